This design comes from an exercise in tuning for a short achievable clock period and few clock cycles per item on the open sky130 flow, not from production work. The RTL was checked by simulation tests, not by an equivalence proof against the original design. The runs stand in the order in which they began. Some may have run side by side, so a run need not build on the results above it, and the first need not be the original design. The series may have gaps, and a smaller design here may also do less where the tests do not look. Power is estimated from default activity; no workload was simulated.

==> run.sh <==
#!/bin/bash
# synth_recipe.tcl (not shown) runs the flow's synth.tcl, then flattens the netlist and writes it again
# the make line also repeats each setting of config.mk as NAME=value (left out here)
make -C /OpenROAD-flow-scripts/flow DESIGN_CONFIG=/design/flow/config.mk WORK_HOME=/design/flow/orfs CLKGATE_MAP_FILE= SYNTH_SCRIPT=/design/flow/synth_recipe.tcl finish
==> config.mk <==
export PLATFORM = sky130hd
export DESIGN_NAME = cpu_top
export DESIGN_NICKNAME = cpu_top
export VERILOG_FILES = /design/flow/design.v
export SDC_FILE = /design/flow/constraint.sdc
export NUM_CORES = 4
export LEC_CHECK = 0
export CAP_MARGIN = 20
export CORE_MARGIN = 2
export CORE_UTILIZATION = 40
export SLEW_MARGIN = 20
==> constraint.sdc <==
create_clock -name core_clock -period 7.0 [get_ports {clk}]
set_input_delay 1.4000 -clock core_clock [delete_from_list [all_inputs] [get_ports {clk}]]
set_output_delay 1.4000 -clock core_clock [all_outputs]
set_load 0.01 [all_outputs]
==> design.v <==
package cpu_pkg;
    typedef logic [32-1:0] word_t;
    typedef logic [5-1:0] reg_addr_t;
    typedef enum logic [6:0] {
        OP_REG    = 7'b0110011,
        OP_IMM    = 7'b0010011,
        OP_LUI    = 7'b0110111,
        OP_JAL    = 7'b1101111,
        OP_BRANCH = 7'b1100011,
        OP_LOAD   = 7'b0000011,
        OP_STORE  = 7'b0100011
    } opcode_e;
    typedef enum logic [3:0] {
        ALU_ADD,
        ALU_SUB,
        ALU_AND,
        ALU_OR,
        ALU_XOR,
        ALU_SLT,
        ALU_SLTU,
        ALU_SLL,
        ALU_SRL,
        ALU_SRA
    } alu_op_e;
    typedef enum logic [2:0] {
        BR_NONE,
        BR_EQ,
        BR_NE,
        BR_LT,
        BR_GE,
        BR_LTU,
        BR_GEU
    } branch_e;
    typedef enum logic [2:0] {
        ST_IF,
        ST_IW,
        ST_ID,
        ST_EXE,
        ST_WB,
        ST_ST,
        ST_LD,
        ST_RDW
    } state_e;
    typedef struct packed {
        reg_addr_t rs1;
        reg_addr_t rs2;
        reg_addr_t rd;
        word_t     imm;
        alu_op_e   alu_op;
        logic      use_imm;
        branch_e   branch;
        logic      is_jal;
        logic      is_lui;
        logic      is_load;
        logic      is_store;
        logic      reg_write;
    } ctrl_t;
    typedef struct packed {
        word_t                  addr;
        word_t                  wdata;
        logic [32/8-1:0] wstrb;
        logic                   write;
        logic                   read;
    } mem_req_t;
    typedef struct packed {
        logic      valid;
        logic      wen;
        reg_addr_t waddr;
        word_t     wdata;
        word_t     pc;
    } retire_t;
    typedef struct packed {
        logic zero;
        logic neg_signed;
        logic lt_unsigned;
    } alu_flags_t;
endpackage
module cpu_decoder (
    input  cpu_pkg::word_t instruction,
    output cpu_pkg::ctrl_t ctrl
);
    logic [2:0]       funct3;
    logic             is_reg_op;
    cpu_pkg::word_t   imm_i;
    cpu_pkg::word_t   imm_s;
    cpu_pkg::word_t   imm_b;
    cpu_pkg::word_t   imm_j;
    cpu_pkg::word_t   imm_u;
    cpu_pkg::alu_op_e arith_op;
    cpu_pkg::branch_e branch_kind;
    assign funct3    = instruction[14:12];
    assign is_reg_op = (instruction[6:0] == cpu_pkg::OP_REG);
    assign imm_i = {{20{instruction[31]}}, instruction[31:20]};
    assign imm_s = {{20{instruction[31]}}, instruction[31:25], instruction[11:7]};
    assign imm_b = {{19{instruction[31]}}, instruction[31], instruction[7],
                    instruction[30:25], instruction[11:8], 1'b0};
    assign imm_j = {{11{instruction[31]}}, instruction[31], instruction[19:12],
                    instruction[20], instruction[30:21], 1'b0};
    assign imm_u = {instruction[31:12], 12'b0};
    always_comb begin
        case (funct3)
            3'b000:  arith_op = (is_reg_op && instruction[30]) ? cpu_pkg::ALU_SUB
                                                                : cpu_pkg::ALU_ADD;
            3'b001:  arith_op = cpu_pkg::ALU_SLL;
            3'b010:  arith_op = cpu_pkg::ALU_SLT;
            3'b011:  arith_op = cpu_pkg::ALU_SLTU;
            3'b100:  arith_op = cpu_pkg::ALU_XOR;
            3'b101:  arith_op = instruction[30] ? cpu_pkg::ALU_SRA : cpu_pkg::ALU_SRL;
            3'b110:  arith_op = cpu_pkg::ALU_OR;
            default: arith_op = cpu_pkg::ALU_AND;
        endcase
    end
    always_comb begin
        case (funct3)
            3'b000:  branch_kind = cpu_pkg::BR_EQ;
            3'b001:  branch_kind = cpu_pkg::BR_NE;
            3'b100:  branch_kind = cpu_pkg::BR_LT;
            3'b101:  branch_kind = cpu_pkg::BR_GE;
            3'b110:  branch_kind = cpu_pkg::BR_LTU;
            3'b111:  branch_kind = cpu_pkg::BR_GEU;
            default: branch_kind = cpu_pkg::BR_NONE;
        endcase
    end
    always_comb begin
        ctrl        = '0;
        ctrl.rs1    = instruction[19:15];
        ctrl.rs2    = instruction[24:20];
        ctrl.rd     = instruction[11:7];
        ctrl.imm    = imm_i;
        ctrl.alu_op = cpu_pkg::ALU_ADD;
        ctrl.branch = cpu_pkg::BR_NONE;
        case (instruction[6:0])
            cpu_pkg::OP_REG: begin
                ctrl.alu_op    = arith_op;
                ctrl.reg_write = 1'b1;
            end
            cpu_pkg::OP_IMM: begin
                ctrl.alu_op    = arith_op;
                ctrl.use_imm   = 1'b1;
                ctrl.reg_write = 1'b1;
            end
            cpu_pkg::OP_LUI: begin
                ctrl.imm       = imm_u;
                ctrl.is_lui    = 1'b1;
                ctrl.reg_write = 1'b1;
            end
            cpu_pkg::OP_JAL: begin
                ctrl.imm       = imm_j;
                ctrl.is_jal    = 1'b1;
                ctrl.reg_write = 1'b1;
            end
            cpu_pkg::OP_BRANCH: begin
                ctrl.imm    = imm_b;
                ctrl.alu_op = cpu_pkg::ALU_SUB;
                ctrl.branch = branch_kind;
            end
            cpu_pkg::OP_LOAD: begin
                if (funct3 == 3'b010) begin
                    ctrl.use_imm   = 1'b1;
                    ctrl.is_load   = 1'b1;
                    ctrl.reg_write = 1'b1;
                end
            end
            cpu_pkg::OP_STORE: begin
                if (funct3 == 3'b010) begin
                    ctrl.imm      = imm_s;
                    ctrl.use_imm  = 1'b1;
                    ctrl.is_store = 1'b1;
                end
            end
            default: ;
        endcase
    end
endmodule
module cpu_alu (
    input  cpu_pkg::word_t      a,
    input  cpu_pkg::word_t      b,
    input  cpu_pkg::alu_op_e    op,
    output cpu_pkg::word_t      result,
    output cpu_pkg::alu_flags_t flags
);
    logic [32:0] diff;
    logic               overflow;
    logic [4:0]         shamt;
    assign diff     = {1'b0, a} - {1'b0, b};
    assign overflow = (a[32-1] ^ b[32-1]) & (a[32-1] ^ diff[32-1]);
    assign shamt    = b[4:0];
    assign flags.zero        = (diff[32-1:0] == '0);
    assign flags.neg_signed  = diff[32-1] ^ overflow;
    assign flags.lt_unsigned = diff[32];
    always_comb begin
        case (op)
            cpu_pkg::ALU_ADD:  result = a + b;
            cpu_pkg::ALU_SUB:  result = diff[32-1:0];
            cpu_pkg::ALU_AND:  result = a & b;
            cpu_pkg::ALU_OR:   result = a | b;
            cpu_pkg::ALU_XOR:  result = a ^ b;
            cpu_pkg::ALU_SLT:  result = {{(32-1){1'b0}}, flags.neg_signed};
            cpu_pkg::ALU_SLTU: result = {{(32-1){1'b0}}, flags.lt_unsigned};
            cpu_pkg::ALU_SLL:  result = a << shamt;
            cpu_pkg::ALU_SRL:  result = a >> shamt;
            cpu_pkg::ALU_SRA:  result = $signed(a) >>> shamt;
            default:           result = '0;
        endcase
    end
endmodule
module cpu_regfile (
    input  logic               clk,
    input  cpu_pkg::reg_addr_t raddr1,
    input  cpu_pkg::reg_addr_t raddr2,
    output cpu_pkg::word_t     rdata1,
    output cpu_pkg::word_t     rdata2,
    input  logic               wen,
    input  cpu_pkg::reg_addr_t waddr,
    input  cpu_pkg::word_t     wdata
);
    cpu_pkg::word_t regs [32];
    always_ff @(posedge clk) begin
        if (wen && waddr != '0) begin
            regs[waddr] <= wdata;
        end
    end
    assign rdata1 = (raddr1 == '0) ? '0 : regs[raddr1];
    assign rdata2 = (raddr2 == '0) ? '0 : regs[raddr2];
endmodule
module cpu_control (
    input  logic                clk,
    input  logic                rst,
    input  logic                inst_req_ready,
    input  logic                inst_valid,
    input  cpu_pkg::word_t      instruction,
    output cpu_pkg::word_t      pc,
    output logic                inst_req_valid,
    output logic                inst_ready,
    output cpu_pkg::word_t      inst_word,
    input  cpu_pkg::ctrl_t      ctrl,
    input  cpu_pkg::word_t      rdata1,
    input  cpu_pkg::word_t      rdata2,
    output cpu_pkg::word_t      alu_a,
    output cpu_pkg::word_t      alu_b,
    output cpu_pkg::alu_op_e    alu_op,
    input  cpu_pkg::word_t      alu_result,
    input  cpu_pkg::alu_flags_t alu_flags,
    output logic                rf_wen,
    output cpu_pkg::reg_addr_t  rf_waddr,
    output cpu_pkg::word_t      rf_wdata,
    output cpu_pkg::mem_req_t   mem_req,
    input  logic                mem_req_ready,
    input  cpu_pkg::word_t      read_data,
    input  logic                read_data_valid,
    output logic                read_data_ready,
    output cpu_pkg::retire_t    retire
);
    cpu_pkg::state_e state_q;
    cpu_pkg::state_e state_d;
    cpu_pkg::word_t  pc_q;
    logic            req_valid_q;
    cpu_pkg::word_t  inst_q;
    cpu_pkg::word_t  inst_pc_q;
    cpu_pkg::ctrl_t  ctrl_q;
    cpu_pkg::word_t  op1_q;
    cpu_pkg::word_t  op2_q;
    cpu_pkg::word_t  res_q;
    cpu_pkg::word_t  load_q;
    logic            taken;
    logic            redirect;
    always_comb begin
        case (ctrl_q.branch)
            cpu_pkg::BR_EQ:  taken = alu_flags.zero;
            cpu_pkg::BR_NE:  taken = !alu_flags.zero;
            cpu_pkg::BR_LT:  taken = alu_flags.neg_signed;
            cpu_pkg::BR_GE:  taken = !alu_flags.neg_signed;
            cpu_pkg::BR_LTU: taken = alu_flags.lt_unsigned;
            cpu_pkg::BR_GEU: taken = !alu_flags.lt_unsigned;
            default:         taken = 1'b0;
        endcase
    end
    assign redirect = taken || ctrl_q.is_jal;
    always_comb begin
        state_d = state_q;
        case (state_q)
            cpu_pkg::ST_IF:  if (inst_req_valid && inst_req_ready) state_d = cpu_pkg::ST_IW;
            cpu_pkg::ST_IW:  if (inst_valid) state_d = cpu_pkg::ST_ID;
            cpu_pkg::ST_ID:  state_d = cpu_pkg::ST_EXE;
            cpu_pkg::ST_EXE: begin
                if (ctrl_q.is_store) begin
                    state_d = cpu_pkg::ST_ST;
                end else if (ctrl_q.is_load) begin
                    state_d = cpu_pkg::ST_LD;
                end else if (ctrl_q.reg_write) begin
                    state_d = cpu_pkg::ST_WB;
                end else begin
                    state_d = cpu_pkg::ST_IF;
                end
            end
            cpu_pkg::ST_ST:  if (mem_req_ready) state_d = cpu_pkg::ST_IF;
            cpu_pkg::ST_LD:  if (mem_req_ready) state_d = cpu_pkg::ST_RDW;
            cpu_pkg::ST_RDW: if (read_data_valid) state_d = cpu_pkg::ST_WB;
            default:         state_d = cpu_pkg::ST_IF;
        endcase
    end
    always_ff @(posedge clk) begin
        if (rst) begin
            state_q     <= cpu_pkg::ST_IF;
            pc_q        <= 32'h0000_0000;
            req_valid_q <= 1'b0;
        end else begin
            state_q     <= state_d;
            req_valid_q <= (state_d == cpu_pkg::ST_IF);
            if (inst_req_valid && inst_req_ready) begin
                pc_q <= pc_q + 32'd4;
            end else if (state_q == cpu_pkg::ST_EXE && redirect) begin
                pc_q <= inst_pc_q + ctrl_q.imm;
            end
        end
    end
    always_ff @(posedge clk) begin
        if (state_q == cpu_pkg::ST_IW && inst_valid) begin
            inst_q    <= instruction;
            inst_pc_q <= pc_q - 32'd4;
        end
        if (state_q == cpu_pkg::ST_ID) begin
            ctrl_q <= ctrl;
            op1_q  <= rdata1;
            op2_q  <= rdata2;
        end
        if (state_q == cpu_pkg::ST_EXE) begin
            res_q <= alu_result;
        end
        if (state_q == cpu_pkg::ST_RDW && read_data_valid) begin
            load_q <= read_data;
        end
    end
    assign pc              = pc_q;
    assign inst_req_valid  = req_valid_q;
    assign inst_ready      = (state_q == cpu_pkg::ST_IW);
    assign inst_word       = inst_q;
    assign read_data_ready = (state_q == cpu_pkg::ST_RDW);
    assign alu_a  = op1_q;
    assign alu_b  = ctrl_q.use_imm ? ctrl_q.imm : op2_q;
    assign alu_op = ctrl_q.alu_op;
    assign mem_req.addr  = {res_q[32-1:2], 2'b00};
    assign mem_req.wdata = op2_q;
    assign mem_req.wstrb = '1;
    assign mem_req.write = (state_q == cpu_pkg::ST_ST);
    assign mem_req.read  = (state_q == cpu_pkg::ST_LD);
    always_comb begin
        if (ctrl_q.is_lui) begin
            rf_wdata = ctrl_q.imm;
        end else if (ctrl_q.is_jal) begin
            rf_wdata = inst_pc_q + 32'd4;
        end else if (ctrl_q.is_load) begin
            rf_wdata = load_q;
        end else begin
            rf_wdata = res_q;
        end
    end
    assign rf_wen   = (state_q == cpu_pkg::ST_WB) && ctrl_q.reg_write;
    assign rf_waddr = ctrl_q.rd;
    assign retire.valid = (state_q == cpu_pkg::ST_WB) ||
                          (state_q == cpu_pkg::ST_EXE && state_d == cpu_pkg::ST_IF) ||
                          (state_q == cpu_pkg::ST_ST && mem_req_ready);
    assign retire.wen   = rf_wen;
    assign retire.waddr = rf_waddr;
    assign retire.wdata = rf_wdata;
    assign retire.pc    = inst_pc_q;
endmodule
module cpu_core (
    input  logic              clk,
    input  logic              rst,
    output cpu_pkg::word_t    pc,
    output logic              inst_req_valid,
    input  logic              inst_req_ready,
    input  cpu_pkg::word_t    instruction,
    input  logic              inst_valid,
    output logic              inst_ready,
    output cpu_pkg::mem_req_t mem_req,
    input  logic              mem_req_ready,
    input  cpu_pkg::word_t    read_data,
    input  logic              read_data_valid,
    output logic              read_data_ready,
    output cpu_pkg::retire_t  retire
);
    cpu_pkg::word_t      inst_word;
    cpu_pkg::ctrl_t      ctrl;
    cpu_pkg::word_t      rdata1;
    cpu_pkg::word_t      rdata2;
    cpu_pkg::word_t      alu_a;
    cpu_pkg::word_t      alu_b;
    cpu_pkg::alu_op_e    alu_op;
    cpu_pkg::word_t      alu_result;
    cpu_pkg::alu_flags_t alu_flags;
    logic                rf_wen;
    cpu_pkg::reg_addr_t  rf_waddr;
    cpu_pkg::word_t      rf_wdata;
    cpu_control u_control (
        .clk             (clk),
        .rst             (rst),
        .inst_req_ready  (inst_req_ready),
        .inst_valid      (inst_valid),
        .instruction     (instruction),
        .pc              (pc),
        .inst_req_valid  (inst_req_valid),
        .inst_ready      (inst_ready),
        .inst_word       (inst_word),
        .ctrl            (ctrl),
        .rdata1          (rdata1),
        .rdata2          (rdata2),
        .alu_a           (alu_a),
        .alu_b           (alu_b),
        .alu_op          (alu_op),
        .alu_result      (alu_result),
        .alu_flags       (alu_flags),
        .rf_wen          (rf_wen),
        .rf_waddr        (rf_waddr),
        .rf_wdata        (rf_wdata),
        .mem_req         (mem_req),
        .mem_req_ready   (mem_req_ready),
        .read_data       (read_data),
        .read_data_valid (read_data_valid),
        .read_data_ready (read_data_ready),
        .retire          (retire)
    );
    cpu_decoder u_decoder (
        .instruction (inst_word),
        .ctrl        (ctrl)
    );
    cpu_regfile u_regfile (
        .clk    (clk),
        .raddr1 (ctrl.rs1),
        .raddr2 (ctrl.rs2),
        .rdata1 (rdata1),
        .rdata2 (rdata2),
        .wen    (rf_wen),
        .waddr  (rf_waddr),
        .wdata  (rf_wdata)
    );
    cpu_alu u_alu (
        .a      (alu_a),
        .b      (alu_b),
        .op     (alu_op),
        .result (alu_result),
        .flags  (alu_flags)
    );
endmodule
module cpu_top (
    input  logic        clk,
    input  logic        rst,
    output logic [31:0] pc,
    output logic        inst_req_valid,
    input  logic        inst_req_ready,
    input  logic [31:0] instruction,
    input  logic        inst_valid,
    output logic        inst_ready,
    output logic [31:0] mem_addr,
    output logic [31:0] mem_wdata,
    output logic [3:0]  mem_wstrb,
    output logic        mem_write,
    output logic        mem_read,
    input  logic        mem_req_ready,
    input  logic [31:0] read_data,
    input  logic        read_data_valid,
    output logic        read_data_ready,
    output logic        retire_valid,
    output logic        retire_wen,
    output logic [4:0]  retire_waddr,
    output logic [31:0] retire_wdata,
    output logic [31:0] retire_pc
);
    cpu_pkg::mem_req_t mem_req;
    cpu_pkg::retire_t  retire;
    cpu_core u_core (
        .clk             (clk),
        .rst             (rst),
        .pc              (pc),
        .inst_req_valid  (inst_req_valid),
        .inst_req_ready  (inst_req_ready),
        .instruction     (instruction),
        .inst_valid      (inst_valid),
        .inst_ready      (inst_ready),
        .mem_req         (mem_req),
        .mem_req_ready   (mem_req_ready),
        .read_data       (read_data),
        .read_data_valid (read_data_valid),
        .read_data_ready (read_data_ready),
        .retire          (retire)
    );
    assign mem_addr     = mem_req.addr;
    assign mem_wdata    = mem_req.wdata;
    assign mem_wstrb    = mem_req.wstrb;
    assign mem_write    = mem_req.write;
    assign mem_read     = mem_req.read;
    assign retire_valid = retire.valid;
    assign retire_wen   = retire.wen;
    assign retire_waddr = retire.waddr;
    assign retire_wdata = retire.wdata;
    assign retire_pc    = retire.pc;
endmodule
==> results of run 1 <==
## routing by layer
metal  up-vias  wire [µm]  track usage (%)
met3       427      20200             4.85
met4         4      12100             12.0
li1      19300          -                -
met5         -         34                0
met1     24500      99500             37.2
met2      2425     121000             45.5
## kinds of logic after synthesis
kind of cell	Yosys count	share of synthesized area [%]
AO/OA/AOI/OAI	812	7.51
XOR/XNOR	121	1.51
adder cells (fa/ha/maj)	135	2.46
AND/OR/NAND/NOR	956	6.42
flip-flops	1302	55.4
other	2	0.0107
multiplexers	870	23.9
buffers and inverters	471	2.83
## Yosys cell counts, types with 19 or more instances
cell type / number / area, µm²
mux4_2: 641 / 14400
edfxtp_1: 1266 / 38000
or3_1: 19 / 119
nand2b_1: 19 / 119
nor2_1: 375 / 1410
buf_1: 70 / 263
a21o_1: 55 / 413
buf_4: 48 / 360
mux2i_1: 227 / 2270
xnor2_1: 79 / 692
ha_1: 131 / 1640
nor2b_1: 38 / 238
dfxtp_1: 36 / 721
a21oi_1: 192 / 961
o31ai_1: 22 / 165
o221ai_1: 20 / 175
nand3_1: 68 / 340
a31oi_1: 41 / 257
inv_1: 105 / 394
a211oi_1: 39 / 293
nand2_1: 215 / 807
clkbuf_1: 225 / 845
o211ai_1: 39 / 293
o21ai_0: 209 / 1050
xor2_1: 42 / 368
nand4_1: 21 / 131
nor3_1: 74 / 370
## layout make-up
type	count	area, µm²	share of cell area [%]
Clock inverter	93	785	0.974
Antenna cell	4	10.0	0.0124
Timing Repair Buffer	429	3970	4.93
Clock buffer	174	3810	4.73
Inverter	112	422	0.524
Sequential cell	1302	38700	48.1
Multi-Input combinational cell	2932	29900	37.1
Tap cell	2325	2910	3.61
## power by group through the flow
stage | Sequential (µW) | Clock (µW) | Combinational [µW]
finish | 9220 | 7470 | 4920
detailed placement | 9380 | 0 | 4820
CTS | 9210 | 7600 | 4840
global route | 9230 | 7890 | 5190
global placement | 9370 | 0 | 4840
floorplan | 9300 | 0 | 2950
## critical path: stages, from the launching register on
cell and delay (ns):
edfxtp_1 0.40, buf_12 0.22, mux2i_1 0.54, ha_1 0.36, a21oi_1 0.12, o31ai_1 0.39
a31o_2 0.22, and3_1 0.20, a21oi_1 0.12, o21ai_1 0.23, a21oi_1 0.10, nor2_1 0.11
nor2_1 0.07, fa_1 0.57, nand3b_1 0.14, a21oi_1 0.15, nand3_1 0.08, a2111oi_0 0.33
nand4_1 0.16, nor4_2 0.31, o2111ai_1 0.18, nor4_2 0.29, buf_4 0.18, nand3_1 0.10
o211a_1 0.19, or4_1 0.50, a311oi_1 0.26
## sequential cells by signal, indices dropped and copies added, names as in the netlist, 32 cells and up
register                    cells
u_core.u_control.res_q         32
u_core.u_control.load_q        32
u_core.u_control.pc_q          32
u_core.u_regfile.regs        1024
u_core.u_control.op2_q         32
u_core.u_control.inst_pc_q     32
u_core.u_control.inst_q        32
u_core.u_control.op1_q         32
u_core.u_control.ctrl_q        50
## metrics by stage
stage | power [µW] | area [µm²]
global placement | 14200 | 75900
detailed placement | 14200 | 75900
CTS | 21700 | 80500
finish | 21600 | 80500
global route | 22300 | 80500
floorplan | 12300 | 70100
## final timing paths
check | startpoint | to | slack (ns) | depth (start not counted)
setup / recovery | u_core.u_control.ctrl_q[8] | u_core.u_control.pc_q[3] | 0.40 | 26
hold / removal | u_core.u_control.pc_q[1] | u_core.u_control.inst_pc_q[1] | 0.49 | 0
setup reg to reg | u_core.u_control.ctrl_q[8] | u_core.u_control.pc_q[3] | 0.40 | 26
hold reg to reg | u_core.u_control.pc_q[1] | u_core.u_control.inst_pc_q[1] | 0.49 | 0
==> impl_metrics.yaml, run 1 <==
drt:
  vias_per_cell: 6.34
  drc: 0
  drt-initial-drc-count: 5759
  ant_nets: 0
  drt_first_pass_iters: 6
  finalWirelength_mm: 253
  wl_per_cell_um: 34.3
  vias: 46700
critical_path:
  worstPathRequired_ns: 7.73
  cp_max_fo: 19
  critPathKind: "reg -> reg"
  worst_ep_arrival_time_ns: 7.33
  end_kind: "register"
  setup.worst_path.start_class: "register"
finish:
  final_cell_mix: "1266 x edfxtp_1, 641 x mux4_2, 345 x nor2_1"
  area_delta_synth_final_pct: 15.1
  stdcell_count: 7371
  drive_gt1_share_pct: 23.2
  mostFrequentLayoutCell: "edfxtp_1"
  fin_util_pct: 46.3
  nNetsFinal: 5129
  fillers: 15300
timing:
  clock.fmax_ghz: 0.151
  rsz0062_at_grt: "false"
  hold_viol_final: 0
  tightestPinTransition_ns: 1.25
  fin_hold_ws_ns: 0.489
  setup_viol: 0
  fin_tns_setup_ns: 0
  setup_slack_ns: 0.397
  finClkSkew_ns: 0.0373
  min_period_ns: 6.60
  finalMaxSlewViolations: 0
  slew-limit-headroom_pct: 16.8
  finalCritPeriodShare_pct: 94.3
floorplanning:
  die_area_mm2: 0.178
  die_x_um: 422
  io_pins: 246
  dieHeight_um: 422
  coreArea_mm2: 0.174
  initial_core_util_pct: 40.3
  row_count: 153
logic_synthesis:
  ys_warn_count: 4
  synth-seq-area-share_pct: 55.4
  syn_avg_cell_area_um2: 15.0
  synth_cell_type_count: 105
  async_flop_share_pct: 0
  synth-seq-cells: 1302
  syn_inst: 4669
  synth-edff-count: 1266
  syn_area_mm2: 0.0700
  ys.flop_type: "edfxtp_1"
power_and_ir_drop:
  p_leak_uw: 0.0269
  p_sw_share_pct: 30.9
  switching_power_uw: 6670
  vdd_ir_drop_max_uv: 178
  power_frac_comb_pct: 22.8
  p_int_uw: 14900
  pwr-share-seq_pct: 42.7
  p_per_area_mw_per_mm2: 268
  clkPwrFrac_pct: 34.6
global_routing:
  track_usage_pct: 28.0
  grt_pass1_vias: 46300
  antenna_found_initial: 12
  grt_max_degree: 114
  grt_pass1_wl_mm: 356
  globalRoute.totalOverflow: 0
cts:
  cts_setup_buffers: 0
  clock_path_buffers: 3
  clk_pin_slew_ns: 0.06
  cts_buffers: 147
  ctsHoldBuffers: 0
  cts-root-buf: "clkbuf_16"
  cts_resized: 0
  clock_latency_ns: 0.82
  cts_tree: "done"
  numClockSinks: 1302
  htreeDepth: 4
place:
  dp_cells: 7100
  place_congestion: 1.01
  post-place-ws_ns: 0.379
  portBuffers: 239
  hpwl_mm: 170
run:
  max_cap_viol_count: 0
min_path:
  hold_class: "reg -> reg"
outcome:
  status: "complete, no violations"
Testbench counts, summed over its fixed seeds: cycles 122,877, instructions 24,269.
==> run 2, diff against run 1 <==
==> design.v (replaced) <==
package cpu_pkg;
    typedef logic [32-1:0] word_t;
    typedef logic [5-1:0] reg_addr_t;
    typedef struct packed {
        word_t                  addr;
        word_t                  wdata;
        logic [32/8-1:0] wstrb;
        logic                   write;
        logic                   read;
    } mem_req_t;
    typedef struct packed {
        logic      valid;
        logic      wen;
        reg_addr_t waddr;
        word_t     wdata;
        word_t     pc;
    } retire_t;
endpackage
module cpu_ks_add (
    input  logic [31:0] a,
    input  logic [31:0] b,
    input  logic        ci,
    output logic [31:0] s,
    output logic        co
);
    logic [31:0] g [6];
    logic [31:0] p [6];
    logic [31:0] p0;
    assign p0   = a ^ b;
    assign g[0] = (a & b) | {31'd0, p0[0] & ci};
    assign p[0] = p0;
    for (genvar l = 0; l < 5; l++) begin : g_lvl
        for (genvar i = 0; i < 32; i++) begin : g_bit
            if (i >= (1 << l)) begin : g_op
                assign g[l+1][i] = g[l][i] | (p[l][i] & g[l][i-(1<<l)]);
                assign p[l+1][i] = p[l][i] & p[l][i-(1<<l)];
            end else begin : g_pass
                assign g[l+1][i] = g[l][i];
                assign p[l+1][i] = p[l][i];
            end
        end
    end
    assign s  = p0 ^ {g[5][30:0], ci};
    assign co = g[5][31];
endmodule
module cpu_core (
    input  logic              clk,
    input  logic              rst,
    output cpu_pkg::word_t    pc,
    output logic              inst_req_valid,
    input  logic              inst_req_ready,
    input  cpu_pkg::word_t    instruction,
    input  logic              inst_valid,
    output logic              inst_ready,
    output cpu_pkg::mem_req_t mem_req,
    input  logic              mem_req_ready,
    input  cpu_pkg::word_t    read_data,
    input  logic              read_data_valid,
    output logic              read_data_ready,
    output cpu_pkg::retire_t  retire
);
    localparam int QD = 4;    
    localparam int BN = 8;    
    logic [31:0] pc_q;
    logic        req_q;
    logic [31:0] tgt_q;
    logic        tgt_v;
    logic [3:0]  n_out;
    logic [3:0]  n_disc;
    logic [2:0]  mf   [QD];    
    logic [1:0]  mf_rd, mf_wr;
    logic [31:0] q_w  [QD];    
    logic [2:0]  q_m  [QD];
    logic [QD-1:0] qt;         
    logic [2:0]  q_cnt;
    logic [31:0] q0_nx;
    logic [31:0] dpc_q;        
    logic        fix_q;        
    logic [18:0] hi_q, hp_q, hm_q;
    logic [10:0] hjp_q, hjm_q;
    logic        hi_stale;
    logic        bt_v   [BN];
    logic [31:0] bt_tag [BN];
    logic [31:0] bt_tgt [BN];
    logic [1:0]  bt_ctr [BN];
    logic [2:0]  bt_rp;
    logic        up_v;
    logic [31:0] up_pc;
    logic [31:0] up_tgt;
    logic        up_tk;
    logic        up_jal;
    logic        e_v;
    logic [31:0] e_pc;
    logic [31:0] e_a, e_b, e_sd;
    logic [31:0] e_imm;        
    logic [4:0]  e_rd;
    logic        e_wen, e_load, e_store, e_br, e_jal, e_pred;
    logic [9:0]  e_sel;        
    logic [5:0]  e_bc;         
    logic [4:0]  e_sa;                
    logic        e_ma, e_mb, e_ms, e_msa;
    logic        e_wa, e_wb, e_ws, e_wsa;
    logic [31:2] ma_n;                
    logic [31:0] pc_n;                
    logic        mis_q;
    logic [31:0] alt_q;
    logic        m_v;
    logic [31:0] m_pc;
    logic [31:0] m_res;
    logic [31:0] m_sd;
    logic [4:0]  m_rd;
    logic        m_wen, m_load;
    logic        mrd_q, mwr_q;
    logic        w_v;
    logic [31:0] w_pc;
    logic [31:0] w_res;
    logic [4:0]  w_rd;
    logic        w_wen, w_load, w_got;
    logic [31:1] w_we;         
    logic        r_v;
    logic [31:0] r_pc;
    logic [31:0] r_res;
    logic [4:0]  r_rd;
    logic        r_wen;
    logic [31:0] rf_q [1:31];
    logic [31:0] rfv  [32];
    logic w_hold, m_hold, freeze, hz, e_adv;
    logic w_avail;
    logic [31:0] wb_data;
    assign w_hold  = w_v && w_load && !w_got && !read_data_valid;
    assign m_hold  = (mrd_q || mwr_q) && !mem_req_ready;
    assign freeze  = w_hold || m_hold;
    assign w_avail = !w_load || w_got || read_data_valid;
    assign wb_data = (w_load && !w_got) ? read_data : w_res;
    assign hz    = e_v && (e_ma || e_mb || e_ms || e_msa || e_wa || e_wb || e_ws || e_wsa);
    assign e_adv = !freeze && !hz;
    logic          acc, rsp, rsp_good, q_ne;
    logic          d_valid, d_fire, d_redir, d_pred;
    logic [31:0]   d_w;
    logic [2:0]    d_meta;
    logic [31:0]   d_tgt, d_pc4;
    logic          redir;
    logic [31:0]   redir_pc;
    logic [3:0]    n_out_nx;
    logic          q_push, q_pop;
    logic [BN-1:0] f_hit_v;
    logic          f_hit, f_tk;
    logic [1:0]    f_ctr;
    logic [31:0]   f_tgt;
    logic [31:0]   f_next;
    always_comb begin
        f_ctr = '0;
        f_tgt = '0;
        for (int i = 0; i < BN; i++) begin
            f_hit_v[i] = bt_v[i] && (bt_tag[i] == pc_q);
            f_ctr = f_ctr | ({2{f_hit_v[i]}} & bt_ctr[i]);
            f_tgt = f_tgt | ({32{f_hit_v[i] && bt_ctr[i][1]}} & bt_tgt[i]);
        end
    end
    assign f_hit  = |f_hit_v;
    assign f_tk   = f_ctr[1];
    assign f_next = f_tk ? f_tgt : pc_q + 32'd4;
    assign acc      = req_q && inst_req_ready;
    assign rsp      = inst_valid;
    assign rsp_good = rsp && (n_disc == 4'd0);
    logic q_ne1, q_ne2;       
    assign q_ne     = q_ne1;
    assign d_valid  = q_ne || rsp_good;
    assign d_w[15:0]  = q_ne1  ? q_w[0][15:0]  : instruction[15:0];
    assign d_w[31:16] = !q_ne2 ? q_w[0][31:16] : instruction[31:16];
    assign d_meta   = q_ne ? q_m[0] : mf[mf_rd];
    assign d_fire   = d_valid && e_adv && !mis_q && !fix_q && !hi_stale;
    assign redir    = mis_q || fix_q || d_redir;
    assign redir_pc = mis_q ? alt_q : (fix_q ? dpc_q : d_tgt);
    assign q_pop    = d_fire && q_ne;
    assign q0_nx    = (q_pop && qt[1]) ? q_w[1] : instruction;
    assign q_cnt    = {2'd0, qt[0]} + {2'd0, qt[1]} + {2'd0, qt[2]} + {2'd0, qt[3]};
    assign q_push   = rsp_good && !(d_fire && !q_ne);
    assign n_out_nx = n_out + {3'd0, acc} - {3'd0, rsp};
    logic [31:0] pc_nx, pc_a;
    logic        hold;
    assign hold = req_q && !acc;
    always_comb begin
        pc_a = pc_q;
        if (!hold) begin
            if (mis_q)      pc_a = alt_q;
            else if (fix_q) pc_a = dpc_q;
            else if (tgt_v) pc_a = tgt_q;
            else if (acc)   pc_a = f_next;
        end
    end
    assign pc_nx = (!hold && d_redir) ? d_tgt : pc_a;
    always_ff @(posedge clk) begin
        if (rst) begin
            pc_q   <= 32'h0000_0000;
            pc_n   <= ~32'h0000_0000;
            req_q  <= 1'b1;
            tgt_v  <= 1'b0;
            n_out  <= '0;
            n_disc <= '0;
            mf_rd  <= '0;
            mf_wr  <= '0;
            qt     <= '0;
            q_ne1  <= 1'b0;
            q_ne2  <= 1'b1;
            dpc_q  <= 32'h0000_0000;
            fix_q  <= 1'b0;
            hi_q   <= '0;
            hp_q   <= 19'd1;
            hm_q   <= '1;
            hjp_q  <= 11'd1;
            hjm_q  <= '1;
        end else begin
            n_out <= n_out_nx;
            pc_q <= pc_nx;
            pc_n <= ~pc_nx;
            if (req_q && !acc) begin
                if (redir) begin
                    tgt_v <= 1'b1;
                    tgt_q <= redir_pc;
                end
            end else begin
                tgt_v <= 1'b0;
            end
            req_q <= (req_q && !acc) ||
                     ({1'b0, n_out_nx} + {2'b0, q_cnt} + {4'd0, rsp_good} < 5'(QD));
            if (acc) mf_wr <= mf_wr + 2'd1;
            if (rsp) mf_rd <= mf_rd + 2'd1;
            if (redir)
                n_disc <= n_out_nx;
            else
                n_disc <= n_disc - {3'd0, (rsp && n_disc != 4'd0)} + {3'd0, (acc && tgt_v)};
            if (redir) begin
                qt    <= '0;
                q_ne1 <= 1'b0;
                q_ne2 <= 1'b1;
            end else if (q_push && !q_pop) begin
                qt    <= {qt[QD-2:0], 1'b1};
                q_ne1 <= 1'b1;
                q_ne2 <= 1'b0;
            end else if (q_pop && !q_push) begin
                qt    <= {1'b0, qt[QD-1:1]};
                q_ne1 <= qt[1];
                q_ne2 <= !qt[1];
            end
            if (mis_q)       dpc_q <= alt_q;
            else if (d_fire) dpc_q <= d_pred ? d_tgt : d_pc4;
            fix_q <= d_fire && !d_pred && d_hit && d_ctr[1];
            hi_q  <= dpc_q[31:13];
            hp_q  <= dpc_q[31:13] + 19'd1;
            hm_q  <= dpc_q[31:13] - 19'd1;
            hjp_q <= dpc_q[31:21] + 11'd1;
            hjm_q <= dpc_q[31:21] - 11'd1;
        end
    end
    always_ff @(posedge clk) begin
        for (int i = 0; i < QD; i++) begin
            if (q_pop) begin
                if (q_push && qt[i] && (i + 1 == QD || !qt[(i+1)%QD])) begin
                    q_w[i] <= instruction;
                    q_m[i] <= mf[mf_rd];
                end else if (i + 1 < QD) begin
                    q_w[i] <= q_w[i+1];
                    q_m[i] <= q_m[i+1];
                end
            end else if (q_push && !qt[i] && (i == 0 || qt[(i+QD-1)%QD])) begin
                q_w[i] <= instruction;
                q_m[i] <= mf[mf_rd];
            end
        end
        if (acc) mf[mf_wr] <= {f_hit, f_ctr};
    end
    logic [6:0]  opc;
    logic [2:0]  f3;
    logic [4:0]  rs1, rs2, rd;
    logic        is_op, is_opi, is_lui, is_jal, is_br, is_lw, is_sw;
    logic        use1, use2, d_wen;
    logic [31:0] imm_i, imm_s, imm_b, imm_j, imm_u;
    logic [31:0] rd1, rd2;
    logic [9:0]  d_sel;
    logic [5:0]  d_bc;
    logic        d_hit, d_static, d_rsh;
    logic [1:0]  d_ctr;
    assign opc = d_w[6:0];
    assign f3  = d_w[14:12];
    assign rs1 = d_w[19:15];
    assign rs2 = d_w[24:20];
    assign rd  = d_w[11:7];
    assign is_op  = (opc == 7'b0110011);
    assign is_opi = (opc == 7'b0010011);
    assign is_lui = (opc == 7'b0110111);
    assign is_jal = (opc == 7'b1101111);
    assign is_br  = (opc == 7'b1100011) && (f3[2:1] != 2'b01);
    assign is_lw  = (opc == 7'b0000011) && (f3 == 3'b010);
    assign is_sw  = (opc == 7'b0100011) && (f3 == 3'b010);
    assign use1  = is_op || is_opi || is_br || is_lw || is_sw;
    assign use2  = is_op || is_br || is_sw;
    assign d_wen = is_op || is_opi || is_lui || is_jal || is_lw;
    assign d_rsh = is_op && (f3 == 3'b001 || f3 == 3'b101);
    assign imm_i = {{20{d_w[31]}}, d_w[31:20]};
    assign imm_s = {{20{d_w[31]}}, d_w[31:25], d_w[11:7]};
    assign imm_b = {{19{d_w[31]}}, d_w[31], d_w[7], d_w[30:25], d_w[11:8], 1'b0};
    assign imm_j = {{11{d_w[31]}}, d_w[31], d_w[19:12], d_w[20], d_w[30:21], 1'b0};
    assign imm_u = {d_w[31:12], 12'b0};
    logic [31:0] d_tgt_b, d_tgt_j;
    logic [13:0] lo_b;
    logic [21:0] lo_j;
    logic [18:0] up_b0, up_b1;
    logic [10:0] up_j0, up_j1;
    assign hi_stale = (hi_q != dpc_q[31:13]);
    assign lo_b  = {1'b0, dpc_q[12:0]} + {1'b0, imm_b[12:0]};
    assign lo_j  = {1'b0, dpc_q[20:0]} + {1'b0, imm_j[20:0]};
    assign up_b0 = d_w[31] ? hm_q : hi_q;     
    assign up_b1 = d_w[31] ? hi_q : hp_q;     
    assign d_tgt_b = {lo_b[13] ? up_b1 : up_b0, lo_b[12:0]};
    assign up_j0 = d_w[31] ? hjm_q : hi_q[18:8];
    assign up_j1 = d_w[31] ? hi_q[18:8] : hjp_q;
    assign d_tgt_j = {lo_j[21] ? up_j1 : up_j0, lo_j[20:0]};
    assign d_tgt   = is_jal ? d_tgt_j : d_tgt_b;
    assign d_pc4 = dpc_q + 32'd4;
    assign d_hit = d_meta[2];
    assign d_ctr = d_meta[1:0];
    always_comb begin
        if (rs1 == rs2)   d_static = (f3 == 3'b000) || (f3 == 3'b101) || (f3 == 3'b111);
        else if (d_w[31]) d_static = 1'b1;
        else              d_static = (f3 == 3'b001);
    end
    assign d_pred  = is_jal || (is_br && (d_hit ? d_ctr[1] : d_static));
    assign d_redir = d_fire && d_pred && !(d_hit && d_ctr[1]);
    always_comb begin
        d_sel = '0;
        if (is_op || is_opi) begin
            case (f3)
                3'b000: if (is_op && d_w[30]) d_sel[1] = 1'b1; else d_sel[0] = 1'b1;
                3'b001: d_sel[7] = 1'b1;
                3'b010: d_sel[5] = 1'b1;
                3'b011: d_sel[6] = 1'b1;
                3'b100: d_sel[4] = 1'b1;
                3'b101: if (d_w[30]) d_sel[9] = 1'b1; else d_sel[8] = 1'b1;
                3'b110: d_sel[3] = 1'b1;
                default: d_sel[2] = 1'b1;
            endcase
        end else begin
            d_sel[0] = 1'b1;
        end
    end
    always_comb begin
        case (f3)
            3'b000:  d_bc = 6'b000001;
            3'b001:  d_bc = 6'b000010;
            3'b100:  d_bc = 6'b000100;
            3'b101:  d_bc = 6'b001000;
            3'b110:  d_bc = 6'b010000;
            default: d_bc = 6'b100000;
        endcase
    end
    assign rfv[0] = '0;
    for (genvar i = 1; i < 32; i++) begin : g_rfv
        assign rfv[i] = rf_q[i];
    end
    assign rd1 = rfv[rs1];
    assign rd2 = rfv[rs2];
    logic c1e, c1m, c1w, c2e, c2m, c2w;
    assign c1e = e_v && e_wen && (e_rd == rs1) && (rs1 != 5'd0);
    assign c1m = m_v && m_wen && (m_rd == rs1) && (rs1 != 5'd0);
    assign c1w = w_v && w_wen && (w_rd == rs1) && (rs1 != 5'd0);
    assign c2e = e_v && e_wen && (e_rd == rs2) && (rs2 != 5'd0);
    assign c2m = m_v && m_wen && (m_rd == rs2) && (rs2 != 5'd0);
    assign c2w = w_v && w_wen && (w_rd == rs2) && (rs2 != 5'd0);
    logic fe1, fe2, fes, fesa;
    assign fe1  = use1 && c1e && !e_load;
    assign fe2  = use2 && !is_sw && c2e && !e_load;
    assign fes  = is_sw && c2e && !e_load;
    assign fesa = d_rsh && c2e && !e_load;
    logic [31:0] d_a, d_r2;
    always_comb begin
        if (c1m && !m_load) d_a = m_res;
        else if (c1w)       d_a = wb_data;
        else                d_a = rd1;
        if (c2m && !m_load) d_r2 = m_res;
        else if (c2w)       d_r2 = wb_data;
        else                d_r2 = rd2;
    end
    logic [31:0] fa, fb, fs;
    logic [31:0] r_add, r_sub, r_sll, r_srl, r_sra, res;
    logic        eq, lt, ltu, taken, mis;
    assign fa = e_a;
    assign fb = e_b;
    assign fs = e_sd;
    logic co_add, co_sub;
    cpu_ks_add u_add (.a(fa), .b(fb),  .ci(1'b0), .s(r_add), .co(co_add));
    cpu_ks_add u_sub (.a(fa), .b(~fb), .ci(1'b1), .s(r_sub), .co(co_sub));
    assign r_sll = fa << e_sa;
    assign r_srl = fa >> e_sa;
    assign r_sra = $signed(fa) >>> e_sa;
    assign eq    = ~|(fa ^ fb);
    assign ltu   = !co_sub;
    assign lt    = (fa[31] ^ fb[31]) ? fa[31] : ltu;
    logic [31:0] r_oth;
    assign r_oth = ({32{e_sel[2]}} & (fa & fb)) |
                 ({32{e_sel[3]}} & (fa | fb)) |
                 ({32{e_sel[4]}} & (fa ^ fb)) |
                 ({32{e_sel[5]}} & {31'd0, lt}) |
                 ({32{e_sel[6]}} & {31'd0, ltu}) |
                 ({32{e_sel[7]}} & r_sll) |
                 ({32{e_sel[8]}} & r_srl) |
                 ({32{e_sel[9]}} & r_sra);
    assign res = e_sel[0] ? r_add : (e_sel[1] ? r_sub : r_oth);
    assign taken = (e_bc[0] && eq) || (e_bc[1] && !eq) ||
                   (e_bc[2] && lt) || (e_bc[3] && !lt) ||
                   (e_bc[4] && ltu) || (e_bc[5] && !ltu);
    assign mis   = e_br && (taken != e_pred);
    logic [31:0] e_tgt, e_pc4;
    logic        co_et;
    cpu_ks_add u_etgt (.a(e_pc), .b(e_imm), .ci(1'b0), .s(e_tgt), .co(co_et));
    assign e_pc4 = e_pc + 32'd4;
    logic e_go, wb_done;
    assign e_go    = e_v && e_adv && !mis_q;    
    assign wb_done = w_v && !freeze;
    always_ff @(posedge clk) begin
        if (rst) begin
            e_v   <= 1'b0;
            m_v   <= 1'b0;
            w_v   <= 1'b0;
            r_v   <= 1'b0;
            mis_q <= 1'b0;
            mrd_q <= 1'b0;
            mwr_q <= 1'b0;
            up_v  <= 1'b0;
        end else begin
            if (mis_q)      e_v <= 1'b0;
            else if (e_adv) e_v <= d_fire;
            mis_q <= e_go && mis;
            if (!freeze) begin
                m_v   <= e_go;
                w_v   <= m_v;
                mrd_q <= e_go && e_load;
                mwr_q <= e_go && e_store;
            end else if (mem_req_ready) begin
                mrd_q <= 1'b0;
                mwr_q <= 1'b0;
            end
            r_v  <= wb_done;
            up_v <= e_go && (e_br || e_jal);
        end
    end
    always_ff @(posedge clk) begin
        alt_q <= e_pred ? e_pc4 : e_tgt;
        if (e_adv) begin
            e_pc    <= dpc_q;
            e_a     <= fe1 ? res : (is_jal ? dpc_q : (is_lui ? 32'd0 : d_a));
            e_b     <= fe2 ? res : (is_jal ? 32'd4 : is_lui ? imm_u : is_sw ? imm_s : is_opi || is_lw ? imm_i : d_r2);
            e_sd    <= fes ? res : d_r2;
            e_imm   <= is_jal ? imm_j : imm_b;
            e_rd    <= rd;
            e_wen   <= d_wen;
            e_load  <= is_lw;
            e_store <= is_sw;
            e_br    <= is_br;
            e_jal   <= is_jal;
            e_pred  <= d_pred;
            e_sel   <= d_sel;
            e_bc    <= d_bc;
            e_ma    <= use1 && c1e && e_load;
            e_wa    <= use1 && !c1e && c1m && m_load;
            e_mb    <= use2 && !is_sw && c2e && e_load;
            e_wb    <= use2 && !is_sw && !c2e && c2m && m_load;
            e_ms    <= is_sw && c2e && e_load;
            e_ws    <= is_sw && !c2e && c2m && m_load;
            e_sa    <= fesa ? res[4:0] : (is_opi ? imm_i[4:0] : d_r2[4:0]);
            e_msa   <= d_rsh && c2e && e_load;
            e_wsa   <= d_rsh && !c2e && c2m && m_load;
        end else begin
            if (e_ma) begin
                if (!freeze) begin
                    e_ma <= 1'b0; e_wa <= 1'b1;
                end
            end else if (e_wa && w_avail) begin
                e_a <= wb_data; e_wa <= 1'b0;
            end
            if (e_mb) begin
                if (!freeze) begin
                    e_mb <= 1'b0; e_wb <= 1'b1;
                end
            end else if (e_wb && w_avail) begin
                e_b <= wb_data; e_wb <= 1'b0;
            end
            if (e_msa) begin
                if (!freeze) begin
                    e_msa <= 1'b0; e_wsa <= 1'b1;
                end
            end else if (e_wsa && w_avail) begin
                e_sa <= wb_data[4:0]; e_wsa <= 1'b0;
            end
            if (e_ms) begin
                if (!freeze) begin
                    e_ms <= 1'b0; e_ws <= 1'b1;
                end
            end else if (e_ws && w_avail) begin
                e_sd <= wb_data; e_ws <= 1'b0;
            end
        end
        up_pc  <= e_pc;
        up_tgt <= e_tgt;   
        up_tk  <= taken;
        up_jal <= e_jal;
        if (!freeze) begin
            m_pc   <= e_pc;
            m_res  <= res;
            ma_n   <= ~res[31:2];
            m_sd   <= fs;
            m_rd   <= e_rd;
            m_wen  <= e_wen;
            m_load <= e_load;
        end
        if (!freeze) begin
            w_pc   <= m_pc;
            w_res  <= m_res;
            w_rd   <= m_rd;
            w_wen  <= m_wen;
            w_load <= m_load;
            w_got  <= 1'b0;
            for (int i = 1; i < 32; i++) w_we[i] <= m_v && m_wen && (m_rd == 5'(i));
        end else if (w_v && w_load && !w_got && read_data_valid) begin
            w_res  <= read_data;
            w_got  <= 1'b1;
        end
        r_pc  <= w_pc;
        r_res <= wb_data;
        r_rd  <= w_rd;
        r_wen <= w_wen;
        for (int i = 1; i < 32; i++) begin
            if (wb_done && w_we[i]) rf_q[i] <= wb_data;
        end
    end
    logic [BN-1:0] up_hit;
    logic          up_any;
    always_comb begin
        for (int i = 0; i < BN; i++) up_hit[i] = bt_v[i] && (bt_tag[i] == up_pc);
    end
    assign up_any = |up_hit;
    logic          ub_v;
    logic [BN-1:0] ub_hit;
    logic          ub_any;
    logic [31:0]   ub_pc, ub_tgt;
    logic          ub_tk, ub_jal;
    always_ff @(posedge clk) begin
        if (rst) ub_v <= 1'b0;
        else     ub_v <= up_v && !(ub_v && !ub_any && ub_pc == up_pc);
        ub_hit <= up_hit;
        ub_any <= up_any;
        ub_pc  <= up_pc;
        ub_tgt <= up_tgt;
        ub_tk  <= up_tk;
        ub_jal <= up_jal;
    end
    for (genvar i = 0; i < BN; i++) begin : g_bt
        always_ff @(posedge clk) begin
            if (rst) begin
                bt_v[i] <= 1'b0;
            end else if (ub_v) begin
                if (ub_hit[i]) begin
                    if (ub_jal)
                        bt_ctr[i] <= 2'd3;
                    else if (ub_tk)
                        bt_ctr[i] <= (bt_ctr[i] == 2'd3) ? 2'd3 : bt_ctr[i] + 2'd1;
                    else
                        bt_ctr[i] <= (bt_ctr[i] == 2'd0) ? 2'd0 : bt_ctr[i] - 2'd1;
                end else if (!ub_any && bt_rp == 3'(i)) begin
                    bt_v[i]   <= 1'b1;
                    bt_tag[i] <= ub_pc;
                    bt_tgt[i] <= ub_tgt;
                    bt_ctr[i] <= ub_jal ? 2'd3 : (ub_tk ? 2'd2 : 2'd1);
                end
            end
        end
    end
    always_ff @(posedge clk) begin
        if (rst)                  bt_rp <= '0;
        else if (ub_v && !ub_any) bt_rp <= bt_rp + 3'd1;
    end
    assign pc              = ~pc_n;
    assign inst_req_valid  = req_q;
    assign inst_ready      = 1'b1;
    assign read_data_ready = 1'b1;
    assign mem_req.addr  = {~ma_n, 2'b00};
    assign mem_req.wdata = m_sd;
    assign mem_req.wstrb = 4'b1111;
    assign mem_req.write = mwr_q;
    assign mem_req.read  = mrd_q;
    assign retire.valid = r_v;
    assign retire.wen   = r_wen;
    assign retire.waddr = r_rd;
    assign retire.wdata = r_res;
    assign retire.pc    = r_pc;
endmodule
module cpu_top (
    input  logic        clk,
    input  logic        rst,
    output logic [31:0] pc,
    output logic        inst_req_valid,
    input  logic        inst_req_ready,
    input  logic [31:0] instruction,
    input  logic        inst_valid,
    output logic        inst_ready,
    output logic [31:0] mem_addr,
    output logic [31:0] mem_wdata,
    output logic [3:0]  mem_wstrb,
    output logic        mem_write,
    output logic        mem_read,
    input  logic        mem_req_ready,
    input  logic [31:0] read_data,
    input  logic        read_data_valid,
    output logic        read_data_ready,
    output logic        retire_valid,
    output logic        retire_wen,
    output logic [4:0]  retire_waddr,
    output logic [31:0] retire_wdata,
    output logic [31:0] retire_pc
);
    cpu_pkg::mem_req_t mem_req;
    cpu_pkg::retire_t  retire;
    cpu_core u_core (
        .clk             (clk),
        .rst             (rst),
        .pc              (pc),
        .inst_req_valid  (inst_req_valid),
        .inst_req_ready  (inst_req_ready),
        .instruction     (instruction),
        .inst_valid      (inst_valid),
        .inst_ready      (inst_ready),
        .mem_req         (mem_req),
        .mem_req_ready   (mem_req_ready),
        .read_data       (read_data),
        .read_data_valid (read_data_valid),
        .read_data_ready (read_data_ready),
        .retire          (retire)
    );
    assign mem_addr     = mem_req.addr;
    assign mem_wdata    = mem_req.wdata;
    assign mem_wstrb    = mem_req.wstrb;
    assign mem_write    = mem_req.write;
    assign mem_read     = mem_req.read;
    assign retire_valid = retire.valid;
    assign retire_wen   = retire.wen;
    assign retire_waddr = retire.waddr;
    assign retire_wdata = retire.wdata;
    assign retire_pc    = retire.pc;
endmodule
--- a/config.mk
+++ b/config.mk
@@ -7,5 +7,9 @@
 export LEC_CHECK = 0
 export CAP_MARGIN = 20
+export CELL_PAD_IN_SITES_DETAIL_PLACEMENT = 1
+export CELL_PAD_IN_SITES_GLOBAL_PLACEMENT = 2
 export CORE_MARGIN = 2
-export CORE_UTILIZATION = 40
+export CORE_UTILIZATION = 25
+export PLACE_DENSITY = 0.35
+export SETUP_SLACK_MARGIN = 3.5
 export SLEW_MARGIN = 20
==> impl_metrics.yaml, run 2 <==
timing:
  min_period_ns: 4.27
  fin_tns_setup_ns: 0
  rsz0062_at_grt: "true"
  fin_hold_ws_ns: 0.251
  finClkSkew_ns: 0.0921
  finalMaxSlewViolations: 0
  slew-limit-headroom_pct: 9.42
  hold_viol_final: 0
  clock.fmax_ghz: 0.234
  setup_viol: 0
  finalCritPeriodShare_pct: 61.0
  tightestPinTransition_ns: 1.35
cts:
  clock_latency_ns: 1.02
  clk_pin_slew_ns: 0.06
  numClockSinks: 2568
  cts_buffers: 329
  clock_path_buffers: 4
  cts_tree: "done"
  cts-root-buf: "clkbuf_16"
  ctsHoldBuffers: 0
  htreeDepth: 5
drt:
  ant_nets: 0
  drt_first_pass_iters: 6
  vias: 109000
  drt-initial-drc-count: 13200
  finalWirelength_mm: 875
  vias_per_cell: 5.81
  drc: 0
  wl_per_cell_um: 46.6
critical_path:
  critPathKind: "reg -> reg"
  slowest_stage: "dfxtp_4"
  cpLargestDelayFamily: "compound AO/OA/AOI/OAI gates"
  worstPathRequired_ns: 7.71
  r2r_setup_slack_ns: 2.73
  cp_common_cell: "buf_12"
  crit_chain: "buf_8 -> buf_12 -> buf_12 -> mux2i_4 -> buf_12 -> clkinvlp_4 -> ha_4 -> a21o_1 -> a21oi_2 -> o211a_1 -> o21a_4 -> o31ai_4 -> a211o_4 -> buf_6 -> a31oi_4 -> o22ai_4 -> buf_6 -> o21a_1 -> nor2_1"
  worst-path-buf-inv: 7
  cpPeakStageDelay_ns: 0.43
  setup.worst_path.start_class: "register"
  end_kind: "register"
  cp_max_fo: 4
  worst_ep_arrival_time_ns: 4.98
run:
  max_cap_viol_count: 0
global_routing:
  globalRoute.totalOverflow: 0
  track_usage_pct: 33.6
  grt_pass1_wl_mm: 1110
  antenna_found_initial: 106
  grt_max_degree: 77
  grt_pass1_vias: 106000
place:
  hpwl_mm: 577
  place_congestion: 0.908
  portBuffers: 237
finish:
  nNetsFinal: 12300
  drive_gt1_share_pct: 34.4
  reg_top3: "u_core.rf_q: 992 flops, u_core.bt_tgt: 256 flops, u_core.bt_tag: 248 flops"
  largest_reg_flops: 992
  mostFrequentLayoutCell: "edfxtp_1"
  fin_util_pct: 35.6
  final_cell_mix: "2107 x edfxtp_1, 1138 x buf_4, 579 x nand2_1"
  area_delta_synth_final_pct: 42.0
  regMostFlops: "u_core.rf_q"
logic_synthesis:
  synth_cell_type_count: 121
  synth_top_area_share_pct: 51.4
  async_flop_share_pct: 0
  synth_commonest_cells: "2107 x edfxtp_1, 627 x nand2_1, 552 x nor2_1"
  syn_avg_cell_area_um2: 12.2
  syn_area_mm2: 0.123
  synth_top_cell_by_area: "edfxtp_1"
  synth.most_common_cell: "edfxtp_1"
  ys_warn_count: 12
  ys.flop_type: "edfxtp_1"
  netlist_top_cells_area: "edfxtp_1 51%, dfxtp_1 7.5%, a22oi_1 3.4%"
  synth-seq-area-share_pct: 58.9
  syn_inst: 10100
  synth-edff-count: 2107
  synth-seq-cells: 2568
floorplanning:
  die_area_mm2: 0.498
  row_count: 257
  io_pins: 246
  dieHeight_um: 706
  coreArea_mm2: 0.490
  die_x_um: 706
  initial_core_util_pct: 25.1
power_and_ir_drop:
  pwr-share-seq_pct: 29.5
  switching_power_uw: 30600
  power_frac_comb_pct: 46.0
  p_per_area_mw_per_mm2: 424
  vdd_ir_drop_max_uv: 289
  p_sw_share_pct: 41.3
  clkPwrFrac_pct: 24.5
  p_int_uw: 43500
  p_leak_uw: 0.0623
min_path:
  hold_class: "reg -> reg"
outcome:
  status: "complete, no violations"
[run 2: changes by cell type after synthesis, moves of 177 or more]
cell      delta
a221oi_1   +267
buf_2      +193
xor2_1     +284
a22o_1     +246
mux4_2     -575
xnor2_1    +345
nand2_1    +412
edfxtp_1   +841
nand4_1    +216
a21oi_1    +242
inv_1      +223
dfxtp_1    +425
nor2_1     +177
a22oi_1    +534
[run 2: logic make-up after synthesis]
group,Yosys count,synth area share (%)
compound gates,2725,16.3
flops,2568,58.9
simple gates,2499,10.2
buf+inv,1013,3.48
xor+xnor,750,5.34
mux,345,3.69
fa+ha+maj,192,2.00
other cells,2,0.00610
[run 2: path summary, 6_finish.rpt]
kind                                  startpoint          endpoint  depth (start not counted)
worst max-delay path                u_core.q_ne2  u_core.tgt_q[22]                         19
worst min-delay path            u_core.up_tgt[3]  u_core.ub_tgt[3]                          0
worst max register to register      u_core.q_ne2  u_core.tgt_q[22]                         19
worst min register to register  u_core.up_tgt[3]  u_core.ub_tgt[3]                          0
[run 2: per-layer routing]
layer	track usage, %	part of all wire [%]	routed length (µm)
met1	44.6	42	367000
met2	52.8	44	388000
met3	6.23	7.4	65100
met4	15.6	6.3	55000
met5	0	0.020	177
[run 2: power groups by stage]
stage	clock, µW	combinational [µW]	sequential [µW]
finish	18200	34100	21800
global route	19000	35000	22000
CTS	18500	30900	21800
detailed placement	0	24000	22600
global placement	0	24000	22600
floorplan	0	11200	21100
[run 2: area by class of cell]
type,instances,area [µm²]
antenna,28,70.1
clock buffer,444,9170
clock inverter,165,2140
fill,51100,315000
inverter,345,1500
multi-input combinational,6522,56000
sequential,2568,72600
tap,6475,8100
timing repair buffer,2226,25000
timing repair inverter,2,17.5
[run 2: metrics by stage]
step           total power [µW]  cells  area, µm²  worst slack [ns]
2_1_floorplan             32300  10100     124000              2.55
3_3_place_gp              46600  16900     138000          -0.00353
3_5_place_dp              46600  16900     138000             0.255
4_1_cts                   71200  18300     167000              2.75
5_1_grt                   75900  18800     175000              2.69
6_report                  74100  18800     175000              2.73
[run 2: what timing repair did]
item                                    in CTS  in global routing
endpoints found under the setup margin    1835                715
setup buffers                              791                397
pin swaps                                  490                566
cloned                                      56                 11
gates resized for setup                   1909                861
[run 2: worst register-to-register path, stage by stage (launching register included)]
cell and delay, ns:
dfxtp_4 0.43, buf_8 0.13, buf_12 0.13, buf_12 0.13, mux2i_4 0.25, buf_12 0.17, clkinvlp_4 0.15, ha_4 0.31
a21o_1 0.14, a21oi_2 0.07, o211a_1 0.28, o21a_4 0.24, o31ai_4 0.43, a211o_4 0.25, buf_6 0.12, a31oi_4 0.16
o22ai_4 0.27, buf_6 0.16, o21a_1 0.11, nor2_1 0.04
Testbench counts for the RTL of run 2, summed over its fixed seeds: cycles 26,523, instructions 24,269.
==> run 3, diff against run 2 <==
--- a/config.mk
+++ b/config.mk
@@ -12,4 +12,4 @@
 export CORE_UTILIZATION = 25
 export PLACE_DENSITY = 0.35
-export SETUP_SLACK_MARGIN = 3.5
+export SETUP_SLACK_MARGIN = 4.5
 export SLEW_MARGIN = 20
==> impl_metrics.yaml, run 3 <==
outcome:
  status: "complete, no violations"
timing:
  finalCritPeriodShare_pct: 61.8
  fin_tns_setup_ns: 0
  setup_slack_ns: 2.67
  hold_viol_final: 0
  finalMaxSlewViolations: 0
  min_period_ns: 4.33
  tightestPinTransition_ns: 1.34
  rsz0062_at_grt: "true"
  clock.fmax_ghz: 0.231
  setup_viol: 0
  slew-limit-headroom_pct: 10.5
  finClkSkew_ns: 0.112
power_and_ir_drop:
  pwr-share-seq_pct: 28.8
  total_power_uw: 76400
  clkPwrFrac_pct: 23.1
  vdd_ir_drop_max_uv: 295
  p_leak_uw: 0.0667
  p_per_area_mw_per_mm2: 415
  power_frac_comb_pct: 48.1
  p_sw_share_pct: 41.3
  switching_power_uw: 31500
  p_int_uw: 44900
floorplanning:
  initial_core_util_pct: 25.1
  die_x_um: 706
  die_area_mm2: 0.498
  coreArea_mm2: 0.490
  row_count: 257
  dieHeight_um: 706
  io_pins: 246
global_routing:
  track_usage_pct: 34.3
  grt_pass1_vias: 109000
  grt_max_degree: 65
  grt_pass1_wl_mm: 1140
  globalRoute.totalOverflow: 0
  antenna_found_initial: 102
drt:
  finalWirelength_mm: 907
  wl_per_cell_um: 47.0
  vias_per_cell: 5.86
  drt_first_pass_iters: 6
  vias: 113000
  drt-initial-drc-count: 14900
  ant_nets: 0
  drc: 0
place:
  portBuffers: 237
  place_congestion: 0.877
  post-place-ws_ns: -0.0227
  hpwl_mm: 569
logic_synthesis:
  synth-edff-count: 2107
  syn_avg_cell_area_um2: 12.2
  synth-seq-cells: 2568
  synth-seq-area-share_pct: 58.9
  ys_warn_count: 12
  synth.most_common_cell: "edfxtp_1"
  async_flop_share_pct: 0
  synth_commonest_cells: "2107 x edfxtp_1, 627 x nand2_1, 552 x nor2_1"
  netlist_top_cells_area: "edfxtp_1 51%, dfxtp_1 7.5%, a22oi_1 3.4%"
  syn_area_mm2: 0.123
  ys.flop_type: "edfxtp_1"
  syn_inst: 10100
  synth_top_cell_by_area: "edfxtp_1"
  synth_cell_type_count: 121
  synth_top_area_share_pct: 51.4
cts:
  clock_path_buffers: 4
  clk_pin_slew_ns: 0.06
  htreeDepth: 5
  cts-root-buf: "clkbuf_16"
  numClockSinks: 2568
  cts_tree: "done"
  ctsHoldBuffers: 0
  cts_buffers: 332
  clock_latency_ns: 1.04
critical_path:
  worst_ep_arrival_time_ns: 4.98
  critPathKind: "reg -> reg"
  cp_max_fo: 5
  end_kind: "register"
  setup.worst_path.start_class: "register"
  worstPathRequired_ns: 7.65
  r2r_setup_slack_ns: 2.67
run:
  max_cap_viol_count: 0
finish:
  fin_util_pct: 37.6
  regMostFlops: "u_core.rf_q"
  regArea_mm2: 0.0728
  area_delta_synth_final_pct: 49.7
  final_cell_mix: "2107 x edfxtp_1, 1251 x buf_4, 596 x buf_6"
  reg_top3: "u_core.rf_q: 992 flops, u_core.bt_tgt: 256 flops, u_core.bt_tag: 248 flops"
  fillers: 50900
  multi_input_area_mm2: 0.0588
  drive_gt1_share_pct: 41.3
  nNetsFinal: 12700
  mostFrequentLayoutCell: "edfxtp_1"
  largest_reg_flops: 992
min_path:
  hold_class: "reg -> reg"
-- run 3: cell counts after synthesis --
No cell type changed its count.
-- run 3: repair_timing --
action | CTS | global route
resized for setup | 3468 | 1261
setup buffers | 1079 | 538
gates cloned | 95 | 32
pin swaps | 606 | 708
setup endpoints to repair | 2891 | 1352
-- run 3: kinds of logic (layout without fill, tap and decap cells) --
kind of cell,count (synthesis),count (layout),synth area share [%]
adders and majority gates,192,192,2.00
xor gates and xnor gates,750,750,5.34
other,2,83,0.00610
AOI/OAI and AO/OA,2725,2725,16.3
muxes,345,345,3.69
buffers and inverters,1013,3643,3.48
and+or+nand+nor,2499,2506,10.2
DFF,2568,2568,58.9
-- run 3: through the flow --
step | hold slack, ns | area (µm²) | std cells
after floorplan | 0.310 | 124000 | 10100
after global placement | 0.317 | 138000 | 16800
after detailed placement | 0.316 | 138000 | 16900
after CTS | 0.279 | 173000 | 18600
after global routing | 0.305 | 184000 | 19300
final | 0.291 | 184000 | 19300
-- run 3: layout make-up --
class                      instances  area share [%]
antenna                           75           0.102
clock buffer                     434            4.89
clock inverter                   181           0.992
inverter                         345           0.834
multi-input combinational       6526            31.9
sequential                      2568            39.5
tap                             6475            4.40
timing repair buffer            2679            17.3
timing repair inverter             4          0.0224
-- run 3: worst paths after layout --
path,cells after the start,end,startpoint
setup / recovery,18,u_core.e_b[1],u_core.q_ne2
hold / removal,0,u_core.r_pc[14],u_core.w_pc[14]
setup reg to reg,18,u_core.e_b[1],u_core.q_ne2
hold reg to reg,0,u_core.r_pc[14],u_core.w_pc[14]
-- run 3: per-layer routing --
| metal | track usage, % | wire length, µm | part of all wire, % |
|---|---|---|---|
| met2 | 54.3 | 404000 | 45 |
| met5 | 0.173 | 212 | 0.023 |
| met4 | 16.1 | 57600 | 6.4 |
| met3 | 6.15 | 72900 | 8.0 |
| met1 | 45.5 | 373000 | 41 |
-- run 3: power by group through the flow --
stage | Clock (µW) | Combinational (µW) | Sequential, µW
floorplan | 0 | 11200 | 21100
global placement | 0 | 23500 | 22700
detailed placement | 0 | 23500 | 22700
CTS | 17900 | 32700 | 21900
global route | 18500 | 37700 | 22100
finish | 17700 | 36800 | 22000
-- run 3: critical path: stages, from the launching register on --
cell      delay [ns]
dfxtp_4         0.38
buf_12          0.14
buf_12          0.11
buf_12          0.10
buf_12          0.11
mux2i_4         0.25
buf_12          0.17
buf_12          0.15
buf_16          0.15
mux2i_1         0.22
o32a_1          0.20
nand4_1         0.18
nor4_4          0.50
buf_6           0.20
a21oi_2         0.06
mux2_4          0.32
mux2_4          0.30
mux2i_4         0.25
o311ai_4        0.13
==> run 4, diff against run 3 <==
--- a/design.v
+++ b/design.v
@@ -74,4 +74,5 @@
     logic [QD-1:0] qt;         
     logic [2:0]  q_cnt;
+    logic [31:0] q_s1, q_s2;   
     logic [31:0] q0_nx;
     logic [31:0] dpc_q;        
@@ -255,4 +256,8 @@
     end
     always_ff @(posedge clk) begin
+        if (q_pop || (q_push && !qt[0])) begin
+            q_s1 <= 32'd1 << q0_nx[19:15];
+            q_s2 <= 32'd1 << q0_nx[24:20];
+        end
         for (int i = 0; i < QD; i++) begin
             if (q_pop) begin
@@ -359,6 +364,15 @@
         assign rfv[i] = rf_q[i];
     end
-    assign rd1 = rfv[rs1];
-    assign rd2 = rfv[rs2];
+    logic [31:0] rq1, rq2;
+    always_comb begin
+        rq1 = '0;
+        rq2 = '0;
+        for (int i = 1; i < 32; i++) begin
+            rq1 = rq1 | ({32{q_s1[i]}} & rf_q[i]);
+            rq2 = rq2 | ({32{q_s2[i]}} & rf_q[i]);
+        end
+    end
+    assign rd1 = q_ne ? rq1 : rfv[instruction[19:15]];
+    assign rd2 = q_ne ? rq2 : rfv[instruction[24:20]];
     logic c1e, c1m, c1w, c2e, c2m, c2w;
     assign c1e = e_v && e_wen && (e_rd == rs1) && (rs1 != 5'd0);
--- a/config.mk
+++ b/config.mk
@@ -12,4 +12,4 @@
 export CORE_UTILIZATION = 25
 export PLACE_DENSITY = 0.35
-export SETUP_SLACK_MARGIN = 4.5
+export SETUP_SLACK_MARGIN = 4
 export SLEW_MARGIN = 20
==> impl_metrics.yaml, run 4 <==
cts:
  cts_tree: "done"
  ctsHoldBuffers: 0
  numClockSinks: 2630
  cts-root-buf: "clkbuf_16"
  clock_path_buffers: 4
  htreeDepth: 5
  clock_latency_ns: 1.08
  cts_buffers: 336
  clk_pin_slew_ns: 0.06
finish:
  fin_util_pct: 34.9
  fillers: 56600
  final_cell_mix: "2169 x edfxtp_1, 1243 x a22oi_1, 1128 x buf_4"
  reg_top3: "u_core.rf_q: 992 flops, u_core.bt_tgt: 256 flops, u_core.bt_tag: 248 flops"
  regMostFlops: "u_core.rf_q"
  multi_input_area_mm2: 0.0642
  nNetsFinal: 13800
  drive_gt1_share_pct: 31.2
  largest_reg_flops: 992
  mostFrequentLayoutCell: "edfxtp_1"
  regArea_mm2: 0.0746
  area_delta_synth_final_pct: 38.9
critical_path:
  cp_max_fo: 7
  worst-path-buf-inv: 6
  critPathKind: "reg -> reg"
  worstPathRequired_ns: 7.75
  cpPeakStageDelay_ns: 0.43
  slowest_stage: "fa_2"
  crit_start: "u_core.q_ne2"
  worstRegToRegCells: 18
  crit_chain: "buf_12 -> buf_12 -> buf_12 -> mux2i_4 -> inv_2 -> fa_2 -> nand3_4 -> a211oi_4 -> a2111oi_4 -> o211ai_1 -> buf_4 -> buf_6 -> a211o_4 -> and2_4 -> a221oi_4 -> a2bb2oi_4 -> a211o_1 -> nand2_1"
  setup.worst_path.start_class: "register"
  worstReg2RegStart: "u_core.q_ne2"
  r2r-end: "u_core.tgt_q[26]"
  cpLargestDelayFamily: "compound AO/OA/AOI/OAI gates"
  cp_common_cell: "buf_12"
  end_kind: "register"
  worst_ep_arrival_time_ns: 5.31
  r2r_setup_slack_ns: 2.45
run:
  max_cap_viol_count: 0
timing:
  setup_viol: 0
  finalMaxSlewViolations: 0
  clock.fmax_ghz: 0.220
  rsz0062_at_grt: "true"
  finClkSkew_ns: 0.0933
  fin_hold_ws_ns: 0.295
  min_period_ns: 4.55
  hold_viol_final: 0
  finalCritPeriodShare_pct: 65.0
  tightestPinTransition_ns: 1.23
  slew-limit-headroom_pct: 17.1
global_routing:
  track_usage_pct: 39.3
  grt_max_degree: 66
  globalRoute.totalOverflow: 0
  grt_pass1_wl_mm: 1400
  antenna_found_initial: 156
  grt_pass1_vias: 129000
logic_synthesis:
  synth-seq-cells: 2630
  synth-edff-count: 2169
  synth-seq-area-share_pct: 55.5
  netlist_top_cells_area: "edfxtp_1 49%, a22oi_1 7.0%, dfxtp_1 6.9%"
  synth_commonest_cells: "2169 x edfxtp_1, 1253 x a22oi_1, 887 x nand2_1"
  synth_cell_type_count: 112
  async_flop_share_pct: 0
  synth_top_area_share_pct: 48.6
  syn_inst: 11900
  ys.flop_type: "edfxtp_1"
  synth_top_cell_by_area: "edfxtp_1"
  synth.most_common_cell: "edfxtp_1"
  ys_warn_count: 12
  syn_area_mm2: 0.134
  syn_avg_cell_area_um2: 11.3
power_and_ir_drop:
  vdd_ir_drop_max_uv: 432
  p_per_area_mw_per_mm2: 449
  p_leak_uw: 0.0665
drt:
  wl_per_cell_um: 53.2
  drt-initial-drc-count: 21100
  ant_nets: 0
  vias: 136000
  drt_first_pass_iters: 10
  finalWirelength_mm: 1120
  drc: 0
  vias_per_cell: 6.51
min_path:
  holdPathStages: 0
  hold_class: "reg -> reg"
  hold_start: "u_core.up_tgt[3]"
  holdPathEnd: "u_core.ub_tgt[3]"
floorplanning:
  dieHeight_um: 736
  coreArea_mm2: 0.533
  die_x_um: 736
  row_count: 268
  die_area_mm2: 0.541
  initial_core_util_pct: 25.1
  io_pins: 246
place:
  hpwl_mm: 687
  portBuffers: 237
  place_congestion: 0.947
outcome:
  status: "complete, no violations"
run 4: worst max-delay path by stage:
stage / endpoint / slack, ns / cells past startpoint
global placement: u_core.e_a[26] / -0.53 / 15
global route: u_core.tgt_q[26] / 2.40 / 17
finish: u_core.tgt_q[26] / 2.45 / 18
CTS: u_core.tgt_q[26] / 2.55 / 17
floorplan: u_core.tgt_q[30] / 2.50 / 17
detailed placement: u_core.e_b[6] / 0.04 / 14
run 4: stage by stage:
step                      power, µW  std cells  setup WS, ns  cell area (µm²)  TNS, ns
after detailed placement      53500      19000        0.0421           150000        0
after global placement        53400      19000        -0.533           149000   -0.587
after global routing          84600      20900          2.40           186000        0
after CTS                     79500      20500          2.55           179000        0
after floorplan               35300      11900          2.50           134000        0
final                         83600      21000          2.45           186000        0
run 4: what timing repair did:
action	4_1_cts	5_1_grt
gates resized for setup	2730	922
cloned	90	25
setup buffers	843	300
setup endpoints to repair	2425	1024
pin swaps	410	388
run 4: logic make-up after synthesis:
kind of cell / after synthesis / synth area share, %
mux: 325 / 2.91
other cells: 2 / 0.00561
simple gates: 2958 / 10.7
flops: 2630 / 55.5
buf+inv: 1228 / 3.70
xor+xnor: 723 / 4.73
fa+ha+maj: 192 / 1.84
compound gates: 3794 / 20.6
run 4: routing by layer:
| layer | routed length [µm] | vias up | share of wire, % | GRT usage (%) |
|---|---|---|---|---|
| met5 | 1060 | - | 0.095 | 0.820 |
| met4 | 89500 | 65 | 8.0 | 24.7 |
| met3 | 112000 | 3519 | 10 | 12.2 |
| met2 | 470000 | 11100 | 42 | 57.8 |
| met1 | 444000 | 71600 | 40 | 50.0 |
| li1 | - | 50200 | - | - |
run 4: where the power goes:
group          internal (µW)  switching [µW]  total (µW)  leakage, µW
clock network          10600            7770       18400      0.00547
logic                  14600           27300       41900       0.0367
registers              20800            2470       23200       0.0244
total                  46000           37600       83600       0.0665
run 4: worst reg2reg max path: stages (launching register included):
cell,delay (ns)
dfxtp_4,0.37
buf_12,0.17
buf_12,0.23
buf_12,0.12
mux2i_4,0.38
inv_2,0.16
fa_2,0.43
nand3_4,0.13
a211oi_4,0.08
a2111oi_4,0.37
o211ai_1,0.13
buf_4,0.19
buf_6,0.13
a211o_4,0.36
and2_4,0.19
a221oi_4,0.37
a2bb2oi_4,0.28
a211o_1,0.17
nand2_1,0.06
run 4: layout make-up:
| cell class | count | share of cell area [%] |
|---|---|---|
| inverter | 342 | 0.796 |
| timing repair inverter | 2 | 0.00942 |
| tap | 7020 | 4.72 |
| clock buffer | 440 | 5.00 |
| antenna | 110 | 0.148 |
| clock inverter | 176 | 1.06 |
| timing repair buffer | 2230 | 13.6 |
| multi-input combinational | 8024 | 34.5 |
| sequential | 2630 | 40.1 |
Testbench counts for the RTL of run 4, summed over its fixed seeds: cycles 26,523, instructions 24,269.

-- re-timing with driven ports --
No port has a modelled driver above. Below, the same layouts with a new extraction and two added sets of constraints.
Step 1 assumes that a clkbuf_16 drives the clock port and a buf_2 every other input.
Step 2 times the ports against the registers' clock, not the clock port: input delays grow and output delays shrink by t, the midpoint of the rising clock arrivals with the driver on.
Slacks: ideal / step 1 / step 2; pairs: ideal / step 1.
run | t, ns | setup WS [ns] | worst hold slack (ns) | worst slew at a driven data input, ns
run 1 | 0.879 | 0.397 / 0.333 / 0.397 | 0.489 / 0.489 / 0.489 | 0.08
run 2 | 1.107 | 2.733 / 2.733 / 1.760 | 0.251 / 0.251 / 0.251 | 0.24
run 3 | 1.103 | 2.672 / 2.672 / 1.667 | 0.291 / 0.291 / 0.291 | 0.28
run 4 | 1.159 | 2.449 / 2.449 / 1.414 | 0.295 / 0.295 / 0.295 | 0.09
After both steps every run listed still meets setup and hold. For run 4, which loses most, drivers alone change the setup slack by 0.000 ns; drivers and shift together by -1.035 ns.
